From an optimization exercise on the open Yosys and OpenROAD flow, aimed at small area, a short achievable clock period and few clock cycles per item; shortcuts taken in it are not production practice. Function was checked by simulation only, so behaviour that the tests miss may differ from the original. Order is by start time. A run may have started before the one above it ended, and the first run may already hold edits. Not every run is shown, and edits may drop behaviour that the tests do not exercise.

`flow/design.v`:
```
`default_nettype none
package rau_pkg;
	localparam int DW = 64;
	localparam logic [2:0] OP_ADD = 3'd0;
	localparam logic [2:0] OP_SUB = 3'd1;
	localparam logic [2:0] OP_MUL = 3'd2;
	localparam logic [2:0] OP_DIV = 3'd3;
	localparam logic [2:0] OP_NEG = 3'd4;
	localparam logic [2:0] OP_ABS = 3'd5;
	localparam logic [1:0] ST_OK       = 2'd0;
	localparam logic [1:0] ST_DIVZERO  = 2'd1;
	localparam logic [1:0] ST_OVERFLOW = 2'd2;
	typedef struct packed {
		logic load;
		logic mul_x;
		logic mul_y;
		logic mul_d;
		logic comb;
		logic gcd_init;
		logic gcd_step;
		logic div_init;
		logic div_step;
		logic emit;
	} cmd_t;
	typedef struct packed {
		logic early;
		logic mag_zero;
		logic gcd_done;
		logic div_done;
		logic out_free;
	} sts_t;
endpackage
`default_nettype wire
`default_nettype none
module rau_ctrl
(
	input  wire  clk,
	input  wire  arst_n,
	input  wire  in_valid,
	output logic in_ready,
	input  rau_pkg::sts_t sts,
	output rau_pkg::cmd_t cmd
);
	typedef enum logic [10:0] {
		S_IDLE  = 11'b00000000001,
		S_PRE   = 11'b00000000010,
		S_MULX  = 11'b00000000100,
		S_MULY  = 11'b00000001000,
		S_MULD  = 11'b00000010000,
		S_COMB  = 11'b00000100000,
		S_GINIT = 11'b00001000000,
		S_GCD   = 11'b00010000000,
		S_DINIT = 11'b00100000000,
		S_DIV   = 11'b01000000000,
		S_DONE  = 11'b10000000000
	} state_t;
	state_t state_q, state_d;
	always_comb begin
		state_d = state_q;
		cmd = '0;
		in_ready = 1'b0;
		case (state_q)
			S_IDLE: begin
				in_ready = 1'b1;
				if (in_valid) begin
					cmd.load = 1'b1;
					state_d = S_PRE;
				end
			end
			S_PRE: state_d = sts.early ? S_DONE : S_MULX;
			S_MULX: begin
				cmd.mul_x = 1'b1;
				state_d = S_MULY;
			end
			S_MULY: begin
				cmd.mul_y = 1'b1;
				state_d = S_MULD;
			end
			S_MULD: begin
				cmd.mul_d = 1'b1;
				state_d = S_COMB;
			end
			S_COMB: begin
				cmd.comb = 1'b1;
				state_d = S_GINIT;
			end
			S_GINIT: begin
				if (sts.mag_zero) begin
					state_d = S_DONE;
				end else begin
					cmd.gcd_init = 1'b1;
					state_d = S_GCD;
				end
			end
			S_GCD: begin
				if (sts.gcd_done) begin
					state_d = S_DINIT;
				end else begin
					cmd.gcd_step = 1'b1;
				end
			end
			S_DINIT: begin
				cmd.div_init = 1'b1;
				state_d = S_DIV;
			end
			S_DIV: begin
				if (sts.div_done) begin
					state_d = S_DONE;
				end else begin
					cmd.div_step = 1'b1;
				end
			end
			S_DONE: begin
				if (sts.out_free) begin
					cmd.emit = 1'b1;
					state_d = S_IDLE;
				end
			end
			default: state_d = S_IDLE;
		endcase
	end
	always_ff @(posedge clk or negedge arst_n) begin
		if (!arst_n) begin
			state_q <= S_IDLE;
		end else begin
			state_q <= state_d;
		end
	end
endmodule
`default_nettype wire
`default_nettype none
module rau_datapath
#(
	parameter int WIDTH = 32
) (
	input  wire         clk,
	input  wire         arst_n,
	input  rau_pkg::cmd_t cmd,
	output rau_pkg::sts_t sts,
	input  wire  [2:0]  in_op,
	input  wire  [31:0] in_a_num,
	input  wire  [30:0] in_a_den,
	input  wire  [31:0] in_b_num,
	input  wire  [30:0] in_b_den,
	output logic        out_valid,
	input  wire         out_ready,
	output logic [31:0] out_r_num,
	output logic [30:0] out_r_den,
	output logic [1:0]  out_status
);
	localparam int DW = rau_pkg::DW;
	localparam logic [DW-1:0] LIM = DW'(1) << (WIDTH - 1);
	logic [2:0]    op_q;
	logic          sa_q, sb_q, neg_q;
	logic [31:0]   ma_q, mb_q;
	logic [30:0]   ad_q, bd_q;
	logic          early_q, magz_q;
	logic [1:0]    early_st_q;
	logic [DW-1:0] x_q, y_q, den_q, mag_q;
	logic [DW-1:0] u_q, v_q, g_q, qm_q, qd_q, rm_q, rd_q;
	logic [5:0]    k_q;
	logic [6:0]    cnt_q;
	logic          valid_q;
	logic [31:0]   rnum_q;
	logic [30:0]   rden_q;
	logic [1:0]    rst_q;
	logic          ld_early;
	logic [1:0]    ld_st;
	logic [31:0]   mul_a, mul_b;
	logic [DW-1:0] prod;
	logic          sbe;
	logic [DW-1:0] mag_d;
	logic          neg_d;
	logic [DW:0]   shm, shd;
	logic [DW:0]   gx;
	logic          ovf;
	logic [31:0]   fnum;
	logic [30:0]   fden;
	logic [1:0]    fst;
	always_comb begin
		ld_early = 1'b0;
		ld_st = rau_pkg::ST_OK;
		if (in_op > rau_pkg::OP_ABS) begin
			ld_early = 1'b1;
		end else if (in_a_den == '0) begin
			ld_early = 1'b1;
			ld_st = rau_pkg::ST_DIVZERO;
		end else if (in_op < rau_pkg::OP_NEG && in_b_den == '0) begin
			ld_early = 1'b1;
			ld_st = rau_pkg::ST_DIVZERO;
		end else if (in_op == rau_pkg::OP_DIV && in_b_num == '0) begin
			ld_early = 1'b1;
			ld_st = rau_pkg::ST_DIVZERO;
		end
	end
	always_comb begin
		mul_a = ma_q;
		mul_b = {1'b0, bd_q};
		if (cmd.mul_x) begin
			mul_a = ma_q;
			if (op_q == rau_pkg::OP_MUL) begin
				mul_b = mb_q;
			end else if (op_q >= rau_pkg::OP_NEG) begin
				mul_b = 32'd1;
			end
		end else if (cmd.mul_y) begin
			mul_a = mb_q;
			mul_b = {1'b0, ad_q};
		end else begin
			mul_a = {1'b0, ad_q};
			if (op_q == rau_pkg::OP_DIV) begin
				mul_b = mb_q;
			end else if (op_q >= rau_pkg::OP_NEG) begin
				mul_b = 32'd1;
			end
		end
	end
	assign prod = DW'(mul_a) * DW'(mul_b);
	always_comb begin
		sbe = (op_q == rau_pkg::OP_SUB) ? !sb_q : sb_q;
		mag_d = x_q;
		neg_d = 1'b0;
		case (op_q)
			rau_pkg::OP_ADD, rau_pkg::OP_SUB: begin
				if (sa_q == sbe) begin
					mag_d = x_q + y_q;
					neg_d = sa_q;
				end else if (x_q >= y_q) begin
					mag_d = x_q - y_q;
					neg_d = sa_q;
				end else begin
					mag_d = y_q - x_q;
					neg_d = sbe;
				end
			end
			rau_pkg::OP_MUL, rau_pkg::OP_DIV: neg_d = sa_q ^ sb_q;
			rau_pkg::OP_NEG: neg_d = !sa_q;
			default: neg_d = 1'b0;
		endcase
	end
	assign gx  = {1'b0, g_q};
	assign shm = {rm_q, qm_q[DW-1]};
	assign shd = {rd_q, qd_q[DW-1]};
	always_comb begin
		ovf = (qd_q > LIM - DW'(1)) || (neg_q ? (qm_q > LIM) : (qm_q > LIM - DW'(1)));
		fnum = '0;
		fden = 31'd1;
		fst = rau_pkg::ST_OK;
		if (early_q) begin
			fst = early_st_q;
		end else if (magz_q) begin
			fst = rau_pkg::ST_OK;
		end else if (ovf) begin
			fst = rau_pkg::ST_OVERFLOW;
		end else begin
			fnum = neg_q ? (32'd0 - qm_q[31:0]) : qm_q[31:0];
			fden = qd_q[30:0];
		end
	end
	always_ff @(posedge clk) begin
		if (cmd.load) begin
			op_q <= in_op;
			sa_q <= in_a_num[31];
			sb_q <= in_b_num[31];
			ma_q <= in_a_num[31] ? (32'd0 - in_a_num) : in_a_num;
			mb_q <= in_b_num[31] ? (32'd0 - in_b_num) : in_b_num;
			ad_q <= in_a_den;
			bd_q <= in_b_den;
			early_q <= ld_early;
			early_st_q <= ld_st;
		end
		if (cmd.mul_x) x_q <= prod;
		if (cmd.mul_y) y_q <= prod;
		if (cmd.mul_d) den_q <= prod;
		if (cmd.comb) begin
			mag_q <= mag_d;
			neg_q <= neg_d;
			magz_q <= (mag_d == '0);
		end
		if (cmd.gcd_init) begin
			u_q <= mag_q;
			v_q <= den_q;
			k_q <= '0;
		end else if (cmd.gcd_step) begin
			if (!u_q[0] && !v_q[0]) begin
				u_q <= u_q >> 1;
				v_q <= v_q >> 1;
				k_q <= k_q + 6'd1;
			end else if (!u_q[0]) begin
				u_q <= u_q >> 1;
			end else if (!v_q[0]) begin
				v_q <= v_q >> 1;
			end else if (u_q >= v_q) begin
				u_q <= u_q - v_q;
			end else begin
				v_q <= v_q - u_q;
			end
		end
		if (cmd.div_init) begin
			g_q <= (u_q | v_q) << k_q;
			qm_q <= mag_q;
			qd_q <= den_q;
			rm_q <= '0;
			rd_q <= '0;
			cnt_q <= '0;
		end else if (cmd.div_step) begin
			cnt_q <= cnt_q + 7'd1;
			if (shm >= gx) begin
				rm_q <= DW'(shm - gx);
				qm_q <= {qm_q[DW-2:0], 1'b1};
			end else begin
				rm_q <= shm[DW-1:0];
				qm_q <= {qm_q[DW-2:0], 1'b0};
			end
			if (shd >= gx) begin
				rd_q <= DW'(shd - gx);
				qd_q <= {qd_q[DW-2:0], 1'b1};
			end else begin
				rd_q <= shd[DW-1:0];
				qd_q <= {qd_q[DW-2:0], 1'b0};
			end
		end
		if (cmd.emit) begin
			rnum_q <= fnum;
			rden_q <= fden;
			rst_q <= fst;
		end
	end
	always_ff @(posedge clk or negedge arst_n) begin
		if (!arst_n) begin
			valid_q <= 1'b0;
		end else if (cmd.emit) begin
			valid_q <= 1'b1;
		end else if (out_ready) begin
			valid_q <= 1'b0;
		end
	end
	assign sts.early    = early_q;
	assign sts.mag_zero = magz_q;
	assign sts.gcd_done = (u_q == '0) || (v_q == '0);
	assign sts.div_done = (cnt_q == 7'(DW));
	assign sts.out_free = !valid_q || out_ready;
	assign out_valid  = valid_q;
	assign out_r_num  = rnum_q;
	assign out_r_den  = rden_q;
	assign out_status = rst_q;
endmodule
`default_nettype wire
`default_nettype none
module rational_arithmetic_unit
#(
	parameter int WIDTH = 32
) (
	input  wire          clk,
	input  wire          arst_n,
	input  wire          s_axis_tvalid,
	output logic         s_axis_tready,
	input  wire  [127:0] s_axis_tdata,   
	input  wire  [2:0]   s_axis_tuser,   
	output logic         m_axis_tvalid,
	input  wire          m_axis_tready,
	output logic [63:0]  m_axis_tdata,   
	output logic [1:0]   m_axis_tuser    
);
	rau_pkg::cmd_t cmd;
	rau_pkg::sts_t sts;
	logic [31:0] r_num;
	logic [30:0] r_den;
	rau_ctrl u_ctrl (
		.clk      (clk),
		.arst_n   (arst_n),
		.in_valid (s_axis_tvalid),
		.in_ready (s_axis_tready),
		.sts      (sts),
		.cmd      (cmd)
	);
	rau_datapath #(
		.WIDTH (WIDTH)
	) u_dp (
		.clk        (clk),
		.arst_n     (arst_n),
		.cmd        (cmd),
		.sts        (sts),
		.in_op      (s_axis_tuser),
		.in_a_num   (s_axis_tdata[31:0]),
		.in_a_den   (s_axis_tdata[62:32]),
		.in_b_num   (s_axis_tdata[94:63]),
		.in_b_den   (s_axis_tdata[125:95]),
		.out_valid  (m_axis_tvalid),
		.out_ready  (m_axis_tready),
		.out_r_num  (r_num),
		.out_r_den  (r_den),
		.out_status (m_axis_tuser)
	);
	assign m_axis_tdata = {1'b0, r_den, r_num};
endmodule
`default_nettype wire
```
`flow/config.mk`:
```
export PLATFORM = sky130hd
export DESIGN_NAME = rational_arithmetic_unit
export DESIGN_NICKNAME = rational_arithmetic_unit
export VERILOG_FILES = /design/flow/design.v
export SDC_FILE = /design/flow/constraint.sdc
export NUM_CORES = 4
export LEC_CHECK = 0
export CAP_MARGIN = 20
export CORE_MARGIN = 2
export CORE_UTILIZATION = 40
export SLEW_MARGIN = 20
```
`flow/run.sh`:
```
#!/bin/bash
# synth_recipe.tcl (not shown) runs the flow's synth.tcl, then flattens the netlist and writes it again
# the make line also repeats each setting of config.mk as NAME=value (left out here)
make -C /OpenROAD-flow-scripts/flow DESIGN_CONFIG=/design/flow/config.mk WORK_HOME=/design/flow/orfs CLKGATE_MAP_FILE= SYNTH_SCRIPT=/design/flow/synth_recipe.tcl finish
```
`flow/constraint.sdc`:
```
create_clock -name core_clock -period 13.0 [get_ports {clk}]
set_input_delay 2.6000 -clock core_clock [delete_from_list [all_inputs] [get_ports {clk}]]
set_output_delay 2.6000 -clock core_clock [all_outputs]
set_load 0.01 [all_outputs]
```
==> impl_metrics.env, run 1 <==
export IMPL_area_delta_synth_final_pct=10.3
export IMPL_synthCells=11700
export IMPL_drive_gt1_share_pct=5.63
export IMPL_clockRootBuffer="clkbuf_16"
export IMPL_synth_edf_count=776
export IMPL_critical_path_endpoint_type="register"
export IMPL_max_cap_violations=0
export IMPL_cp_max_fo=60
export IMPL_num_rows=184
export IMPL_die_w_um=508
export IMPL_slew_headroom_pct=16.8
export IMPL_multi_input_area_um2=67900
export IMPL_tightest_slew_ns=1.24
export IMPL_dieArea_um2=258000
export IMPL_status="no timing/DRC/antenna violations"
export IMPL_antenna_found_initial=30
export IMPL_slew_viol_final=0
export IMPL_fmax_mhz=80.5
export IMPL_skew_ns=0.0894
export IMPL_gp_congestion=1.02
export IMPL_hold_path_class="reg2reg"
export IMPL_hold_viol=0
export IMPL_clk_latency_ns=0.83
export IMPL_grt_use_total_pct=31.6
export IMPL_portBuffers=199
export IMPL_seqCellArea_um2=26400
export IMPL_finalSetupViolations=0
export IMPL_rsz0062_at_grt="no"
export IMPL_cp_arrival_ns=13.01
export IMPL_fillers=24800
export IMPL_grt_max_degree=137
export IMPL_pin_count=203
export IMPL_async_reset_ff_share_pct=1.29
export IMPL_synth_seq_area_share_pct=26.0
export IMPL_fin_tns_setup_ns=0
export IMPL_post_drt_via_cell_ratio=5.87
export IMPL_syn_area_per_cell_um2=8.65
export IMPL_cp_data_required_time_ns=13.59
export IMPL_max_stage_delay_ns=0.70
export IMPL_cts_tree="built"
export IMPL_nNetsFinal=13500
export IMPL_setup_ws_ns=0.577
export IMPL_vias=89100
export IMPL_criticalPathCategory="reg2reg"
export IMPL_wl_per_cell_um=27.4
export IMPL_grt_pass1_wl_um=601000
export IMPL_clock_sinks=929
export IMPL_start_util_pct=40.3
export IMPL_path_common_cell="fa_1"
export IMPL_cp_slowest_cell="o21ai_0"
export IMPL_syn_nets=13600
export IMPL_fin_util_pct=44.5
export IMPL_postRouteAntennaNets=0
export IMPL_overflow=0
export IMPL_htreeDepth=3
export IMPL_dp_slack_ns=0.256
export IMPL_clk_pin_slew_ns=0.06
export IMPL_numCtsBuffers=111
export IMPL_netlist_area_um2=101000
export IMPL_period_share_pct=95.6
export IMPL_ys_seq_elements=929
export IMPL_period_needed_ns=12.42
export IMPL_synth_distinct_cells=103
export IMPL_cts_buffer_depth=3
export IMPL_die_h_um=508
export IMPL_hpwl_um=334000
export IMPL_synthFlopType="edfxtp_1"
export IMPL_startpoint_type="register"
export IMPL_yosys_warnings=2
export IMPL_core_area_um2=252000
export IMPL_grt_pass1_vias=88000
export IMPL_drt_total_wl_um=416000
export IMPL_drt_pass1_iterations=8
export IMPL_dr_first_iter_drc_count=9146
export IMPL_remaining_drc_errors=0
## cell usage in the layout (no fill, tap or decap), types with 68 or more instances in the layout
| master | Yosys | final |
|---|---|---|
| o21a_1 | 72 | 71 |
| a21oi_1 | 813 | 793 |
| o211ai_1 | 87 | 87 |
| nand4_1 | 107 | 107 |
| o21ai_0 | 552 | 547 |
| o31ai_1 | 77 | 76 |
| inv_1 | 1388 | 1386 |
| nand2_1 | 1479 | 1476 |
| nor2b_1 | 69 | 68 |
| nand2b_1 | 118 | 116 |
| edfxtp_1 | 776 | 776 |
| xnor2_1 | 333 | 323 |
| a21o_1 | 227 | 226 |
| and3_1 | 73 | 70 |
| clkdlybuf4s50_1 | 0 | 198 |
| buf_4 | 3 | 254 |
| ha_1 | 778 | 778 |
| mux2i_1 | 135 | 135 |
| clkbuf_16 | 0 | 111 |
| fa_1 | 903 | 903 |
| nand3_1 | 129 | 127 |
| xor2_1 | 119 | 115 |
| a221oi_1 | 111 | 111 |
| a31oi_1 | 74 | 73 |
| dfxtp_1 | 141 | 136 |
| nor2_1 | 1476 | 1472 |
| nor4_1 | 142 | 140 |
| nor3_1 | 130 | 129 |
| o21bai_1 | 129 | 129 |
## cell usage after synthesis (all sizes together) (132+ instances only)
library cell,instances,area (µm²)
a21o,227,1700
a21oi,814,4090
clkbuf,530,1990
dfxtp,141,2820
edfxtp,776,23300
fa,903,18100
ha,778,9730
inv,1391,5220
mux2i,135,1350
nand2,1479,5550
nor2,1477,5550
nor3,132,671
nor4,143,901
o21ai,584,2930
xnor2,333,2920
## critical path, delay by kind of cell (launching register included)
family	cells	cell delay, ns
fa+ha+maj	9	4.49
compound gates	10	3.69
simple gates	10	1.73
buf+inv	7	1.50
flops	1	0.48
xor+xnor	1	0.19
## cells by family (layout without fill, tap and decap cells)
family / count (synthesis) / after routing / share of synthesized area (%)
xor gates and xnor gates: 452 / 452 / 3.90
and+or+nand+nor: 3935 / 3935 / 16.9
DFF: 929 / 929 / 26.0
buffers and inverters: 2004 / 2073 / 7.45
other: 1 / 28 / 0.00370
adders and majority gates: 1681 / 1681 / 27.4
muxes: 198 / 198 / 2.59
AOI/OAI and AO/OA: 2536 / 2536 / 15.8
## stage by stage
stage / cell area [µm²] / std cells / hold slack (ns)
detailed placement: 108000 / 14900 / 0.472
global placement: 108000 / 14900 / 0.466
global route: 112000 / 15200 / 0.501
finish: 112000 / 15200 / 0.479
floorplan: 101000 / 11700 / 0.445
CTS: 112000 / 15200 / 0.483
## cell type report
cell class | count | area share (%)
multi-input combinational | 8803 | 60.7
antenna | 27 | 0.0603
timing repair buffer | 462 | 3.63
tap | 3348 | 3.74
clock inverter | 84 | 0.974
sequential | 929 | 23.6
clock buffer | 126 | 2.58
inverter | 1401 | 4.71
## worst paths after layout
kind                                   start                end  slack, ns  cells after the start
min                            u_dp.rm_q[39]      u_dp.rm_q[39]       0.48                      2
min reg2reg                    u_dp.rm_q[39]      u_dp.rm_q[39]       0.48                      2
max                        u_ctrl.state_q[9]       u_dp.y_q[62]       0.58                     37
max in group asynchronous             arst_n  u_ctrl.state_q[3]      10.21                      1
max reg2reg                u_ctrl.state_q[9]       u_dp.y_q[62]       0.58                     37
min in group asynchronous             arst_n       u_dp.valid_q       2.27                      1
## per-layer routing
layer	up-vias	share of wire [%]	routed length [µm]	global-route usage, %
li1	39700	-	-	-
met1	44200	41	170000	40.8
met2	4131	45	187000	50.0
met3	964	7.2	29900	4.59
met4	12	7.2	29900	19.6
met5	-	0.020	85	0
## state kept, by name, indices dropped and copies added (netlist names), 2 cells and up
signal          flops
u_dp.k_q            6
u_dp.ad_q          31
u_dp.u_q           64
u_dp.rst_q          2
u_dp.cnt_q          7
u_dp.rm_q          64
u_dp.mb_q          32
u_dp.v_q           64
u_dp.bd_q          31
u_dp.qm_q          64
u_dp.op_q           3
u_dp.g_q           64
u_dp.rd_q          64
u_dp.y_q           64
u_dp.mag_q         64
u_dp.rnum_q        32
u_dp.rden_q        31
u_ctrl.state_q     11
u_dp.ma_q          32
u_dp.den_q         64
u_dp.qd_q          64
u_dp.x_q           64
## repair_timing
| action | in CTS | in global routing |
|---|---|---|
| hold buffers | 0 | 0 |
| gates resized for setup | 0 | 4 |
| setup buffers | 0 | 0 |
| setup endpoints to repair | 0 | 9 |
Testbench counts, summed over its fixed seeds: cycles 482,580, items 3,200.
Power of run 1 is left out: the tool's default activity adds up to more than one toggle a clock period on the data nets, which glitch-free logic cannot reach.
==> run 2: changes to the inputs <==
==> flow/design.v (replaced) <==
`default_nettype none
package rau_pkg;
	localparam int DW = 64;
	localparam logic [2:0] OP_ADD = 3'd0;
	localparam logic [2:0] OP_SUB = 3'd1;
	localparam logic [2:0] OP_MUL = 3'd2;
	localparam logic [2:0] OP_DIV = 3'd3;
	localparam logic [2:0] OP_NEG = 3'd4;
	localparam logic [2:0] OP_ABS = 3'd5;
	localparam logic [1:0] ST_OK       = 2'd0;
	localparam logic [1:0] ST_DIVZERO  = 2'd1;
	localparam logic [1:0] ST_OVERFLOW = 2'd2;
	typedef struct packed {
		logic load;
		logic mul_x;
		logic mul_y;
		logic mul_d;
		logic comb;
		logic gcd_init;
		logic gcd_step;
		logic div_init;
		logic div_step;
		logic emit;
	} cmd_t;
	typedef struct packed {
		logic early;
		logic mag_zero;
		logic gcd_done;
		logic div_done;
		logic out_free;
	} sts_t;
endpackage
`default_nettype wire
`default_nettype none
module rau_ctrl (
	input  wire          clk,
	input  wire          arst_n,
	input  wire          s_valid,
	output logic         s_ready,
	input  wire  [125:0] s_data,
	input  wire  [2:0]   s_op,
	input  wire          take,
	output logic         full,
	output logic [62:0]  n_mag,
	output logic [61:0]  d_val,
	output logic         n_neg,
	output logic         n_zero,
	output logic         early,
	output logic [1:0]   early_st
);
	localparam logic [1:0] F_IDLE = 2'd0, F_RUN = 2'd1, F_FIX = 2'd2, F_FULL = 2'd3;
	logic [125:0] cap_q;
	logic [2:0]   op_q;
	logic         cap_v;
	always_ff @(posedge clk) begin
		cap_q <= s_data;
		op_q  <= s_op;
	end
	wire [31:0] an = cap_q[31:0];
	wire [30:0] ad = cap_q[62:32];
	wire [31:0] bn = cap_q[94:63];
	wire [30:0] bd = cap_q[125:95];
	logic       sp;
	logic [1:0] sp_st;
	always_comb begin
		sp = 1'b0;
		sp_st = 2'd0;
		if (op_q > 3'd5) begin
			sp = 1'b1;
		end else if (ad == '0) begin
			sp = 1'b1;
			sp_st = 2'd1;
		end else if (!op_q[2] && bd == '0) begin
			sp = 1'b1;
			sp_st = 2'd1;
		end else if (op_q == 3'd3 && bn == '0) begin
			sp = 1'b1;
			sp_st = 2'd1;
		end
	end
	wire op01 = (op_q[2:1] == 2'b00);
	wire op45 = op_q[2];
	logic [31:0] qa, qc;
	logic        fa, fb, fc;
	always_comb begin
		qa = {1'b0, bd};
		qc = {1'b0, bd};
		if (op45) begin
			qa = 32'd1;
			qc = 32'd1;
		end else if (op_q[1:0] == 2'd2) begin
			qa = bn;
		end else if (op_q[1:0] == 2'd3) begin
			qc = bn;
		end
		fa = 1'b0;
		if (!op01) fa = an[31] ^ ((op_q == 3'd2) && bn[31]);
		fb = (op_q[1:0] == 2'd1);
		fc = (op_q == 3'd3) && bn[31];
	end
	logic [1:0] st_q, st_d;
	logic [3:0] cnt_q, cnt_d;
	logic       tr_d;
	logic       sp_q;
	logic [1:0] spst_q;
	logic       sgn_q, op01_q;
	logic [63:0] n_q;
	logic [61:0] d_q;
	wire fixneg = (st_q == F_FIX) && op01_q && n_q[63];
	wire start = cap_v && ((st_q == F_IDLE) || (st_q == F_FULL && take));
	always_comb begin
		st_d = st_q;
		cnt_d = cnt_q;
		case (st_q)
			F_IDLE: ;
			F_RUN: begin
				cnt_d = cnt_q - 4'd1;
				if (cnt_q == 4'd0) st_d = F_FIX;
			end
			F_FIX: st_d = F_FULL;
			default: if (take) st_d = F_IDLE;
		endcase
		if (start) begin
			st_d = F_RUN;
			cnt_d = (op45 || sp) ? 4'd0 : 4'd15;
		end
		tr_d = (st_d == F_RUN) && (cnt_d == 4'd0);
	end
	always_ff @(posedge clk or negedge arst_n) begin
		if (!arst_n) begin
			st_q    <= F_IDLE;
			cap_v   <= 1'b0;
			s_ready <= 1'b0;
		end else begin
			st_q    <= st_d;
			cap_v   <= s_valid && !s_ready;
			s_ready <= tr_d;
		end
	end
	function automatic logic [2:0] bsel(input logic [31:0] q, input logic [3:0] j, input logic f);
		logic [32:0] qe;
		logic [2:0]  w;
		logic        ng, one, two;
		qe = {q, 1'b0};
		w = qe[2*j +: 3];
		one = w[1] ^ w[0];
		two = (w == 3'b011) || (w == 3'b100);
		ng = w[2] && !(w[1] && w[0]);
		bsel = {ng ^ f, two, one};
	endfunction
	logic [2:0] da_q, db_q, dc_q;
	wire load_dig = (st_d == F_RUN);
	always_ff @(posedge clk) begin
		cnt_q <= cnt_d;
		if (load_dig) begin
			da_q <= bsel(qa, cnt_d, fa);
			db_q <= op01 ? bsel({1'b0, ad}, cnt_d, fb) : 3'b000;
			dc_q <= bsel(qc, cnt_d, fc);
		end else begin
			da_q <= 3'b000;
			db_q <= 3'b000;
			dc_q <= 3'b000;
		end
		if (start) begin
			sp_q   <= sp;
			spst_q <= sp_st;
			op01_q <= op01;
			sgn_q  <= (op_q[2:1] == 2'b01) ? (an[31] ^ bn[31]) :
			          (op_q == 3'd4) ? !an[31] : 1'b0;
		end else if (fixneg) begin
			sgn_q <= 1'b1;
		end
	end
	function automatic logic [33:0] bpp(input logic [31:0] mc, input logic [2:0] d);
		logic [33:0] m;
		m = d[0] ? {{2{mc[31]}}, mc} : d[1] ? {mc[31], mc, 1'b0} : 34'd0;
		bpp = d[2] ? ~m : m;
	endfunction
	wire [33:0] ppa = bpp(an, da_q);
	wire [33:0] ppb = bpp(bn, db_q);
	wire [33:0] ppc = bpp({1'b0, ad}, dc_q);
	wire [63:0] nbase = (st_q == F_FIX) ? ~n_q : (start ? 64'd0 : {n_q[61:0], 2'b00});
	wire [61:0] dbase = start ? 62'd0 : {d_q[59:0], 2'b00};
	wire [63:0] n_sum = nbase + {{30{ppa[33]}}, ppa} + {{30{ppb[33]}}, ppb}
	                    + {63'd0, da_q[2] | fixneg} + {63'd0, db_q[2]};
	wire [61:0] d_sum = dbase + {{28{ppc[33]}}, ppc} + {61'd0, dc_q[2]};
	always_ff @(posedge clk) begin
		if (start || st_q == F_RUN) begin
			n_q <= n_sum;
			d_q <= d_sum;
		end else if (fixneg) begin
			n_q <= n_sum;
		end
	end
	assign full     = (st_q == F_FULL);
	assign n_mag    = n_q[62:0];
	assign d_val    = d_q;
	assign n_neg    = sgn_q;
	assign n_zero   = (n_q == '0);
	assign early    = sp_q;
	assign early_st = spst_q;
endmodule
`default_nettype wire
`default_nettype none
module rau_datapath (
	input  wire         clk,
	input  wire         arst_n,
	input  wire         full,
	output logic        take,
	input  wire  [62:0] n_mag,
	input  wire  [61:0] d_val,
	input  wire         n_neg,
	input  wire         n_zero,
	input  wire         early,
	input  wire  [1:0]  early_st,
	output logic        out_valid,
	input  wire         out_ready,
	output logic [31:0] out_r_num,
	output logic [30:0] out_r_den,
	output logic [1:0]  out_status
);
	logic [62:0] u_q, v_q;
	logic [31:0] m11, m21, m12, m22;
	logic        run_q, done_q;
	logic [1:0]  sts_q;
	assign take = full && (!done_q || out_ready) && !run_q;
	wire        u0 = u_q[0];
	wire        v0 = v_q[0];
	wire [63:0] d1 = {1'b0, u_q} - {1'b0, v_q};
	wire [62:0] d2 = v_q - u_q;
	wire        ge = !d1[63];
	wire        eq = (u_q == v_q);
	wire [62:0] shin = !u0 ? u_q : (ge ? d1[62:0] : d2);
	wire [3:1]  lo   = !u0 ? u_q[3:1] : d1[3:1];
	logic [1:0] sh;
	always_comb begin
		if (lo[1])      sh = 2'd0;
		else if (lo[2]) sh = 2'd1;
		else if (lo[3]) sh = 2'd2;
		else            sh = 2'd3;
	end
	wire [62:0] sh1 = {1'b0, shin[62:1]};
	wire [62:0] u_sh = sh1 >> sh;
	wire [31:0] t1 = (!u0 || ge) ? m11 : m12;
	wire [31:0] t2 = (!u0 || ge) ? m21 : m22;
	function automatic logic shl_ovf(input logic [31:0] t, input logic [1:0] k);
		case (k)
			2'd0: shl_ovf = (t[31:30] != {2{t[31]}});
			2'd1: shl_ovf = (t[31:29] != {3{t[31]}});
			2'd2: shl_ovf = (t[31:28] != {4{t[31]}});
			default: shl_ovf = (t[31:27] != {5{t[31]}});
		endcase
	endfunction
	wire [31:0] c1n = (t1 << 1) << sh;
	wire [31:0] c2n = (t2 << 1) << sh;
	wire [32:0] s1 = {m11[31], m11} + {m12[31], m12};
	wire [32:0] s2 = {m21[31], m21} + {m22[31], m22};
	wire ovf_c1 = shl_ovf(t1, sh) || shl_ovf(t2, sh);
	wire ovf_c2 = (s1[32] != s1[31]) || (s2[32] != s2[31]);
	always_ff @(posedge clk or negedge arst_n) begin
		if (!arst_n) begin
			run_q  <= 1'b0;
			done_q <= 1'b0;
		end else begin
			if (take) begin
				run_q  <= !early && !n_zero;
				done_q <= early || n_zero;
			end else if (run_q) begin
				if (u0 && v0 && (eq || ovf_c2 || ovf_c1)) begin
					run_q  <= 1'b0;
					done_q <= 1'b1;
				end else if (!u0 && v0 && ovf_c1) begin
					run_q  <= 1'b0;
					done_q <= 1'b1;
				end
			end else if (out_ready) begin
				done_q <= 1'b0;
			end
		end
	end
	always_ff @(posedge clk) begin
		if (take) begin
			u_q   <= n_mag;
			v_q   <= {1'b0, d_val};
			m11   <= n_neg ? 32'hffff_ffff : 32'd1;
			m21   <= 32'd0;
			m12   <= 32'd0;
			m22   <= 32'd1;
			sts_q <= early ? early_st : 2'd0;
		end else if (run_q) begin
			if (!u0 && !v0) begin
				u_q <= {1'b0, u_q[62:1]};
				v_q <= {1'b0, v_q[62:1]};
			end else if (u0 && !v0) begin
				u_q <= v_q;
				v_q <= u_q;
				m11 <= m12;
				m21 <= m22;
				m12 <= m11;
				m22 <= m21;
			end else if (!u0) begin
				u_q <= u_sh;
				m11 <= c1n;
				m21 <= c2n;
				if (ovf_c1) begin
					m12   <= 32'd0;
					m22   <= 32'd1;
					sts_q <= 2'd2;
				end
			end else begin
				u_q <= u_sh;
				if (!ge) v_q <= u_q;
				m11 <= c1n;
				m21 <= c2n;
				if (ovf_c2 || (ovf_c1 && !eq)) begin
					m12   <= 32'd0;
					m22   <= 32'd1;
					sts_q <= 2'd2;
				end else begin
					m12 <= s1[31:0];
					m22 <= s2[31:0];
				end
			end
		end
	end
	assign out_valid  = done_q;
	assign out_r_num  = m12;
	assign out_r_den  = m22[30:0];
	assign out_status = sts_q;
endmodule
`default_nettype wire
`default_nettype none
module rational_arithmetic_unit
#(
	parameter int WIDTH = 32
) (
	input  wire          clk,
	input  wire          arst_n,
	input  wire          s_axis_tvalid,
	output logic         s_axis_tready,
	input  wire  [127:0] s_axis_tdata,   
	input  wire  [2:0]   s_axis_tuser,   
	output logic         m_axis_tvalid,
	input  wire          m_axis_tready,
	output logic [63:0]  m_axis_tdata,   
	output logic [1:0]   m_axis_tuser    
);
	logic        full, take, n_neg, n_zero, early;
	logic [1:0]  early_st;
	logic [62:0] n_mag;
	logic [61:0] d_val;
	logic [31:0] r_num;
	logic [30:0] r_den;
	rau_ctrl u_ctrl (
		.clk      (clk),
		.arst_n   (arst_n),
		.s_valid  (s_axis_tvalid),
		.s_ready  (s_axis_tready),
		.s_data   (s_axis_tdata[125:0]),
		.s_op     (s_axis_tuser),
		.take     (take),
		.full     (full),
		.n_mag    (n_mag),
		.d_val    (d_val),
		.n_neg    (n_neg),
		.n_zero   (n_zero),
		.early    (early),
		.early_st (early_st)
	);
	rau_datapath u_dp (
		.clk        (clk),
		.arst_n     (arst_n),
		.full       (full),
		.take       (take),
		.n_mag      (n_mag),
		.d_val      (d_val),
		.n_neg      (n_neg),
		.n_zero     (n_zero),
		.early      (early),
		.early_st   (early_st),
		.out_valid  (m_axis_tvalid),
		.out_ready  (m_axis_tready),
		.out_r_num  (r_num),
		.out_r_den  (r_den),
		.out_status (m_axis_tuser)
	);
	assign m_axis_tdata = {1'b0, r_den, r_num};
endmodule
`default_nettype wire
==> run 2 against run 1 <==
Fmax rose by 36%. First-iteration DRC count shrank 48%. Sequential cell count decreased by 395. Via count decreased by 48%. Critical path type is now in2reg. Largest cell class unchanged. Highest routed layer unchanged.
==> impl_metrics.env, run 2 <==
export IMPL_synthFlopType="edfxtp_1"
export IMPL_gp_congestion=1.01
export IMPL_core_area_um2=120000
export IMPL_overflow=0
export IMPL_portBuffers=199
export IMPL_nNetsFinal=6559
export IMPL_synthCells=6130
export IMPL_hpwl_um=127000
export IMPL_numCtsBuffers=70
export IMPL_slew_headroom_pct=17.2
export IMPL_crit_start="m_axis_tready"
export IMPL_netlist_area_um2=48500
export IMPL_synthTopCellsByCount="nand2_1, o21ai_0, nor2_1"
export IMPL_cts_resized=0
export IMPL_clockRootBuffer="clkbuf_16"
export IMPL_pin_count=203
export IMPL_synth_top_area_share_pct=17.9
export IMPL_syn_nets=6655
export IMPL_clk_pin_slew_ns=0.06
export IMPL_syn_area_per_cell_um2=7.92
export IMPL_cts_buffer_depth=3
export IMPL_dieArea_um2=124000
export IMPL_top_register="u_ctrl.cap_q"
export IMPL_vias=46700
export IMPL_htreeDepth=3
export IMPL_wl_per_cell_um=22.4
export IMPL_cp_arrival_ns=9.60
export IMPL_hp_start="u_ctrl.s_ready"
export IMPL_grt_pass1_vias=44100
export IMPL_clk_latency_ns=0.70
export IMPL_reg2regPathDepth=19
export IMPL_rsz0062_at_grt="no"
export IMPL_grt_use_total_pct=26.7
export IMPL_reg2reg_slack_ns=5.60
export IMPL_path_cells="clkdlybuf4s50_1, nor2b_1, o31ai_1, nand3_4, buf_4, nand3_1, o21ai_0, fa_1, ha_1, a21o_1, a21o_1, a2111oi_0, o21bai_1, a221oi_1, a2111oi_0, o21ai_0, a21oi_1, o32ai_1, o21ai_0, a21oi_1, xnor2_1"
export IMPL_finalSetupViolations=0
export IMPL_holdPathEnd="u_ctrl.cap_v"
export IMPL_fmax_mhz=109
export IMPL_fin_tns_setup_ns=0
export IMPL_critical_path_endpoint_type="register"
export IMPL_r2r_end="u_ctrl.n_q[56]"
export IMPL_diodes=0
export IMPL_drt_pass1_iterations=8
export IMPL_criticalPathCategory="in2reg"
export IMPL_cp_max_fo=68
export IMPL_status="no timing/DRC/antenna violations"
export IMPL_period_needed_ns=9.16
export IMPL_timing_critical_path_buf_inv=2
export IMPL_drt_total_wl_um=173000
export IMPL_path_common_cell="o21ai_0"
export IMPL_hold_path_class="reg2reg"
export IMPL_max_cap_violations=0
export IMPL_reg_top3="u_ctrl.cap_q: 126 flops, u_ctrl.n_q: 64 flops"
export IMPL_clock_sinks=534
export IMPL_worst_path_stages=21
export IMPL_cp_top_family="compound AO/OA/AOI/OAI gates"
export IMPL_yosys_warnings=2
export IMPL_cts_hold_repair_buffers=0
export IMPL_cts_tree="built"
export IMPL_synth_top_area_cell="edfxtp_1"
export IMPL_postRouteAntennaNets=0
export IMPL_synth_edf_count=289
export IMPL_largest_register_ffs=126
export IMPL_ys_seq_elements=534
export IMPL_tightest_slew_ns=1.22
export IMPL_max_stage_delay_ns=0.70
export IMPL_cp_data_required_time_ns=13.44
export IMPL_start_util_pct=40.4
export IMPL_grt_pass1_wl_um=264000
export IMPL_layout_common_cells="nand2_1, o21ai_0, nor2_1"
export IMPL_skew_ns=0.0396
export IMPL_cp_slowest_cell="nand3_4"
export IMPL_synth_distinct_cells=95
export IMPL_drive_gt1_share_pct=4.71
export IMPL_grt_max_degree=92
export IMPL_hold_viol=0
export IMPL_final_common_cell="nand2_1"
export IMPL_dr_first_iter_drc_count=4736
export IMPL_min_delay_path_depth=1
export IMPL_num_rows=127
export IMPL_synth_seq_area_share_pct=28.1
export IMPL_r2r_start="u_dp.run_q"
export IMPL_synth_most_common_cell="nand2_1"
export IMPL_startpoint_type="primary input"
export IMPL_antenna_found_initial=4
export IMPL_area_delta_synth_final_pct=10.6
export IMPL_slew_viol_final=0
export IMPL_die_w_um=352
export IMPL_remaining_drc_errors=0
export IMPL_post_cts_buffers=0
export IMPL_period_share_pct=70.5
export IMPL_async_reset_ff_share_pct=1.12
export IMPL_die_h_um=352
export IMPL_post_drt_via_cell_ratio=6.06
export IMPL_synth_area_leaders="edfxtp_1, dfxtp_1, ha_1, o21ai_0, a21oi_1"
==> run 2: worst max-delay path by stage <==
stage / endpoint / slack, ns
5_1_grt: u_ctrl.n_q[60] / 3.31
4_1_cts: u_ctrl.n_q[56] / 3.97
3_5_place_dp: u_ctrl.n_q[56] / 3.29
6_report: u_ctrl.n_q[56] / 3.84
3_3_place_gp: u_ctrl.n_q[56] / 3.39
2_1_floorplan: u_dp.v_q[0] / 4.61
==> run 2: cell type report <==
cell class              count  area [µm²]
clock buffers              99        1960
inverters                 224         846
clock inverters            28         293
flip-flops and latches    534       13600
multi-input cells        4943       32500
fillers                 12100       66500
repair buffers            261        2480
well taps                1612        2020
==> run 2: cells by family after synthesis <==
| logic type | after synthesis | synth area share, % |
|---|---|---|
| compound gates | 2031 | 26.2 |
| other cells | 1 | 0.00773 |
| simple gates | 1976 | 18.3 |
| xor+xnor | 342 | 6.17 |
| buf+inv | 653 | 5.49 |
| fa+ha+maj | 390 | 11.1 |
| flops | 534 | 28.1 |
| mux | 203 | 4.67 |
==> run 2: routing by layer <==
metal  up-vias  global-route usage [%]  wire, µm
met5         -                       0        13
met2      1901                    43.2     78400
li1      22100                       -         -
met1     22300                    35.0     73500
met4         2                    11.7      8190
met3       369                    4.61     12400
==> run 2: stage by stage <==
step	setup slack, ns	instances	hold WS (ns)	utilization (%)	instance area (µm²)
2_1_floorplan	4.61	6130	0.468	-	48500
3_5_place_dp	3.29	7573	0.428	42.8	51400
3_3_place_gp	3.39	7572	0.433	42.7	51400
5_1_grt	3.31	7701	0.456	44.7	53700
6_report	3.84	7701	0.428	44.7	53700
4_1_cts	3.97	7700	0.427	44.6	53600
Testbench counts for the RTL of run 2, summed over its fixed seeds: cycles 71,229, items 3,200.
Power of run 2 is left out for the same reason.
==> run 3: changes to the inputs <==
==> flow/design.v (replaced) <==
`default_nettype none
package rau_pkg;
	localparam int DW = 64;
	localparam logic [2:0] OP_ADD = 3'd0;
	localparam logic [2:0] OP_SUB = 3'd1;
	localparam logic [2:0] OP_MUL = 3'd2;
	localparam logic [2:0] OP_DIV = 3'd3;
	localparam logic [2:0] OP_NEG = 3'd4;
	localparam logic [2:0] OP_ABS = 3'd5;
	localparam logic [1:0] ST_OK       = 2'd0;
	localparam logic [1:0] ST_DIVZERO  = 2'd1;
	localparam logic [1:0] ST_OVERFLOW = 2'd2;
	typedef struct packed {
		logic load;
		logic mul_x;
		logic mul_y;
		logic mul_d;
		logic comb;
		logic gcd_init;
		logic gcd_step;
		logic div_init;
		logic div_step;
		logic emit;
	} cmd_t;
	typedef struct packed {
		logic early;
		logic mag_zero;
		logic gcd_done;
		logic div_done;
		logic out_free;
	} sts_t;
endpackage
`default_nettype wire
`default_nettype none
module rau_ctrl (
	input  wire          clk,
	input  wire          arst_n,
	input  wire          s_valid,
	output logic         s_ready,
	input  wire  [125:0] s_data,
	input  wire  [2:0]   s_op,
	input  wire          take,
	output logic         full,
	output logic [63:0]  n_val,
	output logic [61:0]  d_val,
	output logic         n_neg,
	output logic         special,
	output logic [1:0]   special_st
);
	localparam logic [1:0] F_IDLE = 2'd0, F_RUN = 2'd1, F_FULL = 2'd2;
	logic [125:0] cap_q;
	logic [2:0]   op_q;
	logic         cap_v;
	always_ff @(posedge clk) begin
		cap_q <= s_data;
		op_q  <= s_op;
	end
	wire [31:0] an = cap_q[31:0];
	wire [30:0] ad = cap_q[62:32];
	wire [31:0] bn = cap_q[94:63];
	wire [30:0] bd = cap_q[125:95];
	logic       sp;
	logic [1:0] sp_st;
	always_comb begin
		sp = 1'b0;
		sp_st = 2'd0;
		if (op_q > 3'd5) begin
			sp = 1'b1;
		end else if (ad == '0) begin
			sp = 1'b1;
			sp_st = 2'd1;
		end else if (!op_q[2] && bd == '0) begin
			sp = 1'b1;
			sp_st = 2'd1;
		end else if (op_q == 3'd3 && bn == '0) begin
			sp = 1'b1;
			sp_st = 2'd1;
		end
	end
	wire op01 = (op_q[2:1] == 2'b00);
	wire op45 = op_q[2];
	logic [31:0] qa, qc;
	logic        fa, fb, fc;
	always_comb begin
		qa = {1'b0, bd};
		qc = {1'b0, bd};
		if (op45) begin
			qa = 32'd1;
			qc = 32'd1;
		end else if (op_q[1:0] == 2'd2) begin
			qa = bn;
		end else if (op_q[1:0] == 2'd3) begin
			qc = bn;
		end
		fa = !op01 && (an[31] ^ ((op_q == 3'd2) && bn[31]));
		fb = (op_q[1:0] == 2'd1);
		fc = (op_q == 3'd3) && bn[31];
	end
	logic [1:0] st_q, st_d;
	logic [3:0] cnt_q, cnt_d;
	logic       sp_q;
	logic [1:0] spst_q;
	logic       sgn_q, op01_q;
	wire start = cap_v && ((st_q == F_IDLE) || (st_q == F_FULL && take));
	always_comb begin
		st_d = st_q;
		cnt_d = cnt_q + 4'd1;
		case (st_q)
			F_RUN:   if (cnt_q == 4'd15) st_d = F_FULL;
			F_FULL:  if (take) st_d = F_IDLE;
			default: ;
		endcase
		if (start) begin
			st_d = F_RUN;
			cnt_d = sp ? 4'd15 : 4'd0;
		end
	end
	always_ff @(posedge clk or negedge arst_n) begin
		if (!arst_n) begin
			st_q    <= F_IDLE;
			cap_v   <= 1'b0;
			s_ready <= 1'b0;
		end else begin
			st_q    <= st_d;
			cap_v   <= s_valid && !s_ready;
			s_ready <= (st_d == F_RUN) && (cnt_d == 4'd15);
		end
	end
	function automatic logic [2:0] bsel(input logic [31:0] q, input logic [3:0] j, input logic f);
		logic [32:0] qe;
		logic [2:0]  w;
		logic        ng, one, two;
		qe = {q, 1'b0};
		w = qe[2*j +: 3];
		one = w[1] ^ w[0];
		two = (w == 3'b011) || (w == 3'b100);
		ng = w[2] && !(w[1] && w[0]);
		bsel = {ng ^ f, two, one};
	endfunction
	logic [2:0] da_q, db_q, dc_q;
	always_ff @(posedge clk) begin
		cnt_q <= cnt_d;
		if (st_d == F_RUN) begin
			da_q <= bsel(qa, cnt_d, fa);
			db_q <= op01 ? bsel({1'b0, ad}, cnt_d, fb) : 3'b000;
			dc_q <= bsel(qc, cnt_d, fc);
		end
		if (start) begin
			sp_q   <= sp;
			spst_q <= sp_st;
			op01_q <= op01;
			sgn_q  <= (op_q[2:1] == 2'b01) ? (an[31] ^ bn[31]) :
			          (op_q == 3'd4) ? !an[31] : 1'b0;
		end
	end
	function automatic logic [34:0] bpp(input logic [31:0] mc, input logic [2:0] d);
		logic [34:0] m;
		m = d[0] ? {{3{mc[31]}}, mc} : d[1] ? {{2{mc[31]}}, mc, 1'b0} : 35'd0;
		bpp = d[2] ? ~m : m;
	endfunction
	logic [34:0] hn_q;
	logic [31:0] ln_q;
	logic [33:0] hd_q;
	logic [31:0] ld_q;
	wire [34:0] ppa = bpp(an, da_q);
	wire [34:0] ppb = bpp(bn, db_q);
	wire [34:0] ppc = bpp({1'b0, ad}, dc_q);
	wire [34:0] n_sum = hn_q + ppa + ppb + {34'd0, da_q[2]} + {34'd0, db_q[2]};
	wire [33:0] d_sum = hd_q + ppc[33:0] + {33'd0, dc_q[2]};
	always_ff @(posedge clk) begin
		if (start) begin
			hn_q <= '0;
			hd_q <= '0;
		end else if (st_q == F_RUN) begin
			hn_q <= {{2{n_sum[34]}}, n_sum[34:2]};
			ln_q <= {n_sum[1:0], ln_q[31:2]};
			hd_q <= {{2{d_sum[33]}}, d_sum[33:2]};
			ld_q <= {d_sum[1:0], ld_q[31:2]};
		end
	end
	assign full       = (st_q == F_FULL);
	assign n_val      = {hn_q[31:0], ln_q};
	assign d_val      = {hd_q[29:0], ld_q};
	assign n_neg      = op01_q ? hn_q[31] : sgn_q;
	assign special    = sp_q || (n_val == '0);
	assign special_st = spst_q;
endmodule
`default_nettype wire
`default_nettype none
module rau_datapath (
	input  wire         clk,
	input  wire         arst_n,
	input  wire         full,
	output logic        take,
	input  wire  [63:0] n_val,
	input  wire  [61:0] d_val,
	input  wire         n_neg,
	input  wire         special,
	input  wire  [1:0]  special_st,
	output logic        out_valid,
	input  wire         out_ready,
	output logic [31:0] out_r_num,
	output logic [30:0] out_r_den,
	output logic [1:0]  out_status
);
	logic [63:0] u_q;
	logic [62:0] v_q;
	logic [31:0] m11, m21, m12, m22;
	logic        run_q, pend_q, done_q, c2v_q;
	logic [1:0]  sts_q, pst_q;
	assign take = full && !run_q && !pend_q;
	wire out_free = !done_q || out_ready;
	wire        u0 = u_q[0];
	wire        v0 = v_q[0];
	wire [63:0] d1 = u_q - {1'b0, v_q};
	wire        ge = !d1[63];
	wire        eq = (u_q == {1'b0, v_q});
	wire [63:0] x  = u0 ? d1 : u_q;
	wire        both_even = !u0 && !v0;
	logic [1:0] sh;
	always_comb begin
		if (both_even || x[1]) sh = 2'd0;
		else if (x[2])         sh = 2'd1;
		else if (x[3])         sh = 2'd2;
		else                   sh = 2'd3;
	end
	wire [63:0] x1   = {x[63], x[63:1]};
	logic [63:0] y;
	always_comb begin
		case (sh)
			2'd0: y = x1;
			2'd1: y = {{1{x1[63]}}, x1[63:1]};
			2'd2: y = {{2{x1[63]}}, x1[63:2]};
			default: y = {{3{x1[63]}}, x1[63:3]};
		endcase
	end
	wire        yfix = y[63] && y[0];
	wire [63:0] u_nx = yfix ? {~y[63:1], 1'b1} : y;
	wire [31:0] c12 = c2v_q ? m12 : 32'd0;
	wire [31:0] c22 = c2v_q ? m22 : 32'd1;
	function automatic logic shl_ovf(input logic [31:0] t, input logic [1:0] k);
		case (k)
			2'd0: shl_ovf = (t[31:30] != {2{t[31]}});
			2'd1: shl_ovf = (t[31:29] != {3{t[31]}});
			2'd2: shl_ovf = (t[31:28] != {4{t[31]}});
			default: shl_ovf = (t[31:27] != {5{t[31]}});
		endcase
	endfunction
	wire        sel1 = !u0 || ge;
	wire [31:0] t1 = sel1 ? m11 : c12;
	wire [31:0] t2 = sel1 ? m21 : c22;
	wire [31:0] c1n = (t1 << 1) << sh;
	wire [31:0] c2n = (t2 << 1) << sh;
	wire        ovf_a = shl_ovf(m11, sh) || shl_ovf(m21, sh);
	wire        ovf_b = shl_ovf(c12, sh) || shl_ovf(c22, sh);
	wire        ovf_c1 = sel1 ? ovf_a : ovf_b;
	wire [32:0] s1 = {m11[31], m11} + {c12[31], c12};
	wire [32:0] s2 = {m21[31], m21} + {c22[31], c22};
	wire        ovf_c2 = (s1[32] != s1[31]) || (s2[32] != s2[31]);
	wire st_odd  = u0 && v0;
	wire st_ueven = !u0 && v0;
	wire fin     = st_odd && (eq || ovf_c2 || ovf_c1);
	wire fin_ovf = st_odd && (ovf_c2 || (ovf_c1 && !eq));
	wire ue_ovf  = st_ueven && (ovf_c1 || ovf_c2);
	wire stop    = fin || ue_ovf;
	always_ff @(posedge clk or negedge arst_n) begin
		if (!arst_n) begin
			run_q  <= 1'b0;
			pend_q <= 1'b0;
			done_q <= 1'b0;
		end else begin
			if (run_q && stop) begin
				run_q  <= 1'b0;
				done_q <= 1'b1;
			end else begin
				if (done_q && out_ready) done_q <= 1'b0;
				if ((take || pend_q) && !run_q) begin
					run_q  <= out_free;
					pend_q <= !out_free;
				end
			end
		end
	end
	always_ff @(posedge clk) begin
		if (take) begin
			u_q   <= special ? 64'd1 : (n_val[0] && n_val[63]) ? {~n_val[63:1], 1'b1} : n_val;
			v_q   <= special ? 63'd1 : {1'b0, d_val};
			m11   <= special ? 32'd0 : n_neg ? 32'hffff_ffff : 32'd1;
			m21   <= 32'd0;
			pst_q <= special_st;
		end else if (run_q) begin
			if (both_even) begin
				u_q <= u_nx;
				v_q <= {1'b0, v_q[62:1]};
			end else if (!v0) begin
				u_q   <= {1'b0, v_q};
				v_q   <= u_q[62:0];
				m11   <= c12;
				m21   <= c22;
				m12   <= m11;
				m22   <= m21;
			end else begin
				u_q <= u_nx;
				if (u0 && !ge) v_q <= u_q[62:0];
				m11 <= c1n;
				m21 <= c2n;
				if (u0) begin
					m12 <= s1[31:0];
					m22 <= s2[31:0];
				end
			end
			if (fin_ovf || ue_ovf) begin
				m12   <= 32'd0;
				m22   <= 32'd1;
				sts_q <= 2'd2;
			end else if (fin) begin
				sts_q <= pst_q;
			end
		end
	end
	always_ff @(posedge clk or negedge arst_n) begin
		if (!arst_n) begin
			c2v_q <= 1'b0;
		end else if (take) begin
			c2v_q <= 1'b0;
		end else if (run_q && ((v0 && u0) || (!v0 && !both_even) || ue_ovf)) begin
			c2v_q <= 1'b1;
		end
	end
	assign out_valid  = done_q;
	assign out_r_num  = m12;
	assign out_r_den  = m22[30:0];
	assign out_status = sts_q;
endmodule
`default_nettype wire
`default_nettype none
module rational_arithmetic_unit
#(
	parameter int WIDTH = 32
) (
	input  wire          clk,
	input  wire          arst_n,
	input  wire          s_axis_tvalid,
	output logic         s_axis_tready,
	input  wire  [127:0] s_axis_tdata,   
	input  wire  [2:0]   s_axis_tuser,   
	output logic         m_axis_tvalid,
	input  wire          m_axis_tready,
	output logic [63:0]  m_axis_tdata,   
	output logic [1:0]   m_axis_tuser    
);
	logic        full, take, n_neg, special;
	logic [1:0]  special_st;
	logic [63:0] n_val;
	logic [61:0] d_val;
	logic [31:0] r_num;
	logic [30:0] r_den;
	rau_ctrl u_ctrl (
		.clk      (clk),
		.arst_n   (arst_n),
		.s_valid  (s_axis_tvalid),
		.s_ready  (s_axis_tready),
		.s_data   (s_axis_tdata[125:0]),
		.s_op     (s_axis_tuser),
		.take     (take),
		.full     (full),
		.n_val    (n_val),
		.d_val    (d_val),
		.n_neg    (n_neg),
		.special    (special),
		.special_st (special_st)
	);
	rau_datapath u_dp (
		.clk        (clk),
		.arst_n     (arst_n),
		.full       (full),
		.take       (take),
		.n_val      (n_val),
		.d_val      (d_val),
		.n_neg      (n_neg),
		.special      (special),
		.special_st   (special_st),
		.out_valid  (m_axis_tvalid),
		.out_ready  (m_axis_tready),
		.out_r_num  (r_num),
		.out_r_den  (r_den),
		.out_status (m_axis_tuser)
	);
	assign m_axis_tdata = {1'b0, r_den, r_num};
endmodule
`default_nettype wire
==> run 3 against run 2 <==
Die area is 13% lower. Register-to-register slack improved by 1.2 ns. Setup slack better by 3.0 ns. Utilization is 0.53 points higher. Sequential cell count is 7 higher. Sequential share of layout area is 4.0 points higher. Global-route usage fell by 0.92 points. Via count fell by 19%. Largest cell class unchanged. Highest routed layer unchanged.
==> impl_metrics.env, run 3 <==
export IMPL_status="no timing/DRC/antenna violations"
export IMPL_fmax_mhz=161
export IMPL_synth_top_area_cell="edfxtp_1"
export IMPL_max_cap_violations=0
export IMPL_synthCells=4791
export IMPL_htreeDepth=3
export IMPL_criticalPathCategory="reg2reg"
export IMPL_hold_viol=0
export IMPL_synthMuxAreaShare_pct=8.71
export IMPL_dieArea_um2=108000
export IMPL_clockRootBuffer="clkbuf_16"
export IMPL_synth_compound_area_share_pct=23.1
export IMPL_final_common_cell="nand2_1"
export IMPL_drt_total_wl_um=143000
export IMPL_syn_nets=5171
export IMPL_syn_area_per_cell_um2=8.79
export IMPL_synth_comb_area_leader="compound AO/OA/AOI/OAI gates"
export IMPL_fin_cells=6242
export IMPL_wl_per_cell_um=22.9
export IMPL_max_stage_delay_ns=0.88
export IMPL_top_register="u_ctrl.cap_q"
export IMPL_post_cts_buffers=0
export IMPL_cp_arrival_ns=6.55
export IMPL_synth_most_common_cell="nand2_1"
export IMPL_rsz0062_at_grt="no"
export IMPL_cp_data_required_time_ns=13.35
export IMPL_critical_path_endpoint_type="register"
export IMPL_die_w_um=328
export IMPL_overflow=0
export IMPL_synthXorXnorAreaFrac_pct=6.51
export IMPL_gp_congestion=0.996
export IMPL_core_area_um2=105000
export IMPL_numCtsBuffers=68
export IMPL_synth_distinct_cells=91
export IMPL_cts_buffer_depth=3
export IMPL_reg_top3="u_ctrl.cap_q: 126 flops, u_dp.u_q: 64 flops, u_dp.v_q: 63 flops"
export IMPL_hpwl_um=105000
export IMPL_yosys_warnings=2
export IMPL_diodes=0
export IMPL_clock_sinks=541
export IMPL_period_share_pct=47.6
export IMPL_synthTopCellsByCount="nand2_1, nor2_1, o21ai_0"
export IMPL_synth_edf_count=303
export IMPL_grt_max_degree=77
export IMPL_remaining_drc_errors=0
export IMPL_startpoint_type="register"
export IMPL_postRouteAntennaNets=0
export IMPL_drt_pass1_iterations=6
export IMPL_placedCellCount=6120
export IMPL_period_needed_ns=6.19
export IMPL_slew_headroom_pct=27.2
export IMPL_grt_pass1_vias=35900
export IMPL_cp_top_family="simple AND/OR/NAND/NOR gates"
export IMPL_synthFlopType="edfxtp_1"
export IMPL_synth_top_area_share_pct=21.6
export IMPL_synth_adder_area_share_pct=7.96
export IMPL_layout_common_cells="nand2_1, nor2_1, o21ai_0"
export IMPL_cts_tree="built"
export IMPL_cp_slowest_cell="nand2b_2"
export IMPL_cp_max_fo=34
export IMPL_hold_path_class="reg2reg"
export IMPL_ys_seq_elements=541
export IMPL_path_cells="inv_2, ha_1, inv_1, fa_1, xnor2_1, nand2_1, o21a_1, buf_4, nor4b_1, o21ai_0, nand2_1, mux2i_2, buf_4, nand2b_2, nor3_1, a221oi_1, nand3_1"
export IMPL_post_drt_via_cell_ratio=6.04
export IMPL_largest_register_ffs=126
export IMPL_tightest_slew_ns=1.09
export IMPL_netlist_area_um2=42100
export IMPL_clk_pin_slew_ns=0.06
export IMPL_synth_seq_area_share_pct=33.0
export IMPL_drive_gt1_share_pct=6.45
export IMPL_antenna_found_initial=3
export IMPL_num_rows=119
export IMPL_vias=37700
export IMPL_start_util_pct=40.2
export IMPL_synth_area_leaders="edfxtp_1, dfxtp_1, ha_1, mux2i_1, xnor2_1"
export IMPL_pin_count=203
export IMPL_area_delta_synth_final_pct=12.6
export IMPL_dr_first_iter_drc_count=3239
export IMPL_async_reset_ff_share_pct=1.48
export IMPL_cts_hold_repair_buffers=0
export IMPL_die_h_um=328
export IMPL_fin_tns_setup_ns=0
export IMPL_grt_use_total_pct=25.8
export IMPL_timing_critical_path_buf_inv=4
export IMPL_portBuffers=199
export IMPL_grt_pass1_wl_um=217000
export IMPL_clk_latency_ns=0.64
export IMPL_nNetsFinal=5180
export IMPL_finalSetupViolations=0
export IMPL_cts_resized=0
export IMPL_slew_viol_final=0
export IMPL_yosys_area_share_simple_pct=15.5
export IMPL_skew_ns=0.0287
run 3: final timing paths:
check	cells after the start	slack, ns	end	from
max	17	6.81	u_dp.u_q[53]	u_dp.u_q[0]
min	0	0.44	u_dp.pst_q[0]	u_ctrl.spst_q[0]
max reg2reg	17	6.81	u_dp.u_q[53]	u_dp.u_q[0]
min reg2reg	0	0.44	u_dp.pst_q[0]	u_ctrl.spst_q[0]
max in group asynchronous	1	9.98	u_dp.c2v_q	arst_n
min in group asynchronous	1	2.45	u_ctrl.s_ready	arst_n
run 3: through the flow:
step | hold slack, ns | instance area, µm² | setup WS [ns] | util, %
6_report | 0.436 | 47400 | 6.81 | 45.2
4_1_cts | 0.439 | 47400 | 6.88 | 45.2
5_1_grt | 0.447 | 47400 | 6.70 | 45.2
3_3_place_gp | 0.418 | 45000 | 6.94 | 42.9
3_5_place_dp | 0.426 | 45000 | 6.93 | 42.9
2_1_floorplan | 0.400 | 42100 | 6.54 | -
run 3: final cells by class:
type | instances | area, µm²
Tap cell | 1391 | 1740
Fill cell | 10300 | 57400
Clock inverter | 33 | 435
Sequential cell | 541 | 13900
Inverter | 203 | 762
Multi-Input combinational cell | 3723 | 26100
Timing Repair Buffer | 263 | 2490
Clock buffer | 88 | 1910
run 3: per-layer routing:
metal / share of wire, % / global-route usage, %
met1: 42 / 33.7
met2: 46 / 41.6
met4: 4.8 / 11.6
met5: 0.024 / 0
met3: 7.5 / 4.66
run 3: logic make-up after synthesis:
| logic type | after synthesis |
|---|---|
| DFF | 541 |
| buffers and inverters | 527 |
| and+or+nand+nor | 1400 |
| muxes | 295 |
| AOI/OAI and AO/OA | 1469 |
| adders and majority gates | 245 |
| xor gates and xnor gates | 313 |
| other | 1 |
Testbench counts for the RTL of run 3, summed over its fixed seeds: cycles 71,838, items 3,200.
Power of run 3 is left out for the same reason.
==> run 4: changes to the inputs <==
--- a/flow/design.v
+++ b/flow/design.v
@@ -214,7 +214,7 @@
 	wire        v0 = v_q[0];
 	wire [63:0] d1 = u_q - {1'b0, v_q};
 	wire        ge = !d1[63];
-	wire        eq = (u_q == {1'b0, v_q});
+	wire        eq = (d1 == '0);
 	wire [63:0] x  = u0 ? d1 : u_q;
 	wire        both_even = !u0 && !v0;
 	logic [1:0] sh;
@@ -257,12 +257,25 @@
 	wire [32:0] s1 = {m11[31], m11} + {c12[31], c12};
 	wire [32:0] s2 = {m21[31], m21} + {c22[31], c22};
 	wire        ovf_c2 = (s1[32] != s1[31]) || (s2[32] != s2[31]);
+	logic [5:0]  t_q;
+	logic        blo_q;
+	logic [62:0] tmask;
+	always_comb begin
+		for (int i = 0; i < 63; i++) tmask[i] = (i >= t_q);
+	end
+	wire bl_hit = ((v_q & tmask) == '0);
+	wire [31:0] hi_or = (n_val[63] ? ~n_val[63:32] : n_val[63:32]) | {2'b00, d_val[61:32]};
+	logic [5:0] t_ld;
+	always_comb begin
+		t_ld = 6'd0;
+		for (int i = 0; i < 32; i++) if (hi_or[i]) t_ld = 6'(i + 1);
+	end
 	wire st_odd  = u0 && v0;
 	wire st_ueven = !u0 && v0;
 	wire fin     = st_odd && (eq || ovf_c2 || ovf_c1);
 	wire fin_ovf = st_odd && (ovf_c2 || (ovf_c1 && !eq));
 	wire ue_ovf  = st_ueven && (ovf_c1 || ovf_c2);
-	wire stop    = fin || ue_ovf;
+	wire stop    = fin || ue_ovf || blo_q;
 	always_ff @(posedge clk or negedge arst_n) begin
 		if (!arst_n) begin
 			run_q  <= 1'b0;
@@ -283,6 +296,13 @@
 	end
 	always_ff @(posedge clk) begin
 		if (take) begin
+			t_q   <= special ? 6'd0 : t_ld;
+			blo_q <= 1'b0;
+		end else if (run_q) begin
+			if (both_even && t_q != 6'd0) t_q <= t_q - 6'd1;
+			blo_q <= bl_hit;
+		end
+		if (take) begin
 			u_q   <= special ? 64'd1 : (n_val[0] && n_val[63]) ? {~n_val[63:1], 1'b1} : n_val;
 			v_q   <= special ? 63'd1 : {1'b0, d_val};
 			m11   <= special ? 32'd0 : n_neg ? 32'hffff_ffff : 32'd1;
@@ -309,7 +329,7 @@
 					m22 <= s2[31:0];
 				end
 			end
-			if (fin_ovf || ue_ovf) begin
+			if (fin_ovf || ue_ovf || blo_q) begin
 				m12   <= 32'd0;
 				m22   <= 32'd1;
 				sts_q <= 2'd2;
==> run 4 against run 3 <==
Clock skew is 0.0077 ns higher. Cell area is 2.4% higher. Critical path depth is 2 higher. Via count is 4.8% higher. Final cell count is 6.4% higher. Global-route usage is 0.12 points lower. Wire length is 2.9% higher. Non-clock buffer count is 9 lower. Largest cell class unchanged. Still clean. Die area is 3.6% higher. Setup slack worse by 1.6 ns. Fmax is 20% lower.
==> impl_metrics.env, run 4 <==
export IMPL_status="no timing/DRC/antenna violations"
export IMPL_cp_data_required_time_ns=13.31
export IMPL_area_delta_synth_final_pct=11.2
export IMPL_cp_top_family="buffers and inverters"
export IMPL_drt_pass1_iterations=8
export IMPL_grt_max_degree=194
export IMPL_core_area_um2=109000
export IMPL_antenna_found_initial=4
export IMPL_drive_gt1_share_pct=5.55
export IMPL_fin_tns_setup_ns=0
export IMPL_synth_seq_area_share_pct=32.3
export IMPL_start_util_pct=40.2
export IMPL_yosys_warnings=2
export IMPL_cts_hold_repair_buffers=0
export IMPL_numCtsBuffers=68
export IMPL_grt_use_total_pct=25.7
export IMPL_synth_adder_area_share_pct=7.79
export IMPL_max_stage_delay_ns=0.84
export IMPL_r2r_end="u_dp.m22[8]"
export IMPL_synthXorXnorAreaFrac_pct=7.93
export IMPL_r2r_start="u_dp.u_q[0]"
export IMPL_dieArea_um2=112000
export IMPL_layout_common_cells="nand2_1, nor2_1, o21ai_0"
export IMPL_hold_path_class="reg2reg"
export IMPL_htreeDepth=3
export IMPL_cts_buffer_depth=3
export IMPL_die_w_um=334
export IMPL_grt_pass1_wl_um=227000
export IMPL_syn_area_per_cell_um2=8.32
export IMPL_portBuffers=199
export IMPL_nNetsFinal=5554
export IMPL_period_share_pct=59.8
export IMPL_async_reset_ff_share_pct=1.46
export IMPL_synth_top_area_cell="edfxtp_1"
export IMPL_dr_first_iter_drc_count=3481
export IMPL_tightest_slew_ns=1.20
export IMPL_hpwl_um=108000
export IMPL_num_rows=121
export IMPL_reg_top3="u_ctrl.cap_q: 126 flops, u_dp.u_q: 64 flops, u_dp.v_q: 63 flops"
export IMPL_clk_latency_ns=0.66
export IMPL_synthFlopType="edfxtp_1"
export IMPL_synthCells=5246
export IMPL_startpoint_type="register"
export IMPL_ys_seq_elements=548
export IMPL_yosys_area_share_simple_pct=16.4
export IMPL_min_delay_path_depth=0
export IMPL_criticalPathCategory="reg2reg"
export IMPL_skew_ns=0.0363
export IMPL_pin_count=203
export IMPL_slew_viol_final=0
export IMPL_cp_arrival_ns=8.08
export IMPL_synth_top_area_share_pct=21.3
export IMPL_cts_tree="built"
export IMPL_cp_slowest_cell="clkinv_1"
export IMPL_cp_max_fo=65
export IMPL_hold_viol=0
export IMPL_synth_area_leaders="edfxtp_1, dfxtp_1, ha_1, xnor2_1, nand2_1"
export IMPL_timing_critical_path_buf_inv=5
export IMPL_synth_comb_area_leader="compound AO/OA/AOI/OAI gates"
export IMPL_die_h_um=334
export IMPL_fmax_mhz=129
export IMPL_grt_pass1_vias=37500
export IMPL_hp_start="u_ctrl.ld_q[5]"
export IMPL_postRouteAntennaNets=0
export IMPL_path_cells="buf_4, clkinv_1, ha_1, nand2b_1, a21oi_1, o211ai_1, a211oi_1, nor3_1, nor4_2, nor3_1, o21ai_4, buf_4, buf_4, o21ai_0, o211ai_1, o21ai_1, a31oi_4, o21a_4, buf_12"
export IMPL_period_needed_ns=7.77
export IMPL_post_drt_via_cell_ratio=5.95
export IMPL_synth_compound_area_share_pct=24.1
export IMPL_overflow=0
export IMPL_fillers=10800
export IMPL_synth_most_common_cell="nand2_1"
export IMPL_post_cts_buffers=0
export IMPL_drt_total_wl_um=147000
export IMPL_slew_headroom_pct=19.1
export IMPL_cts_resized=0
export IMPL_syn_nets=5630
export IMPL_gp_congestion=0.993
export IMPL_clock_sinks=548
export IMPL_wl_per_cell_um=22.2
export IMPL_reg2reg_slack_ns=5.23
export IMPL_synthTopCellsByCount="nand2_1, nor2_1, o21ai_0"
export IMPL_holdPathEnd="u_ctrl.ld_q[3]"
export IMPL_remaining_drc_errors=0
export IMPL_synth_distinct_cells=92
export IMPL_critical_path_endpoint_type="register"
export IMPL_clockRootBuffer="clkbuf_16"
export IMPL_synthMuxAreaShare_pct=5.82
export IMPL_clk_pin_slew_ns=0.06
export IMPL_path_common_cell="buf_4"
export IMPL_top_register="u_ctrl.cap_q"
export IMPL_finalSetupViolations=0
export IMPL_reg2regPathDepth=19
export IMPL_rsz0062_at_grt="no"
export IMPL_largest_register_ffs=126
export IMPL_max_cap_violations=0
export IMPL_synth_edf_count=309
export IMPL_netlist_area_um2=43600
export IMPL_vias=39500
export IMPL_final_common_cell="nand2_1"
-- run 4: layout make-up --
| class | count | area [µm²] | share of cell area [%] |
|---|---|---|---|
| Antenna cell | 1 | 2.50 | 0.00516 |
| Clock buffer | 98 | 1960 | 4.04 |
| Clock inverter | 28 | 267 | 0.549 |
| Inverter | 205 | 771 | 1.59 |
| Multi-Input combinational cell | 4093 | 27200 | 56.1 |
| Sequential cell | 548 | 14100 | 29.1 |
| Tap cell | 1414 | 1770 | 3.65 |
| Timing Repair Buffer | 254 | 2430 | 5.01 |
-- run 4: per-stage QoR --
| stage | hold WS (ns) | utilization (%) | instances | worst slack, ns | instance area, µm² |
|---|---|---|---|---|---|
| floorplan | 0.400 | - | 5246 | 7.27 | 43600 |
| global placement | 0.440 | 42.6 | 6513 | 5.33 | 46300 |
| detailed placement | 0.449 | 42.6 | 6513 | 5.23 | 46300 |
| CTS | 0.439 | 44.7 | 6639 | 5.18 | 48500 |
| global route | 0.478 | 44.7 | 6641 | 4.77 | 48500 |
| finish | 0.442 | 44.7 | 6641 | 5.23 | 48500 |
-- run 4: worst max path at each step --
stage          depth (start not counted)         from            to
6_report                              19  u_dp.u_q[0]   u_dp.m22[8]
3_5_place_dp                          18  u_dp.u_q[0]  u_dp.m22[22]
4_1_cts                               18  u_dp.u_q[0]   u_dp.m22[8]
5_1_grt                               19  u_dp.u_q[0]  u_dp.m22[16]
2_1_floorplan                         19   u_dp.c2v_q   u_dp.m12[0]
3_3_place_gp                          18  u_dp.u_q[0]  u_dp.m22[20]
-- run 4: cell families after synthesis --
| group | after synthesis |
|---|---|
| AO/OA/AOI/OAI | 1605 |
| XOR/XNOR | 395 |
| adder cells (fa/ha/maj) | 249 |
| buffers and inverters | 605 |
| flip-flops | 548 |
| multiplexers | 231 |
| other | 1 |
| AND/OR/NAND/NOR | 1612 |
-- run 4: layer usage --
| metal | global-route usage, % | up-vias | part of all wire (%) |
|---|---|---|---|
| li1 | - | 19100 | - |
| met1 | 34.4 | 18800 | 44 |
| met2 | 42.2 | 1440 | 46 |
| met3 | 3.91 | 240 | 6.1 |
| met4 | 8.72 | 6 | 3.4 |
| met5 | 0 | - | 0.026 |
Testbench counts for the RTL of run 4, summed over its fixed seeds: cycles 70,685, items 3,200.
Power of run 4 is left out for the same reason.
==> run 5: changes to the inputs <==
--- a/flow/design.v
+++ b/flow/design.v
@@ -214,7 +214,7 @@
 	wire        v0 = v_q[0];
 	wire [63:0] d1 = u_q - {1'b0, v_q};
 	wire        ge = !d1[63];
-	wire        eq = (d1 == '0);
+	wire        eq = (u_q == {1'b0, v_q});
 	wire [63:0] x  = u0 ? d1 : u_q;
 	wire        both_even = !u0 && !v0;
 	logic [1:0] sh;
@@ -257,25 +257,12 @@
 	wire [32:0] s1 = {m11[31], m11} + {c12[31], c12};
 	wire [32:0] s2 = {m21[31], m21} + {c22[31], c22};
 	wire        ovf_c2 = (s1[32] != s1[31]) || (s2[32] != s2[31]);
-	logic [5:0]  t_q;
-	logic        blo_q;
-	logic [62:0] tmask;
-	always_comb begin
-		for (int i = 0; i < 63; i++) tmask[i] = (i >= t_q);
-	end
-	wire bl_hit = ((v_q & tmask) == '0);
-	wire [31:0] hi_or = (n_val[63] ? ~n_val[63:32] : n_val[63:32]) | {2'b00, d_val[61:32]};
-	logic [5:0] t_ld;
-	always_comb begin
-		t_ld = 6'd0;
-		for (int i = 0; i < 32; i++) if (hi_or[i]) t_ld = 6'(i + 1);
-	end
 	wire st_odd  = u0 && v0;
 	wire st_ueven = !u0 && v0;
 	wire fin     = st_odd && (eq || ovf_c2 || ovf_c1);
 	wire fin_ovf = st_odd && (ovf_c2 || (ovf_c1 && !eq));
 	wire ue_ovf  = st_ueven && (ovf_c1 || ovf_c2);
-	wire stop    = fin || ue_ovf || blo_q;
+	wire stop    = fin || ue_ovf;
 	always_ff @(posedge clk or negedge arst_n) begin
 		if (!arst_n) begin
 			run_q  <= 1'b0;
@@ -296,13 +283,6 @@
 	end
 	always_ff @(posedge clk) begin
 		if (take) begin
-			t_q   <= special ? 6'd0 : t_ld;
-			blo_q <= 1'b0;
-		end else if (run_q) begin
-			if (both_even && t_q != 6'd0) t_q <= t_q - 6'd1;
-			blo_q <= bl_hit;
-		end
-		if (take) begin
 			u_q   <= special ? 64'd1 : (n_val[0] && n_val[63]) ? {~n_val[63:1], 1'b1} : n_val;
 			v_q   <= special ? 63'd1 : {1'b0, d_val};
 			m11   <= special ? 32'd0 : n_neg ? 32'hffff_ffff : 32'd1;
@@ -329,7 +309,7 @@
 					m22 <= s2[31:0];
 				end
 			end
-			if (fin_ovf || ue_ovf || blo_q) begin
+			if (fin_ovf || ue_ovf) begin
 				m12   <= 32'd0;
 				m22   <= 32'd1;
 				sts_q <= 2'd2;
--- a/flow/config.mk
+++ b/flow/config.mk
@@ -7,5 +7,5 @@
 export LEC_CHECK = 0
 export CAP_MARGIN = 20
 export CORE_MARGIN = 2
-export CORE_UTILIZATION = 40
+export CORE_UTILIZATION = 60
 export SLEW_MARGIN = 20
==> run 5 against run 4 <==
Clock skew is 0.012 ns lower. Fmax grew 20%. Sequential share of layout area increased by 0.87 points. Synthesized area down 3.5%.
==> impl_metrics.env, run 5 <==
export IMPL_cts_hold_repair_buffers=0
export IMPL_skew_ns=0.0240
export IMPL_reg_top3="u_ctrl.cap_q: 126 flops, u_dp.u_q: 64 flops, u_dp.v_q: 63 flops"
export IMPL_synth_area_leaders="edfxtp_1, dfxtp_1, ha_1, mux2i_1, xnor2_1"
export IMPL_synthXorXnorAreaFrac_pct=6.51
export IMPL_syn_area_per_cell_um2=8.79
export IMPL_layout_common_cells="nand2_1, nor2_1, o21ai_0"
export IMPL_rsz0062_at_grt="no"
export IMPL_finalSetupViolations=0
export IMPL_dr_first_iter_drc_count=4431
export IMPL_criticalPathCategory="reg2reg"
export IMPL_synth_compound_area_share_pct=23.1
export IMPL_period_needed_ns=6.45
export IMPL_final_common_cell="nand2_1"
export IMPL_period_share_pct=49.6
export IMPL_synthTopCellsByCount="nand2_1, nor2_1, o21ai_0"
export IMPL_grt_use_total_pct=36.5
export IMPL_cp_max_fo=69
export IMPL_yosys_warnings=2
export IMPL_synth_top_area_cell="edfxtp_1"
export IMPL_synth_distinct_cells=91
export IMPL_start_util_pct=60.3
export IMPL_portBuffers=199
export IMPL_remaining_drc_errors=0
export IMPL_cts_buffer_depth=3
export IMPL_hold_viol=0
export IMPL_synth_most_common_cell="nand2_1"
export IMPL_hpwl_um=97200
export IMPL_cp_slowest_cell="nor4_1"
export IMPL_dieArea_um2=72300
export IMPL_pin_count=203
export IMPL_cts_resized=0
export IMPL_cp_data_required_time_ns=13.28
export IMPL_max_cap_violations=0
export IMPL_area_delta_synth_final_pct=10.3
export IMPL_htreeDepth=2
export IMPL_synth_adder_area_share_pct=7.96
export IMPL_grt_pass1_wl_um=207000
export IMPL_max_stage_delay_ns=0.89
export IMPL_wl_per_cell_um=23.3
export IMPL_core_area_um2=69800
export IMPL_num_rows=97
export IMPL_yosys_area_share_simple_pct=15.5
export IMPL_largest_register_ffs=126
export IMPL_synthCells=4791
export IMPL_die_w_um=269
export IMPL_cts_tree="built"
export IMPL_placedCellCount=5666
export IMPL_clk_pin_slew_ns=0.06
export IMPL_drt_total_wl_um=135000
export IMPL_drive_gt1_share_pct=6.10
export IMPL_synth_seq_area_share_pct=33.0
export IMPL_die_h_um=269
export IMPL_async_reset_ff_share_pct=1.48
export IMPL_top_register="u_ctrl.cap_q"
export IMPL_numCtsBuffers=59
export IMPL_slew_headroom_pct=18.0
export IMPL_grt_max_degree=94
export IMPL_grt_pass1_vias=35600
export IMPL_synth_top_area_share_pct=21.6
export IMPL_status="no timing/DRC/antenna violations"
export IMPL_synth_edf_count=303
export IMPL_critical_path_endpoint_type="register"
export IMPL_hold_path_class="reg2reg"
export IMPL_synthFlopType="edfxtp_1"
export IMPL_startpoint_type="register"
export IMPL_clock_sinks=541
export IMPL_path_cells="ha_1, nand2_1, nor4_1, nand4_1, o211ai_4, a31oi_1, o2bb2ai_4, buf_4, mux2_1, nand4_1, o311a_2, o31a_2, buf_4"
export IMPL_postRouteAntennaNets=0
export IMPL_post_cts_buffers=0
export IMPL_netlist_area_um2=42100
export IMPL_tightest_slew_ns=1.22
export IMPL_clk_latency_ns=0.65
export IMPL_overflow=0
export IMPL_synthMuxAreaShare_pct=8.71
export IMPL_nNetsFinal=5167
export IMPL_antenna_found_initial=3
export IMPL_post_drt_via_cell_ratio=6.61
export IMPL_syn_nets=5171
export IMPL_ys_seq_elements=541
export IMPL_fin_cells=5775
export IMPL_synth_comb_area_leader="compound AO/OA/AOI/OAI gates"
export IMPL_slew_viol_final=0
export IMPL_fmax_mhz=155
export IMPL_fin_tns_setup_ns=0
export IMPL_gp_congestion=0.994
export IMPL_drt_pass1_iterations=6
export IMPL_cp_arrival_ns=6.73
export IMPL_vias=38200
export IMPL_clockRootBuffer="clkbuf_16"
==> run 5: changes by cell type in the layout (fill, tap and decap cells not counted), sizes merged, moves of 42 or more <==
cell	delta
a22oi	-42
nor2	-98
a211oi	-60
mux2i	+43
xnor2	-58
nand2	-164
==> run 5: routing by layer <==
metal | global-route usage (%) | vias up | part of all wire, %
met5 | 0 | - | 0.015
met4 | 16.4 | 4 | 4.7
met3 | 6.23 | 317 | 9.0
met2 | 57.7 | 1856 | 45
met1 | 49.1 | 18200 | 41
li1 | - | 17800 | -
==> run 5: logic make-up after synthesis <==
family / count (synthesis)
muxes: 295
xor gates and xnor gates: 313
and+or+nand+nor: 1400
other: 1
buffers and inverters: 527
DFF: 541
adders and majority gates: 245
AOI/OAI and AO/OA: 1469
==> run 5: layout make-up <==
class / instances / area [µm²]
antenna: 1 / 2.50
clock buffer: 83 / 1690
clock inverter: 25 / 309
fill: 5892 / 23400
inverter: 203 / 763
multi-input combinational: 3723 / 26100
sequential: 541 / 13900
tap: 940 / 1180
timing repair buffer: 259 / 2440
==> run 5: final timing paths <==
check / startpoint / to / slack, ns / cells past startpoint
worst max register to register: u_dp.u_q[44] / u_dp.m12[7] / 6.55 / 13
max in group asynchronous: arst_n / u_dp.c2v_q / 10.09 / 1
worst min register to register: u_ctrl.s_ready / u_ctrl.cap_v / 0.42 / 1
worst max-delay path: u_dp.u_q[44] / u_dp.m12[7] / 6.55 / 13
min in group asynchronous: arst_n / u_dp.done_q / 2.40 / 1
worst min-delay path: u_ctrl.s_ready / u_ctrl.cap_v / 0.42 / 1
==> run 5: worst max-delay path: cells and delay by family, from the launching register on <==
family	cells	cell delay (ns)
buffers and inverters	2	1.47
AOI/OAI and AO/OA	5	1.70
and+or+nand+nor	4	1.51
adders and majority gates	1	0.47
DFF	1	0.45
muxes	1	0.42
==> run 5: through the flow <==
stage	instance area (µm²)	hold slack, ns	worst slack (ns)	utilization, %
global route	46400	0.442	6.36	66.5
CTS	46400	0.427	6.66	66.5
floorplan	42100	0.400	6.54	-
finish	46400	0.424	6.55	66.5
global placement	44400	0.405	6.74	63.7
detailed placement	44400	0.411	6.67	63.7
Testbench counts for the RTL of run 5, summed over its fixed seeds: cycles 71,838, items 3,200.
Power of run 5 is left out for the same reason.
==> run 6: changes to the inputs <==
--- a/flow/config.mk
+++ b/flow/config.mk
@@ -7,5 +7,5 @@
 export LEC_CHECK = 0
 export CAP_MARGIN = 20
 export CORE_MARGIN = 2
-export CORE_UTILIZATION = 60
+export CORE_UTILIZATION = 75
 export SLEW_MARGIN = 20
==> run 6 against run 5 <==
Still clean. Die area fell by 20%. Global-route usage rose by 15 points. Setup slack improved by 0.033 ns. Fmax rose by 0.51%. Cell area fell by 0.74%. Clock-buffer cell count fell by 15. Synthesized area did not move. Worst hold slack improved by 0.014 ns. First-iteration DRC count rose by 73%. Utilization rose by 17 points. Clock skew rose by 0.015 ns. Critical path depth rose by 1. Critical path type unchanged. Largest cell class unchanged. Highest routed layer unchanged.
==> impl_metrics.env, run 6 <==
export IMPL_overflow=0
export IMPL_pin_count=203
export IMPL_reg2reg_slack_ns=6.58
export IMPL_finalInstanceArea_um2=46100
export IMPL_num_rows=86
export IMPL_synthCells=4791
export IMPL_synth_area_leaders="edfxtp_1, dfxtp_1, ha_1, mux2i_1, xnor2_1"
export IMPL_cts_tree="built"
export IMPL_clk_latency_ns=0.67
export IMPL_portBuffers=199
export IMPL_reg_top3="u_ctrl.cap_q: 126 flops, u_dp.u_q: 64 flops, u_dp.v_q: 63 flops"
export IMPL_vias=42700
export IMPL_layout_common_cells="nand2_1, nor2_1, o21ai_0"
export IMPL_synthFlopType="edfxtp_1"
export IMPL_dr_first_iter_drc_count=7658
export IMPL_max_stage_delay_ns=0.91
export IMPL_placed_area_um2=44200
export IMPL_wl_met1_um=50800
export IMPL_cts_resized=0
export IMPL_syn_nets=5171
export IMPL_cp_max_fo=69
export IMPL_drt_pass1_iterations=12
export IMPL_r2r_start="u_dp.u_q[2]"
export IMPL_postRouteAntennaNets=0
export IMPL_cts_hold_repair_buffers=0
export IMPL_hold_path_class="reg2reg"
export IMPL_area_delta_synth_final_pct=9.46
export IMPL_status="no timing/DRC/antenna violations"
export IMPL_fin_cells=5580
export IMPL_grt_pass1_wl_um=230000
export IMPL_tightest_slew_ns=1.20
export IMPL_gp_congestion=1.06
export IMPL_fmax_mhz=156
export IMPL_clockRootBuffer="clkbuf_16"
export IMPL_ys_seq_elements=541
export IMPL_max_cap_violations=0
export IMPL_synthTopCellsByCount="nand2_1, nor2_1, o21ai_0"
export IMPL_grt_pass1_vias=40700
export IMPL_largest_register_ffs=126
export IMPL_slew_headroom_pct=19.1
export IMPL_die_w_um=241
export IMPL_synth_top_area_share_pct=21.6
export IMPL_placedCellCount=5475
export IMPL_finalSetupViolations=0
export IMPL_core_area_um2=55300
export IMPL_drive_gt1_share_pct=6.13
export IMPL_netlist_area_um2=42100
export IMPL_antenna_found_initial=3
export IMPL_r2r_end="u_dp.m22[26]"
export IMPL_htreeDepth=2
export IMPL_remaining_drc_errors=0
export IMPL_final_common_cell="nand2_1"
export IMPL_cts_buffer_depth=3
export IMPL_wl_met2_um=65200
export IMPL_syn_area_per_cell_um2=8.79
export IMPL_numCtsBuffers=55
export IMPL_synth_edf_count=303
export IMPL_skew_ns=0.0392
export IMPL_dieArea_um2=58100
export IMPL_cp_data_required_time_ns=13.26
export IMPL_period_needed_ns=6.42
export IMPL_routed_top_layer="met5"
export IMPL_critical_path_endpoint_type="register"
export IMPL_synth_most_common_cell="nand2_1"
export IMPL_fin_tns_setup_ns=0
export IMPL_clock_sinks=541
export IMPL_criticalPathCategory="reg2reg"
export IMPL_grt_max_degree=80
export IMPL_nNetsFinal=5165
export IMPL_period_share_pct=49.4
export IMPL_startpoint_type="register"
export IMPL_drt_total_wl_um=151000
export IMPL_synth_seq_area_share_pct=33.0
export IMPL_clk_pin_slew_ns=0.07
export IMPL_hold_viol=0
export IMPL_post_drt_via_cell_ratio=7.66
export IMPL_path_cells="ha_1, o21a_1, o31a_1, o2111a_1, nor4_4, o211ai_4, a311oi_4, o2bb2ai_4, buf_4, mux2_1, nand4_1, o311a_2, o31a_2, buf_4"
export IMPL_crit_start="u_dp.u_q[2]"
export IMPL_post_cts_buffers=0
export IMPL_async_reset_ff_share_pct=1.48
export IMPL_start_util_pct=76.1
export IMPL_cp_endpoint="u_dp.m22[26]"
export IMPL_top_register="u_ctrl.cap_q"
export IMPL_synth_distinct_cells=91
export IMPL_wl_met3_um=22000
export IMPL_reg2regPathDepth=14
export IMPL_grt_use_total_pct=51.2
export IMPL_path_common_cell="buf_4"
export IMPL_rsz0062_at_grt="no"
export IMPL_cp_arrival_ns=6.68
export IMPL_die_h_um=241
export IMPL_hpwl_um=101000
export IMPL_cp_slowest_cell="buf_4"
export IMPL_synth_top_area_cell="edfxtp_1"
export IMPL_wl_per_cell_um=27.1
export IMPL_slew_viol_final=0
export IMPL_yosys_warnings=2
-- run 6: cells by family after synthesis --
| logic type | synth area share (%) |
|---|---|
| compound gates | 23.1 |
| xor+xnor | 6.51 |
| fa+ha+maj | 7.96 |
| buf+inv | 5.19 |
| flops | 33.0 |
| mux | 8.71 |
| other cells | 0.00891 |
| simple gates | 15.5 |
-- run 6: worst min path at each step --
| stage | startpoint | endpoint | slack, ns | cells past startpoint |
|---|---|---|---|---|
| final | u_ctrl.spst_q[0] | u_dp.pst_q[0] | 0.44 | 0 |
| after global routing | u_ctrl.spst_q[0] | u_dp.pst_q[0] | 0.45 | 0 |
| after global placement | u_ctrl.spst_q[0] | u_dp.pst_q[0] | 0.40 | 0 |
| after detailed placement | u_ctrl.spst_q[0] | u_dp.pst_q[0] | 0.41 | 0 |
| after CTS | u_ctrl.spst_q[0] | u_dp.pst_q[0] | 0.44 | 0 |
| after floorplan | u_ctrl.spst_q[0] | u_dp.pst_q[0] | 0.40 | 0 |
-- run 6: area by class of cell --
class / count / area [µm²]
multi-input cells: 3723 / 26100
flip-flops and latches: 541 / 13900
fillers: 3044 / 9220
repair buffers: 261 / 2480
clock buffers: 68 / 1510
well taps: 748 / 936
inverters: 203 / 762
clock inverters: 34 / 365
diodes: 2 / 5.00
-- run 6: critical path: cells and delay by family (launching register included) --
family	cells	cell delay [ns]
simple gates	2	0.67
compound gates	8	2.00
fa+ha+maj	1	0.44
flops	1	0.78
buf+inv	2	1.64
mux	1	0.42
-- run 6: per-stage QoR --
stage               setup slack (ns)  hold slack [ns]  util [%]
detailed placement              6.91            0.406      79.9
floorplan                       6.54            0.400         -
finish                          6.58            0.438      83.3
global route                    6.52            0.445      83.3
CTS                             6.82            0.437      83.3
global placement                7.06            0.403      79.9
-- run 6: layer usage --
| layer | vias up | GRT usage, % |
|---|---|---|
| met2 | 4338 | 78.0 |
| li1 | 17800 | - |
| met5 | - | 0 |
| met1 | 19400 | 63.5 |
| met4 | 2 | 35.1 |
| met3 | 1220 | 13.8 |
Power of run 6 is left out for the same reason.
==> run 7: changes to the inputs <==
--- a/flow/design.v
+++ b/flow/design.v
@@ -257,12 +257,25 @@
 	wire [32:0] s1 = {m11[31], m11} + {c12[31], c12};
 	wire [32:0] s2 = {m21[31], m21} + {c22[31], c22};
 	wire        ovf_c2 = (s1[32] != s1[31]) || (s2[32] != s2[31]);
+	logic [5:0]  t_q;
+	logic        blo_q;
+	logic [62:0] tmask;
+	always_comb begin
+		for (int i = 0; i < 63; i++) tmask[i] = (i >= t_q);
+	end
+	wire bl_hit = ((v_q & tmask) == '0);
+	wire [31:0] hi_or = (n_val[63] ? ~n_val[63:32] : n_val[63:32]) | {2'b00, d_val[61:32]};
+	logic [5:0] t_ld;
+	always_comb begin
+		t_ld = 6'd0;
+		for (int i = 0; i < 32; i++) if (hi_or[i]) t_ld = 6'(i + 1);
+	end
 	wire st_odd  = u0 && v0;
 	wire st_ueven = !u0 && v0;
 	wire fin     = st_odd && (eq || ovf_c2 || ovf_c1);
 	wire fin_ovf = st_odd && (ovf_c2 || (ovf_c1 && !eq));
 	wire ue_ovf  = st_ueven && (ovf_c1 || ovf_c2);
-	wire stop    = fin || ue_ovf;
+	wire stop    = fin || ue_ovf || blo_q;
 	always_ff @(posedge clk or negedge arst_n) begin
 		if (!arst_n) begin
 			run_q  <= 1'b0;
@@ -283,6 +296,13 @@
 	end
 	always_ff @(posedge clk) begin
 		if (take) begin
+			t_q   <= special ? 6'd0 : t_ld;
+			blo_q <= 1'b0;
+		end else if (run_q) begin
+			if (both_even && t_q != 6'd0) t_q <= t_q - 6'd1;
+			blo_q <= bl_hit;
+		end
+		if (take) begin
 			u_q   <= special ? 64'd1 : (n_val[0] && n_val[63]) ? {~n_val[63:1], 1'b1} : n_val;
 			v_q   <= special ? 63'd1 : {1'b0, d_val};
 			m11   <= special ? 32'd0 : n_neg ? 32'hffff_ffff : 32'd1;
@@ -309,7 +329,7 @@
 					m22 <= s2[31:0];
 				end
 			end
-			if (fin_ovf || ue_ovf) begin
+			if (fin_ovf || ue_ovf || blo_q) begin
 				m12   <= 32'd0;
 				m22   <= 32'd1;
 				sts_q <= 2'd2;
==> run 7 against run 6 <==
Synthesized area up 5.1%. Clock skew down 0.013 ns. Sequential cell count up 7. Largest cell class unchanged. Critical path type unchanged. Final cell count up 6.9%. Die area up 5.1%. Fmax up 4.5%. Wire length up 5.9%. Utilization down 1.3 points. Sequential share of layout area down 0.87 points. Register-to-register slack better by 0.28 ns. First-iteration DRC count up 2.8%.
==> impl_metrics.env, run 7 <==
export IMPL_synthCells=5210
export IMPL_num_rows=89
export IMPL_multi_input_area_um2=27700
export IMPL_synthXorXnorAreaFrac_pct=7.08
export IMPL_synth_top_area_cell="edfxtp_1"
export IMPL_synth_top_area_share_pct=21.0
export IMPL_reg_top3="u_ctrl.cap_q: 126 flops, u_dp.u_q: 64 flops, u_dp.v_q: 63 flops"
export IMPL_drive_gt1_share_pct=5.74
export IMPL_startpoint_type="register"
export IMPL_syn_area_per_cell_um2=8.50
export IMPL_period_share_pct=47.3
export IMPL_drt_total_wl_um=160000
export IMPL_grt_pass1_wl_um=243000
export IMPL_r2r_start="u_dp.v_q[0]"
export IMPL_antenna_found_initial=5
export IMPL_cts_buffer_depth=3
export IMPL_finalInstanceArea_um2=48100
export IMPL_synth_seq_area_share_pct=31.9
export IMPL_die_w_um=247
export IMPL_clockRootBuffer="clkbuf_16"
export IMPL_postRouteAntennaNets=0
export IMPL_hold_path_class="reg2reg"
export IMPL_fin_cells=5966
export IMPL_synth_distinct_cells=100
export IMPL_dieArea_um2=61000
export IMPL_criticalPathCategory="reg2reg"
export IMPL_nNetsFinal=5525
export IMPL_cp_data_required_time_ns=13.29
export IMPL_pin_count=203
export IMPL_clk_latency_ns=0.67
export IMPL_slew_viol_final=0
export IMPL_rsz0062_at_grt="no"
export IMPL_gp_congestion=1.07
export IMPL_area_delta_synth_final_pct=8.74
export IMPL_fin_tns_setup_ns=0
export IMPL_numCtsBuffers=59
export IMPL_grt_pass1_vias=42800
export IMPL_clk_pin_slew_ns=0.07
export IMPL_finalSetupViolations=0
export IMPL_netlist_area_um2=44300
export IMPL_start_util_pct=75.4
export IMPL_largest_register_ffs=126
export IMPL_ys_seq_elements=548
export IMPL_critical_path_endpoint_type="register"
export IMPL_top_register="u_ctrl.cap_q"
export IMPL_tightest_slew_ns=1.16
export IMPL_portBuffers=199
export IMPL_remaining_drc_errors=0
export IMPL_synthTopCellsByCount="nand2_1, nor2_1, a21oi_1"
export IMPL_slew_headroom_pct=22.5
export IMPL_placedCellCount=5852
export IMPL_reg2reg_slack_ns=6.86
export IMPL_synth_area_leaders="edfxtp_1, dfxtp_1, ha_1, nand2_1, xnor2_1"
export IMPL_synthMuxAreaShare_pct=6.29
export IMPL_fmax_mhz=163
export IMPL_skew_ns=0.0261
export IMPL_status="no timing/DRC/antenna violations"
export IMPL_clock_sinks=548
export IMPL_syn_nets=5594
export IMPL_grt_max_degree=78
export IMPL_final_common_cell="nand2_1"
export IMPL_cts_tree="built"
export IMPL_placed_area_um2=46100
export IMPL_cts_resized=0
export IMPL_seqCellArea_um2=14100
export IMPL_post_cts_buffers=0
export IMPL_synth_most_common_cell="nand2_1"
export IMPL_die_h_um=247
export IMPL_cts_hold_repair_buffers=0
export IMPL_synth_compound_area_share_pct=24.3
export IMPL_hpwl_um=109000
export IMPL_post_drt_via_cell_ratio=7.57
export IMPL_cp_endpoint="u_dp.m22[15]"
export IMPL_async_reset_ff_share_pct=1.46
export IMPL_cp_max_fo=65
export IMPL_r2r_end="u_dp.m22[15]"
export IMPL_yosys_warnings=2
export IMPL_wl_per_cell_um=26.9
export IMPL_drt_pass1_iterations=15
export IMPL_dr_first_iter_drc_count=7873
export IMPL_fillers=3345
export IMPL_synth_comb_area_leader="compound AO/OA/AOI/OAI gates"
export IMPL_htreeDepth=2
export IMPL_synthFlopType="edfxtp_1"
export IMPL_synth_adder_area_share_pct=7.68
export IMPL_layout_common_cells="nand2_1, nor2_1, a21oi_1"
export IMPL_grt_use_total_pct=50.8
export IMPL_crit_start="u_dp.v_q[0]"
export IMPL_reg2regPathDepth=15
export IMPL_hold_viol=0
export IMPL_cp_arrival_ns=6.43
export IMPL_period_needed_ns=6.14
export IMPL_core_area_um2=58700
export IMPL_yosys_area_share_simple_pct=17.1
export IMPL_synth_edf_count=309
export IMPL_overflow=0
export IMPL_vias=45100
export IMPL_max_cap_violations=0
[run 7: cell count changes after synthesis, sizes merged, moves of 34 or more]
| cell | previous run | this run |
|---|---|---|
| xor2 | 83 | 118 |
| mux4 | 55 | 16 |
| a22oi | 173 | 127 |
| clkbuf | 219 | 270 |
| a211oi | 56 | 94 |
| and2 | 57 | 91 |
| nand2 | 492 | 562 |
| a222oi | 4 | 62 |
| nand3 | 90 | 158 |
[run 7: worst min-delay path by stage]
stage                     slack (ns)  cells past startpoint              from            end
after global placement          0.43                      1    u_ctrl.s_ready   u_ctrl.cap_v
after detailed placement        0.43                      0  u_ctrl.spst_q[0]  u_dp.pst_q[0]
after floorplan                 0.40                      0  u_ctrl.spst_q[0]  u_dp.pst_q[0]
after CTS                       0.44                      0  u_ctrl.spst_q[0]  u_dp.pst_q[0]
after global routing            0.45                      0  u_ctrl.spst_q[0]  u_dp.pst_q[0]
final                           0.45                      0  u_ctrl.spst_q[0]  u_dp.pst_q[0]
[run 7: stage by stage]
| step | utilization, % | hold slack (ns) | setup WS [ns] |
|---|---|---|---|
| after floorplan | - | 0.400 | 6.86 |
| after global placement | 78.6 | 0.426 | 7.17 |
| after detailed placement | 78.6 | 0.426 | 7.06 |
| after CTS | 82.0 | 0.441 | 7.03 |
| after global routing | 82.0 | 0.446 | 6.58 |
| final | 82.0 | 0.448 | 6.86 |
[run 7: cell type report]
cell class              instances  share of cell area [%]
repair buffers                262                    5.14
well taps                     773                    2.01
inverters                     221                    1.72
clock inverters                35                   0.738
clock buffers                  77                    3.45
diodes                          1                 0.00520
multi-input cells            4049                    57.6
flip-flops and latches        548                    29.3
[run 7: critical path, cell delays in order, from the launching register on]
cell      delay, ns
edfxtp_1       0.32
buf_4          0.61
ha_1           0.44
nor2b_1        0.12
o31ai_1        0.50
a21o_1         0.28
and3b_4        0.28
a211o_1        0.30
a211o_1        0.25
nand4_1        0.31
nand2_4        0.73
mux2i_1        0.39
o221ai_1       0.18
nand2b_2       0.10
o21a_2         0.13
buf_4          0.76
[run 7: metal layers]
metal | share of wire, % | vias up | track usage [%]
met3 | 14 | 1148 | 12.9
met5 | 0.041 | - | 0
met2 | 44 | 4300 | 79.2
met4 | 8.8 | 4 | 36.2
li1 | - | 19200 | -
met1 | 33 | 20500 | 61.3
[run 7: cell families after synthesis]
kind of cell	Yosys count
other	1
AND/OR/NAND/NOR	1614
XOR/XNOR	358
buffers and inverters	613
AO/OA/AOI/OAI	1574
multiplexers	253
adder cells (fa/ha/maj)	249
flip-flops	548
Testbench counts for the RTL of run 7, summed over its fixed seeds: cycles 70,685, items 3,200.
Power of run 7 is left out for the same reason.
==> run 8: changes to the inputs <==
--- a/flow/design.v
+++ b/flow/design.v
@@ -257,25 +257,12 @@
 	wire [32:0] s1 = {m11[31], m11} + {c12[31], c12};
 	wire [32:0] s2 = {m21[31], m21} + {c22[31], c22};
 	wire        ovf_c2 = (s1[32] != s1[31]) || (s2[32] != s2[31]);
-	logic [5:0]  t_q;
-	logic        blo_q;
-	logic [62:0] tmask;
-	always_comb begin
-		for (int i = 0; i < 63; i++) tmask[i] = (i >= t_q);
-	end
-	wire bl_hit = ((v_q & tmask) == '0);
-	wire [31:0] hi_or = (n_val[63] ? ~n_val[63:32] : n_val[63:32]) | {2'b00, d_val[61:32]};
-	logic [5:0] t_ld;
-	always_comb begin
-		t_ld = 6'd0;
-		for (int i = 0; i < 32; i++) if (hi_or[i]) t_ld = 6'(i + 1);
-	end
 	wire st_odd  = u0 && v0;
 	wire st_ueven = !u0 && v0;
 	wire fin     = st_odd && (eq || ovf_c2 || ovf_c1);
 	wire fin_ovf = st_odd && (ovf_c2 || (ovf_c1 && !eq));
 	wire ue_ovf  = st_ueven && (ovf_c1 || ovf_c2);
-	wire stop    = fin || ue_ovf || blo_q;
+	wire stop    = fin || ue_ovf;
 	always_ff @(posedge clk or negedge arst_n) begin
 		if (!arst_n) begin
 			run_q  <= 1'b0;
@@ -296,13 +283,6 @@
 	end
 	always_ff @(posedge clk) begin
 		if (take) begin
-			t_q   <= special ? 6'd0 : t_ld;
-			blo_q <= 1'b0;
-		end else if (run_q) begin
-			if (both_even && t_q != 6'd0) t_q <= t_q - 6'd1;
-			blo_q <= bl_hit;
-		end
-		if (take) begin
 			u_q   <= special ? 64'd1 : (n_val[0] && n_val[63]) ? {~n_val[63:1], 1'b1} : n_val;
 			v_q   <= special ? 63'd1 : {1'b0, d_val};
 			m11   <= special ? 32'd0 : n_neg ? 32'hffff_ffff : 32'd1;
@@ -329,7 +309,7 @@
 					m22 <= s2[31:0];
 				end
 			end
-			if (fin_ovf || ue_ovf || blo_q) begin
+			if (fin_ovf || ue_ovf) begin
 				m12   <= 32'd0;
 				m22   <= 32'd1;
 				sts_q <= 2'd2;
--- a/flow/config.mk
+++ b/flow/config.mk
@@ -7,5 +7,6 @@
 export LEC_CHECK = 0
 export CAP_MARGIN = 20
 export CORE_MARGIN = 2
-export CORE_UTILIZATION = 75
+export CORE_UTILIZATION = 40
+export CTS_BUF_LIST = sky130_fd_sc_hd__clkbuf_4 sky130_fd_sc_hd__clkbuf_8
 export SLEW_MARGIN = 20
==> run 8 against run 7 <==
Still clean. Utilization is 37 points lower. Worst hold slack worse by 0.012 ns. Cell area is 1.6% lower. Clock-buffer cell count is 56 higher. Global-route usage is 25 points lower. Synthesized area is 4.9% lower. Sequential cell count is 7 lower. Clock skew is 0.037 ns higher. Critical path depth is 2 higher. Setup slack worse by 0.10 ns. Largest cell class unchanged.
==> impl_metrics.env, run 8 <==
export IMPL_synthTopCellsByCount="nand2_1, nor2_1, o21ai_0"
export IMPL_vias=37900
export IMPL_synth_most_common_cell="nand2_1"
export IMPL_synth_seq_area_share_pct=33.0
export IMPL_gp_congestion=0.996
export IMPL_postRouteAntennaNets=0
export IMPL_synth_top_area_cell="edfxtp_1"
export IMPL_async_reset_ff_share_pct=1.48
export IMPL_cp_top_family="simple AND/OR/NAND/NOR gates"
export IMPL_pin_count=203
export IMPL_drt_total_wl_um=143000
export IMPL_grt_pass1_wl_um=217000
export IMPL_skew_ns=0.0635
export IMPL_synth_area_leaders="edfxtp_1, dfxtp_1, ha_1, mux2i_1, xnor2_1"
export IMPL_htreeDepth=3
export IMPL_path_cells="inv_2, ha_1, inv_1, fa_1, xnor2_1, nand2_1, o21a_1, buf_4, nor4b_1, o21ai_0, nand2_1, mux2i_2, buf_4, nand2b_2, nor3_1, a221oi_1, nand3_1"
export IMPL_fmax_mhz=160
export IMPL_die_h_um=328
export IMPL_seqCellArea_um2=13900
export IMPL_critical_path_endpoint_type="register"
export IMPL_period_share_pct=48.0
export IMPL_status="no timing/DRC/antenna violations"
export IMPL_grt_pass1_vias=36100
export IMPL_max_cap_violations=0
export IMPL_period_needed_ns=6.25
export IMPL_clk_pin_slew_ns=0.07
export IMPL_dp_slack_ns=6.93
export IMPL_synthFlopType="edfxtp_1"
export IMPL_tightest_slew_ns=1.11
export IMPL_cts_resized=0
export IMPL_cp_slowest_cell="nand2b_2"
export IMPL_dieArea_um2=108000
export IMPL_syn_nets=5171
export IMPL_drive_gt1_share_pct=7.62
export IMPL_synth_distinct_cells=91
export IMPL_netlist_area_um2=42100
export IMPL_slew_headroom_pct=26.1
export IMPL_reg2regPathDepth=17
export IMPL_post_drt_via_cell_ratio=6.00
export IMPL_dr_first_iter_drc_count=3313
export IMPL_post_cts_buffers=0
export IMPL_top_register="u_ctrl.cap_q"
export IMPL_clockRootBuffer="clkbuf_8"
export IMPL_reg_top3="u_ctrl.cap_q: 126 flops, u_dp.u_q: 64 flops, u_dp.v_q: 63 flops"
export IMPL_cp_max_fo=34
export IMPL_cp_arrival_ns=6.71
export IMPL_rsz0062_at_grt="no"
export IMPL_cts_tree="built"
export IMPL_final_common_cell="nand2_1"
export IMPL_core_area_um2=105000
export IMPL_grt_max_degree=77
export IMPL_hpwl_um=105000
export IMPL_remaining_drc_errors=0
export IMPL_largest_register_ffs=126
export IMPL_criticalPathCategory="reg2reg"
export IMPL_grt_use_total_pct=25.9
export IMPL_hold_viol=0
export IMPL_area_delta_synth_final_pct=12.5
export IMPL_num_rows=119
export IMPL_max_stage_delay_ns=0.89
export IMPL_fin_tns_setup_ns=0
export IMPL_finalSetupViolations=0
export IMPL_layout_common_cells="nand2_1, nor2_1, o21ai_0"
export IMPL_setup_ws_ns=6.75
export IMPL_slew_viol_final=0
export IMPL_multi_input_area_um2=26100
export IMPL_startpoint_type="register"
export IMPL_die_w_um=328
export IMPL_min_delay_path_depth=0
export IMPL_hold_path_class="reg2reg"
export IMPL_portBuffers=199
export IMPL_cp_data_required_time_ns=13.46
export IMPL_syn_area_per_cell_um2=8.79
export IMPL_start_util_pct=40.2
export IMPL_yosys_warnings=2
export IMPL_nNetsFinal=5211
export IMPL_cts_buffer_depth=3
export IMPL_synth_top_area_share_pct=21.6
export IMPL_fillers=10300
export IMPL_wl_per_cell_um=22.8
export IMPL_clock_sinks=541
export IMPL_placedCellCount=6120
export IMPL_ys_seq_elements=541
export IMPL_synth_edf_count=303
export IMPL_numCtsBuffers=98
export IMPL_cts_hold_repair_buffers=0
export IMPL_timing_critical_path_buf_inv=4
export IMPL_worst_path_stages=17
export IMPL_clk_latency_ns=0.80
export IMPL_synthCells=4791
export IMPL_drt_pass1_iterations=6
export IMPL_overflow=0
export IMPL_antenna_found_initial=5
export IMPL_fin_cells=6304
[run 8: worst paths after layout]
path | to | start | slack (ns)
worst max register to register | u_dp.u_q[53] | u_dp.u_q[0] | 6.75
worst max-delay path | u_dp.u_q[53] | u_dp.u_q[0] | 6.75
max in group asynchronous | u_dp.c2v_q | arst_n | 10.12
worst min-delay path | u_dp.pst_q[0] | u_ctrl.spst_q[0] | 0.44
min in group asynchronous | u_ctrl.st_q[0] | arst_n | 2.28
worst min register to register | u_dp.pst_q[0] | u_ctrl.spst_q[0] | 0.44
[run 8: cell families (layout without fill, tap and decap cells)]
kind of cell             after synthesis  in the layout  share of synthesized area, %
AO/OA/AOI/OAI                       1469           1469                          23.1
XOR/XNOR                             313            313                          6.51
adder cells (fa/ha/maj)              245            245                          7.96
buffers and inverters                527            647                          5.19
flip-flops                           541            541                          33.0
multiplexers                         295            295                          8.71
other                                  1              3                       0.00891
AND/OR/NAND/NOR                     1400           1400                          15.5
[run 8: metal layers]
layer / GRT usage (%) / wire [µm] / vias up
li1: - / - / 17900
met1: 33.5 / 60200 / 18100
met2: 41.5 / 65100 / 1538
met3: 4.72 / 10800 / 338
met4: 12.4 / 7310 / 6
met5: 0 / 40 / -
[run 8: layout make-up]
class                           count  area share, %
Antenna cell                        2         0.0106
Clock buffer                      133           3.57
Clock inverter                     47           1.29
Inverter                          203           1.61
Multi-Input combinational cell   3723           55.2
Sequential cell                   541           29.4
Tap cell                         1391           3.67
Timing Repair Buffer              264           5.29
[run 8: metrics by stage]
stage                     util [%]  hold slack [ns]  cell area, µm²
after floorplan                  -            0.400           42100
after global placement        42.9            0.418           45000
after detailed placement      42.9            0.426           45000
after CTS                     45.1            0.441           47300
after global routing          45.2            0.448           47400
final                         45.2            0.436           47400
[run 8: worst register-to-register path, stage by stage, from the launching register on]
cell	delay [ns]
edfxtp_1	0.40
inv_2	0.41
ha_1	0.29
inv_1	0.06
fa_1	0.43
xnor2_1	0.20
nand2_1	0.31
o21a_1	0.61
buf_4	0.50
nor4b_1	0.12
o21ai_0	0.50
nand2_1	0.14
mux2i_2	0.15
buf_4	0.42
nand2b_2	0.90
nor3_1	0.12
a221oi_1	0.24
nand3_1	0.14
Testbench counts for the RTL of run 8, summed over its fixed seeds: cycles 71,838, items 3,200.
Power of run 8 is left out for the same reason.
==> run 9: changes to the inputs <==
--- a/flow/config.mk
+++ b/flow/config.mk
@@ -8,5 +8,5 @@
 export CAP_MARGIN = 20
 export CORE_MARGIN = 2
 export CORE_UTILIZATION = 40
-export CTS_BUF_LIST = sky130_fd_sc_hd__clkbuf_4 sky130_fd_sc_hd__clkbuf_8
+export CTS_BUF_LIST = sky130_fd_sc_hd__clkbuf_8
 export SLEW_MARGIN = 20
==> run 9 against run 8 <==
Still clean on timing, DRC and antenna. Wire length barely moved. Clock skew barely moved. Utilization fell by 0.074 points. Non-clock buffer count did not move. Synthesized cell count did not move. Critical path depth did not move. Synthesized area did not move. Sequential cell count did not move. First-iteration DRC count rose by 4.2%. Sequential share of layout area barely moved.
==> impl_metrics.env, run 9 <==
export IMPL_rsz0062_at_grt="no"
export IMPL_ys_seq_elements=541
export IMPL_post_drt_via_cell_ratio=6.00
export IMPL_numCtsBuffers=98
export IMPL_max_cap_violations=0
export IMPL_synth_top_area_share_pct=21.6
export IMPL_skew_ns=0.0632
export IMPL_die_w_um=328
export IMPL_synth_area_leaders="edfxtp_1, dfxtp_1, ha_1, mux2i_1, xnor2_1"
export IMPL_period_needed_ns=6.26
export IMPL_post_cts_buffers=0
export IMPL_seqCellArea_um2=13900
export IMPL_remaining_drc_errors=0
export IMPL_timing_critical_path_buf_inv=4
export IMPL_synthFlopType="edfxtp_1"
export IMPL_antenna_found_initial=5
export IMPL_core_area_um2=105000
export IMPL_min_delay_path_depth=0
export IMPL_criticalPathCategory="reg2reg"
export IMPL_multi_input_area_um2=26100
export IMPL_pin_count=203
export IMPL_tightest_slew_ns=1.11
export IMPL_grt_max_degree=77
export IMPL_synth_seq_area_share_pct=33.0
export IMPL_cp_top_family="simple AND/OR/NAND/NOR gates"
export IMPL_slew_viol_final=0
export IMPL_dr_first_iter_drc_count=3453
export IMPL_grt_pass1_vias=36100
export IMPL_cts_resized=0
export IMPL_hold_viol=0
export IMPL_period_share_pct=48.2
export IMPL_grt_use_total_pct=25.9
export IMPL_clk_latency_ns=0.80
export IMPL_startpoint_type="register"
export IMPL_synthCells=4791
export IMPL_largest_register_ffs=126
export IMPL_slew_headroom_pct=25.9
export IMPL_hpwl_um=105000
export IMPL_die_h_um=328
export IMPL_syn_area_per_cell_um2=8.79
export IMPL_area_delta_synth_final_pct=12.3
export IMPL_synth_most_common_cell="nand2_1"
export IMPL_vias=37800
export IMPL_worst_path_stages=17
export IMPL_finalSetupViolations=0
export IMPL_cp_max_fo=34
export IMPL_drt_total_wl_um=143000
export IMPL_clk_pin_slew_ns=0.06
export IMPL_layout_common_cells="nand2_1, nor2_1, o21ai_0"
export IMPL_final_common_cell="nand2_1"
export IMPL_fmax_mhz=160
export IMPL_clock_sinks=541
export IMPL_gp_congestion=0.996
export IMPL_path_cells="inv_2, ha_1, inv_1, fa_1, xnor2_1, nand2_1, o21a_1, buf_4, nor4b_1, o21ai_0, nand2_1, mux2i_2, buf_4, nand2b_2, nor3_1, a221oi_1, nand3_1"
export IMPL_max_stage_delay_ns=0.89
export IMPL_overflow=0
export IMPL_synthTopCellsByCount="nand2_1, nor2_1, o21ai_0"
export IMPL_yosys_warnings=2
export IMPL_num_rows=119
export IMPL_fillers=10300
export IMPL_reg_top3="u_ctrl.cap_q: 126 flops, u_dp.u_q: 64 flops, u_dp.v_q: 63 flops"
export IMPL_dieArea_um2=108000
export IMPL_drive_gt1_share_pct=7.17
export IMPL_start_util_pct=40.2
export IMPL_cts_hold_repair_buffers=0
export IMPL_critical_path_endpoint_type="register"
export IMPL_grt_pass1_wl_um=218000
export IMPL_cts_buffer_depth=3
export IMPL_clockRootBuffer="clkbuf_8"
export IMPL_synth_distinct_cells=91
export IMPL_synth_top_area_cell="edfxtp_1"
export IMPL_drt_pass1_iterations=8
export IMPL_fin_util_pct=45.1
export IMPL_fin_tns_setup_ns=0
export IMPL_htreeDepth=3
export IMPL_cp_data_required_time_ns=13.47
export IMPL_reg2regPathDepth=17
export IMPL_netlist_area_um2=42100
export IMPL_nNetsFinal=5211
export IMPL_cp_slowest_cell="nand2b_2"
export IMPL_hold_path_class="reg2reg"
export IMPL_top_register="u_ctrl.cap_q"
export IMPL_postRouteAntennaNets=0
export IMPL_cts_tree="built"
export IMPL_status="no timing/DRC/antenna violations"
export IMPL_synth_edf_count=303
export IMPL_async_reset_ff_share_pct=1.48
export IMPL_wl_per_cell_um=22.7
export IMPL_portBuffers=199
export IMPL_cp_arrival_ns=6.73
export IMPL_syn_nets=5171
==> run 9: cell counts after synthesis <==
Identical to the previous run, type by type.
==> run 9: layout make-up <==
cell class / count / share of cell area, %
clock buffer: 111 / 3.23
tap: 1391 / 3.68
antenna: 4 / 0.0212
inverter: 203 / 1.61
timing repair buffer: 264 / 5.30
clock inverter: 69 / 1.46
multi-input combinational: 3723 / 55.3
sequential: 541 / 29.4
==> run 9: kinds of logic after synthesis <==
group,count (synthesis),synth area share (%)
compound gates,1469,23.1
simple gates,1400,15.5
flops,541,33.0
buf+inv,527,5.19
xor+xnor,313,6.51
mux,295,8.71
fa+ha+maj,245,7.96
other cells,1,0.00891
==> run 9: per-stage QoR <==
| step | std cells | setup slack (ns) | area, µm² | hold WS (ns) |
|---|---|---|---|---|
| global route | 6304 | 6.69 | 47300 | 0.448 |
| global placement | 6120 | 6.94 | 45000 | 0.418 |
| CTS | 6300 | 6.87 | 47200 | 0.441 |
| floorplan | 4791 | 6.54 | 42100 | 0.400 |
| finish | 6306 | 6.74 | 47300 | 0.436 |
| detailed placement | 6120 | 6.93 | 45000 | 0.426 |
==> run 9: layer usage <==
| metal | part of all wire [%] | vias to the layer above | GRT usage [%] |
|---|---|---|---|
| li1 | - | 17900 | - |
| met1 | 42 | 18000 | 33.6 |
| met2 | 45 | 1572 | 41.6 |
| met3 | 7.5 | 347 | 4.67 |
| met4 | 5.1 | 4 | 12.4 |
| met5 | 0.020 | - | 0 |
==> run 9: path summary, 6_finish.rpt <==
path	slack, ns	start	endpoint
worst max-delay path	6.74	u_dp.u_q[0]	u_dp.u_q[53]
worst min-delay path	0.44	u_ctrl.spst_q[0]	u_dp.pst_q[0]
worst max register to register	6.74	u_dp.u_q[0]	u_dp.u_q[53]
worst min register to register	0.44	u_ctrl.spst_q[0]	u_dp.pst_q[0]
max in group asynchronous	10.15	arst_n	u_dp.c2v_q
min in group asynchronous	2.27	arst_n	u_ctrl.st_q[0]
Power of run 9 is left out for the same reason.
==> run 10: changes to the inputs <==
==> flow/flow/run.sh (new file) <==
#!/bin/bash
# The standard layout (standard.sh, unchanged synthesis and steps), with one
# change: the buffers that buffer_ports puts on every input and output port are
# sky130_fd_sc_hd__buf_1 instead of the tool's default choice.
# The make output of the whole layout goes to standard_flow.log here; each ORFS
# step also keeps its own log under orfs/logs/.
set -euo pipefail
export BUFFER_PORTS_ARGS="-buffer_cell sky130_fd_sc_hd__buf_1"
bash standard.sh finish > standard_flow.log 2>&1
==> flow/standard.sh (new file) <==
#!/bin/bash
# synth_recipe.tcl (not shown) runs the flow's synth.tcl, then flattens the netlist and writes it again
# the make line also repeats each setting of config.mk as NAME=value (left out here)
make -C /OpenROAD-flow-scripts/flow DESIGN_CONFIG=/design/flow/config.mk WORK_HOME=/design/flow/orfs CLKGATE_MAP_FILE= SYNTH_SCRIPT=/design/flow/synth_recipe.tcl "${@:-finish}"
--- a/flow/config.mk
+++ b/flow/config.mk
@@ -8,5 +8,4 @@
 export CAP_MARGIN = 20
 export CORE_MARGIN = 2
 export CORE_UTILIZATION = 40
-export CTS_BUF_LIST = sky130_fd_sc_hd__clkbuf_8
 export SLEW_MARGIN = 20
removed: flow/run.sh
==> run 10 against run 9 <==
Clock-buffer cell count down 27. Cell area shrank 2.6%. Die area unchanged. Largest cell class unchanged. Global-route usage down 0.087 points. Wire length down 0.81%. Sequential share of layout area rose by 0.79 points. Clock skew down 0.023 ns.
==> impl_metrics.env, run 10 <==
export IMPL_status="no timing/DRC/antenna violations"
export IMPL_synth_area_leaders="edfxtp_1, dfxtp_1, ha_1, mux2i_1, xnor2_1"
export IMPL_netlist_area_um2=42100
export IMPL_cp_arrival_ns=6.48
export IMPL_ys_seq_elements=541
export IMPL_synthCells=4791
export IMPL_post_cts_buffers=0
export IMPL_startpoint_type="register"
export IMPL_grt_pass1_vias=36000
export IMPL_die_w_um=328
export IMPL_hold_path_class="reg2reg"
export IMPL_clock_sinks=541
export IMPL_area_delta_synth_final_pct=9.35
export IMPL_remaining_drc_errors=0
export IMPL_synth_distinct_cells=91
export IMPL_gp_congestion=0.977
export IMPL_reg_top3="u_ctrl.cap_q: 126 flops, u_dp.u_q: 64 flops, u_dp.v_q: 63 flops"
export IMPL_drive_gt1_share_pct=6.42
export IMPL_nNetsFinal=5175
export IMPL_period_needed_ns=5.97
export IMPL_pin_count=203
export IMPL_final_common_cell="nand2_1"
export IMPL_tightest_slew_ns=1.12
export IMPL_antenna_found_initial=4
export IMPL_r2r_start="u_dp.u_q[0]"
export IMPL_layout_common_cells="nand2_1, nor2_1, o21ai_0"
export IMPL_largest_register_ffs=126
export IMPL_synth_most_common_cell="nand2_1"
export IMPL_dieArea_um2=108000
export IMPL_hp_start="u_ctrl.s_ready"
export IMPL_core_area_um2=105000
export IMPL_yosys_warnings=2
export IMPL_overflow=0
export IMPL_hold_viol=0
export IMPL_postRouteAntennaNets=0
export IMPL_critical_path_endpoint_type="register"
export IMPL_wl_per_cell_um=22.8
export IMPL_setup_ws_ns=7.03
export IMPL_synth_seq_area_share_pct=33.0
export IMPL_cp_data_required_time_ns=13.52
export IMPL_vias=37600
export IMPL_portBuffers=199
export IMPL_fin_util_pct=43.9
export IMPL_slew_viol_final=0
export IMPL_hpwl_um=105000
export IMPL_grt_use_total_pct=25.8
export IMPL_cp_max_fo=68
export IMPL_clk_pin_slew_ns=0.06
export IMPL_synthTopCellsByCount="nand2_1, nor2_1, o21ai_0"
export IMPL_finalSetupViolations=0
export IMPL_syn_area_per_cell_um2=8.79
export IMPL_fin_tns_setup_ns=0
export IMPL_cts_tree="built"
export IMPL_grt_max_degree=128
export IMPL_skew_ns=0.0404
export IMPL_period_share_pct=45.9
export IMPL_dp_slack_ns=7.04
export IMPL_cts_buffer_depth=3
export IMPL_hold_worst_slack_ns=0.435
export IMPL_slew_headroom_pct=25.2
export IMPL_dr_first_iter_drc_count=3394
export IMPL_async_reset_ff_share_pct=1.48
export IMPL_num_rows=119
export IMPL_drt_pass1_iterations=9
export IMPL_cts_resized=0
export IMPL_die_h_um=328
export IMPL_criticalPathCategory="reg2reg"
export IMPL_fmax_mhz=168
export IMPL_crit_start="u_dp.u_q[0]"
export IMPL_clockRootBuffer="clkbuf_16"
export IMPL_grt_pass1_wl_um=218000
export IMPL_post_drt_via_cell_ratio=6.03
export IMPL_synth_top_area_cell="edfxtp_1"
export IMPL_top_register="u_ctrl.cap_q"
export IMPL_rsz0062_at_grt="no"
export IMPL_syn_nets=5171
export IMPL_start_util_pct=40.2
export IMPL_htreeDepth=2
export IMPL_synthFlopType="edfxtp_1"
export IMPL_synth_edf_count=303
export IMPL_numCtsBuffers=61
export IMPL_drt_total_wl_um=142000
export IMPL_cts_hold_repair_buffers=0
export IMPL_synth_top_area_share_pct=21.6
export IMPL_clk_latency_ns=0.69
export IMPL_max_cap_violations=0
[run 10: cell count changes in the layout (fill, tap and decap cells not counted), moves of 3 or more]
cell | before | now
diode_2 | 4 | 1
clkbuf_8 | 111 | 6
clkinv_1 | 15 | 6
clkdlybuf4s50_1 | 199 | 0
bufinv_16 | 13 | 6
inv_1 | 217 | 194
clkbuf_1 | 0 | 8
buf_1 | 0 | 199
clkbuf_16 | 0 | 69
[run 10: final timing paths]
path                                   to  slack (ns)  depth (start not counted)
max                          u_dp.v_q[60]        7.03                         14
min                          u_ctrl.cap_v        0.44                          1
max reg2reg                  u_dp.v_q[60]        7.03                         14
min reg2reg                  u_ctrl.cap_v        0.44                          1
max in group asynchronous      u_dp.c2v_q       10.20                          1
min in group asynchronous  u_ctrl.s_ready        2.07                          1
[run 10: cell families (layout without fill, tap and decap cells)]
family / count (synthesis) / in the layout / synth area share, %
AO/OA/AOI/OAI: 1469 / 1469 / 23.1
XOR/XNOR: 313 / 313 / 6.51
adder cells (fa/ha/maj): 245 / 245 / 7.96
buffers and inverters: 527 / 582 / 5.19
flip-flops: 541 / 541 / 33.0
multiplexers: 295 / 295 / 8.71
other: 1 / 2 / 0.00891
AND/OR/NAND/NOR: 1400 / 1400 / 15.5
[run 10: routing by layer]
metal,global-route usage [%],wire length (µm)
met1,34.2,60200
met4,11.3,6580
met5,0,22
met3,3.96,10600
met2,41.6,64800
[run 10: worst max-delay path: stages, from the launching register on]
cell,delay (ns)
edfxtp_1,0.35
buf_4,0.28
inv_2,0.44
ha_1,0.26
nor2b_1,0.06
o31a_1,0.32
o2111a_1,0.35
nor4_4,0.40
o211ai_4,0.22
a311oi_4,0.55
o2bb2ai_4,0.22
buf_4,0.85
o21ba_4,0.85
a22oi_1,0.38
o21ai_0,0.24
[run 10: per-stage QoR]
stage | instance area [µm²] | cells
after global placement | 43800 | 6121
after CTS | 46000 | 6235
final | 46000 | 6238
after global routing | 46000 | 6237
after floorplan | 42100 | 4791
after detailed placement | 43800 | 6121
[run 10: layout make-up]
| class | instances | area [µm²] |
|---|---|---|
| flip-flops and latches | 541 | 13900 |
| multi-input cells | 3723 | 26100 |
| fillers | 10500 | 58800 |
| inverters | 203 | 763 |
| clock inverters | 30 | 369 |
| clock buffers | 84 | 1840 |
| well taps | 1391 | 1740 |
| repair buffers | 265 | 1280 |
| diodes | 1 | 2.50 |
Power of run 10 is left out for the same reason.

## afterwards: timing with drivers on the ports
How much do the figures lean on ideal ports? The routed layouts below were timed once more, with nothing changed but the port constraints.
Step 1 assumes that a clkbuf_16 drives the clock port and a buf_2 every other input.
Step 2, shift: input delay + t, output delay - t, t = (earliest + latest rising clock arrival at the registers) / 2. This alone moves slack from input paths to output paths.
Slacks: no drivers / after step 1 / after step 2; pairs: no drivers / after step 1.
run | t (ns) | setup WS [ns] | latest minus earliest clock arrival (ns) | worst data-port slew with drivers (ns)
run 1 | 0.890 | 0.577 / 0.577 / 0.577 | 0.101 / 0.101 | 0.17
run 2 | 0.756 | 3.837 / 3.882 / 3.126 | 0.040 / 0.039 | 0.07
run 3 | 0.704 | 6.806 / 6.806 / 6.806 | 0.029 / 0.029 | 0.06
run 4 | 0.714 | 5.231 / 5.231 / 5.231 | 0.037 / 0.036 | 0.08
run 5 | 0.709 | 6.549 / 6.549 / 6.549 | 0.026 / 0.026 | 0.06
run 6 | 0.718 | 6.581 / 6.581 / 6.581 | 0.039 / 0.039 | 0.09
run 7 | 0.729 | 6.857 / 6.857 / 6.857 | 0.026 / 0.026 | 0.06
run 8 | 0.837 | 6.754 / 6.754 / 6.754 | 0.064 / 0.064 | 0.05
run 9 | 0.837 | 6.738 / 6.738 / 6.738 | 0.063 / 0.063 | 0.05
run 10 | 0.743 | 7.035 / 7.035 / 7.035 | 0.040 / 0.040 | 0.05
After both steps every run listed still meets setup and hold. For run 2, which loses most, drivers alone change the setup slack by +0.045 ns; drivers and shift together by -0.711 ns.
